What follows belongs to an exercise in optimizing a design on an open flow for small area, a short achievable clock period and few clock cycles per item; a production flow would make more cautious choices.
RTL that was checked went through simulation tests only; none was proved equivalent to the original.
Order is by start time. A run may have started before the one above it ended, and the first run may already hold edits.
The series may have gaps, and a smaller design here may also do less where the tests do not look.
For run 1, only the layout was checked, not whether the RTL still works.

**design/flow/run.sh**
```bash
#!/bin/bash
# synth_recipe.tcl (not shown) runs the flow's synth.tcl, then flattens the netlist and writes it again
# the make line also repeats each setting of config.mk as NAME=value (left out here)
make -C /OpenROAD-flow-scripts/flow DESIGN_CONFIG=/design/flow/config.mk WORK_HOME=/design/flow/orfs CLKGATE_MAP_FILE= SYNTH_SCRIPT=/design/flow/synth_recipe.tcl finish
```
**design/flow/config.mk**
```make
export PLATFORM = sky130hd
export DESIGN_NAME = aesCore
export DESIGN_NICKNAME = aesCore
export VERILOG_FILES = /design/flow/design.v
export SDC_FILE = /design/flow/constraint.sdc
export NUM_CORES = 8
export LEC_CHECK = 0
export CAP_MARGIN = 20
export CORE_MARGIN = 2
export CORE_UTILIZATION = 20
export PLACE_DENSITY = 0.3
export SLEW_MARGIN = 20
```
**design/flow/constraint.sdc**
```tcl
create_clock -name core_clock -period 10.0 [get_ports {clk}]
set_input_delay 2.0000 -clock core_clock [delete_from_list [all_inputs] [get_ports {clk}]]
set_output_delay 2.0000 -clock core_clock [all_outputs]
set_load 0.01 [all_outputs]
```
**design/flow/design.v**
```verilog
package aesPkg;
    typedef logic [7:0] byteT;
    typedef logic [31:0] wordT;
    typedef logic [128-1:0] blockT;
    typedef logic [3:0] roundIdxT;
    typedef enum logic [1:0] {
        sIdle,
        sExpand,
        sRound,
        sDone
    } aesStateT;
endpackage
`timescale 1ns/1ns
module sBoxRom
(
    input  logic [7:0] addr,
    input  logic       inv,
    output logic [7:0] data
);
    logic T1, T2, T3, T4, T5, T6, T7, T8, T9, T10, T11, T12, T13, T14, T15, T16, T17, T18, T19, T20, T21, T22, T23, T24, T25, T26, T27, M1, M2, M3, M4, M5, M6, M7, M8, M9, M10, M11, M12, M13, M14, M15, M16, M17, M18, M19, M20, M21, M22, M23, M24, M25, M26, M27, M28, M29, M30, M31, M32, M33, M34, M35, M36, M37, M38, M39, M40, M41, M42, M43, M44, M45, M46, M47, M48, M49, M50, M51, M52, M53, M54, M55, M56, M57, M58, M59, M60, M61, M62, M63, L0, L1, L2, L3, L4, L5, L6, L7, L8, L9, L10, L11, L12, L13, L14, L15, L16, L17, L18, L19, L20, L21, L22, L23, L24, L25, L26, L27, L28, L29, S0, S1, S2, S3, S4, S5, S6, S7;
    logic U0, U1, U2, U3, U4, U5, U6, U7;
    logic [7:0] ai, u, s, si;
    assign ai = {addr[6:0], addr[7]} ^ {addr[4:0], addr[7:5]} ^ {addr[1:0], addr[7:2]} ^ 8'h05;
    assign u  = inv ? ai : addr;
    assign U0 = u[7];
    assign U1 = u[6];
    assign U2 = u[5];
    assign U3 = u[4];
    assign U4 = u[3];
    assign U5 = u[2];
    assign U6 = u[1];
    assign U7 = u[0];
    assign T1 = U0 ^ U3;
    assign T2 = U0 ^ U5;
    assign T3 = U0 ^ U6;
    assign T4 = U3 ^ U5;
    assign T5 = U4 ^ U6;
    assign T6 = T1 ^ T5;
    assign T7 = U1 ^ U2;
    assign T8 = U7 ^ T6;
    assign T9 = U7 ^ T7;
    assign T10 = T6 ^ T7;
    assign T11 = U1 ^ U5;
    assign T12 = U2 ^ U5;
    assign T13 = T3 ^ T4;
    assign T14 = T6 ^ T11;
    assign T15 = T5 ^ T11;
    assign T16 = T5 ^ T12;
    assign T17 = T9 ^ T16;
    assign T18 = U3 ^ U7;
    assign T19 = T7 ^ T18;
    assign T20 = T1 ^ T19;
    assign T21 = U6 ^ U7;
    assign T22 = T7 ^ T21;
    assign T23 = T2 ^ T22;
    assign T24 = T2 ^ T10;
    assign T25 = T20 ^ T17;
    assign T26 = T3 ^ T16;
    assign T27 = T1 ^ T12;
    assign M1 = T13 & T6;
    assign M2 = T23 & T8;
    assign M3 = T14 ^ M1;
    assign M4 = T19 & U7;
    assign M5 = M4 ^ M1;
    assign M6 = T3 & T16;
    assign M7 = T22 & T9;
    assign M8 = T26 ^ M6;
    assign M9 = T20 & T17;
    assign M10 = M9 ^ M6;
    assign M11 = T1 & T15;
    assign M12 = T4 & T27;
    assign M13 = M12 ^ M11;
    assign M14 = T2 & T10;
    assign M15 = M14 ^ M11;
    assign M16 = M3 ^ M2;
    assign M17 = M5 ^ T24;
    assign M18 = M8 ^ M7;
    assign M19 = M10 ^ M15;
    assign M20 = M16 ^ M13;
    assign M21 = M17 ^ M15;
    assign M22 = M18 ^ M13;
    assign M23 = M19 ^ T25;
    assign M24 = M22 ^ M23;
    assign M25 = M22 & M20;
    assign M26 = M21 ^ M25;
    assign M27 = M20 ^ M21;
    assign M28 = M23 ^ M25;
    assign M29 = M28 & M27;
    assign M30 = M26 & M24;
    assign M31 = M20 & M23;
    assign M32 = M27 & M31;
    assign M33 = M27 ^ M25;
    assign M34 = M21 & M22;
    assign M35 = M24 & M34;
    assign M36 = M24 ^ M25;
    assign M37 = M21 ^ M29;
    assign M38 = M32 ^ M33;
    assign M39 = M23 ^ M30;
    assign M40 = M35 ^ M36;
    assign M41 = M38 ^ M40;
    assign M42 = M37 ^ M39;
    assign M43 = M37 ^ M38;
    assign M44 = M39 ^ M40;
    assign M45 = M42 ^ M41;
    assign M46 = M44 & T6;
    assign M47 = M40 & T8;
    assign M48 = M39 & U7;
    assign M49 = M43 & T16;
    assign M50 = M38 & T9;
    assign M51 = M37 & T17;
    assign M52 = M42 & T15;
    assign M53 = M45 & T27;
    assign M54 = M41 & T10;
    assign M55 = M44 & T13;
    assign M56 = M40 & T23;
    assign M57 = M39 & T19;
    assign M58 = M43 & T3;
    assign M59 = M38 & T22;
    assign M60 = M37 & T20;
    assign M61 = M42 & T1;
    assign M62 = M45 & T4;
    assign M63 = M41 & T2;
    assign L0 = M61 ^ M62;
    assign L1 = M50 ^ M56;
    assign L2 = M46 ^ M48;
    assign L3 = M47 ^ M55;
    assign L4 = M54 ^ M58;
    assign L5 = M49 ^ M61;
    assign L6 = M62 ^ L5;
    assign L7 = M46 ^ L3;
    assign L8 = M51 ^ M59;
    assign L9 = M52 ^ M53;
    assign L10 = M53 ^ L4;
    assign L11 = M60 ^ L2;
    assign L12 = M48 ^ M51;
    assign L13 = M50 ^ L0;
    assign L14 = M52 ^ M61;
    assign L15 = M55 ^ L1;
    assign L16 = M56 ^ L0;
    assign L17 = M57 ^ L1;
    assign L18 = M58 ^ L8;
    assign L19 = M63 ^ L4;
    assign L20 = L0 ^ L1;
    assign L21 = L1 ^ L7;
    assign L22 = L3 ^ L12;
    assign L23 = L18 ^ L2;
    assign L24 = L15 ^ L9;
    assign L25 = L6 ^ L10;
    assign L26 = L7 ^ L9;
    assign L27 = L8 ^ L10;
    assign L28 = L11 ^ L14;
    assign L29 = L11 ^ L17;
    assign S0 = L6 ^ L24;
    assign S1 = ~(L16 ^ L26);
    assign S2 = ~(L19 ^ L28);
    assign S3 = L6 ^ L21;
    assign S4 = L20 ^ L22;
    assign S5 = L25 ^ L29;
    assign S6 = ~(L13 ^ L27);
    assign S7 = ~(L6 ^ L23);
    assign s[7] = S0;
    assign s[6] = S1;
    assign s[5] = S2;
    assign s[4] = S3;
    assign s[3] = S4;
    assign s[2] = S5;
    assign s[1] = S6;
    assign s[0] = S7;
    assign si = {s[6:0], s[7]} ^ {s[4:0], s[7:5]} ^ {s[1:0], s[7:2]} ^ 8'h05;
    assign data = inv ? si : s;
endmodule
`timescale 1ns/1ns
module keyExpander
(
    input  logic          backward,
    input  aesPkg::byteT  rcon,
    input  aesPkg::blockT keyIn,
    output aesPkg::blockT keyOut
);
    aesPkg::wordT w0, w1, w2, w3;
    aesPkg::wordT b3;
    aesPkg::wordT subIn;
    aesPkg::wordT subOut;
    aesPkg::wordT t;
    assign {w0, w1, w2, w3} = keyIn;
    assign b3    = w3 ^ w2;
    assign subIn = backward ? b3 : w3;
    for (genvar b = 0; b < 4; b++) begin : gSubWord
        sBoxRom box (
            .addr (subIn[8*((b+3)%4) +: 8]),
            .inv  (1'b0),
            .data (subOut[8*b +: 8])
        );
    end
    assign t = subOut ^ {rcon, 24'h000000};
    always_comb begin
        if (backward) keyOut = {w0 ^ t, w1 ^ w0, w2 ^ w1, b3};
        else          keyOut = {w0 ^ t, w0 ^ w1 ^ t, w0 ^ w1 ^ w2 ^ t, w0 ^ w1 ^ w2 ^ w3 ^ t};
    end
endmodule
`timescale 1ns/1ns
module cipherRound
(
    input  logic          decrypt,
    input  logic          last,
    input  aesPkg::blockT stateIn,
    input  aesPkg::blockT roundKey,
    output aesPkg::blockT roundOut
);
    localparam int BlockBits = 128;
    aesPkg::blockT subIn;
    aesPkg::blockT subOut;
    aesPkg::blockT invKeyed;
    aesPkg::blockT mixIn;
    aesPkg::blockT mixOut;
    function automatic aesPkg::byteT xtime(input aesPkg::byteT a);
        xtime = {a[6:0], 1'b0} ^ (a[7] ? 8'h1b : 8'h00);
    endfunction
    function automatic aesPkg::byteT getByte(input aesPkg::blockT s, input int idx);
        getByte = s[BlockBits-1-8*idx -: 8];
    endfunction
    function automatic aesPkg::blockT shiftRows(input aesPkg::blockT s, input logic inv);
        aesPkg::blockT r;
        int src;
        r = '0;
        for (int c = 0; c < 4; c++) begin
            for (int row = 0; row < 4; row++) begin
                src = inv ? (c - row + 4) % 4 : (c + row) % 4;
                r[BlockBits-1-8*(4*c+row) -: 8] = s[BlockBits-1-8*(4*src+row) -: 8];
            end
        end
        shiftRows = r;
    endfunction
    function automatic aesPkg::blockT mixCols(input aesPkg::blockT s);
        aesPkg::blockT r;
        aesPkg::byteT a0, a1, a2, a3;
        r = '0;
        for (int c = 0; c < 4; c++) begin
            a0 = getByte(s, 4*c);
            a1 = getByte(s, 4*c+1);
            a2 = getByte(s, 4*c+2);
            a3 = getByte(s, 4*c+3);
            r[BlockBits-1-8*(4*c)   -: 8] = xtime(a0 ^ a1) ^ a1 ^ a2 ^ a3;
            r[BlockBits-1-8*(4*c+1) -: 8] = xtime(a1 ^ a2) ^ a2 ^ a3 ^ a0;
            r[BlockBits-1-8*(4*c+2) -: 8] = xtime(a2 ^ a3) ^ a3 ^ a0 ^ a1;
            r[BlockBits-1-8*(4*c+3) -: 8] = xtime(a3 ^ a0) ^ a0 ^ a1 ^ a2;
        end
        mixCols = r;
    endfunction
    function automatic aesPkg::blockT preInvMix(input aesPkg::blockT s);
        aesPkg::blockT r;
        aesPkg::byteT a0, a1, a2, a3, u, v;
        r = '0;
        for (int c = 0; c < 4; c++) begin
            a0 = getByte(s, 4*c);
            a1 = getByte(s, 4*c+1);
            a2 = getByte(s, 4*c+2);
            a3 = getByte(s, 4*c+3);
            u = xtime(xtime(a0 ^ a2));
            v = xtime(xtime(a1 ^ a3));
            r[BlockBits-1-8*(4*c)   -: 8] = a0 ^ u;
            r[BlockBits-1-8*(4*c+1) -: 8] = a1 ^ v;
            r[BlockBits-1-8*(4*c+2) -: 8] = a2 ^ u;
            r[BlockBits-1-8*(4*c+3) -: 8] = a3 ^ v;
        end
        preInvMix = r;
    endfunction
    assign subIn = decrypt ? shiftRows(stateIn, 1'b1) : shiftRows(stateIn, 1'b0);
    for (genvar i = 0; i < 16; i++) begin : gSub
        sBoxRom box (
            .addr (subIn[8*i +: 8]),
            .inv  (decrypt),
            .data (subOut[8*i +: 8])
        );
    end
    assign invKeyed = subOut ^ roundKey;
    assign mixIn    = decrypt ? preInvMix(invKeyed) : subOut;
    assign mixOut   = mixCols(mixIn);
    always_comb begin
        if (decrypt) roundOut = last ? invKeyed : mixOut;
        else         roundOut = (last ? subOut : mixOut) ^ roundKey;
    end
endmodule
`timescale 1ns/1ns
module aesController
(
    input  logic          clk,
    input  logic          rst,
    input  logic          start,
    input  logic          decrypt,
    input  aesPkg::blockT key,
    input  aesPkg::blockT dataIn,
    input  aesPkg::blockT roundOut,
    input  aesPkg::blockT keyNext,
    output aesPkg::blockT stateOut,
    output aesPkg::blockT keyOut,
    output aesPkg::byteT  rcon,
    output logic          keyBackward,
    output logic          decryptMode,
    output logic          lastRound,
    output logic          ready,
    output logic          done
);
    localparam aesPkg::roundIdxT LastRound = 10;
    logic             busy;
    logic             expand;
    aesPkg::roundIdxT cnt;
    aesPkg::blockT    stateReg;
    aesPkg::blockT    keyReg;
    logic             accept;
    logic             expandLast;
    assign ready  = !busy;
    assign accept = start && !busy;
    assign stateOut    = stateReg;
    assign keyOut      = keyReg;
    assign keyBackward = decryptMode && !expand;
    assign expandLast  = cnt == LastRound;
    assign lastRound   = decryptMode ? (cnt == aesPkg::roundIdxT'(1)) : (cnt == LastRound);
    always_comb begin
        case (cnt)
            4'd1:    rcon = 8'h01;
            4'd2:    rcon = 8'h02;
            4'd3:    rcon = 8'h04;
            4'd4:    rcon = 8'h08;
            4'd5:    rcon = 8'h10;
            4'd6:    rcon = 8'h20;
            4'd7:    rcon = 8'h40;
            4'd8:    rcon = 8'h80;
            4'd9:    rcon = 8'h1b;
            4'd10:   rcon = 8'h36;
            default: rcon = 8'h00;
        endcase
    end
    always_ff @(posedge clk or posedge rst) begin
        if (rst) begin
            busy        <= 1'b0;
            done        <= 1'b0;
            expand      <= 1'b0;
            decryptMode <= 1'b0;
            cnt         <= '0;
        end else begin
            done <= 1'b0;
            if (accept) begin
                busy        <= 1'b1;
                expand      <= decrypt;
                decryptMode <= decrypt;
                cnt         <= aesPkg::roundIdxT'(1);
            end else if (busy) begin
                if (expand) begin
                    if (expandLast) expand <= 1'b0;
                    else cnt <= cnt + aesPkg::roundIdxT'(1);
                end else begin
                    if (lastRound) begin
                        busy <= 1'b0;
                        done <= 1'b1;
                    end
                    cnt <= decryptMode ? cnt - aesPkg::roundIdxT'(1) : cnt + aesPkg::roundIdxT'(1);
                end
            end
        end
    end
    always_ff @(posedge clk) begin
        if (accept) begin
            stateReg <= decrypt ? dataIn : (dataIn ^ key);
            keyReg   <= key;
        end else begin
            keyReg <= keyNext;
            if (!expand) stateReg <= roundOut;
            else if (expandLast) stateReg <= stateReg ^ keyNext;
        end
    end
endmodule
`timescale 1ns/1ns
module aesCore
(
    input  logic  clk,
    input  logic  rst,
    input  logic  start,
    input  logic  decrypt,
    input  aesPkg::blockT key,
    input  aesPkg::blockT dataIn,
    output logic  ready,
    output logic  done,
    output aesPkg::blockT dataOut
);
    aesPkg::blockT roundOut;
    aesPkg::blockT keyReg;
    aesPkg::blockT keyNext;
    aesPkg::byteT  rcon;
    logic          keyBackward;
    logic          decryptMode;
    logic          lastRound;
    aesController controller (
        .clk         (clk),
        .rst         (rst),
        .start       (start),
        .decrypt     (decrypt),
        .key         (key),
        .dataIn      (dataIn),
        .roundOut    (roundOut),
        .keyNext     (keyNext),
        .stateOut    (dataOut),
        .keyOut      (keyReg),
        .rcon        (rcon),
        .keyBackward (keyBackward),
        .decryptMode (decryptMode),
        .lastRound   (lastRound),
        .ready       (ready),
        .done        (done)
    );
    keyExpander expander (
        .backward (keyBackward),
        .rcon     (rcon),
        .keyIn    (keyReg),
        .keyOut   (keyNext)
    );
    cipherRound round (
        .decrypt  (decryptMode),
        .last     (lastRound),
        .stateIn  (dataOut),
        .roundKey (keyNext),
        .roundOut (roundOut)
    );
endmodule
```
==> metrics.md, run 1 <==
| Metric | Value |
|---|---|
| Crit path max-delay cell type | dfrtp_4 |
| Startpoint Class | register |
| Syn avg cell area | 8.127 um2 |
| Number of buffers created by CTS | 46 |
| Hpwl dp | 472,300 um |
| Maximum number of pins on one net before global-route repair | 83 |
| Number of enable flip-flop cells after synthesis | 128 |
| I/O Buffers | 389 |
| Residual DRC | 0 |
| HP Start | controller.cnt[1]$_DFFE_PP0P_ |
| Routed WL | 561,900 um |
| First-pass GRT wire length | 757,000 um |
| Ports | 390 |
| Initial antenna violation count | 37 |
| Final Net Count | 12,210 |
| Synthesized netlist cell count | 10,520 |
| Yosys cell types | 150 |
| Synth warn | 3 |
| Worst EP arrival | 10.27 ns |
| Clock H-tree levels | 2 |
| Final Hold Viols | 0 |
| Hold depth | 2 |
| CP max FO | 26 |
| Flop-to-flop setup slack | 0.20 ns |
| Critical R2R Launch | controller.decryptMode$_DFFE_PP0P_ |
| Share of cells above drive strength 1 | 0.1985 |
| Hold EP | controller.cnt[1]$_DFFE_PP0P_ |
| DRT antenna net count | 0 |
| Main synth FF type | edfxtp_1 |
| Worst skew pair latency | 0.69 ns |
| Cell mode on critical path | xnor2_2 |
| Post-synth ARST share | 0.03030 |
| Drt first pass iters | 7 |
| Max cap viols | 0 |
| Worst Tran Pin Value | 1.277 ns |
| Post-synthesis sequential area ratio | 0.07726 |
| CTS tree | done |
| Yosys reg bits | 264 |
| RePlAce Congestion | 0.9688 |
| CTS sink count | 264 |
| Initial Util | 0.2005 |
| FMAX | 0.1021 GHz |
| Worst flop-to-flop path endpoint | controller.stateReg[61]$_DFFE_PP_ |
| Clk slew on worst S/H paths | 0.07 ns |
| Max-slew violation count | 0 |
| Post-CTS Hold Buffers | 0 |
| Mapped Area | 85,510 um2 |
| Final TNS setup | 0 ns |
| Worst Path Required | 10.47 ns |
| DRT iter0 DRCs | 8,496 |
| Status | no timing/DRC/antenna violations |
| Vias | 88,930 |
| Clock skew | 0.03719 ns |
| Slew headroom | 0.1425 |
| Rows | 240 |
| Hold crit path type | register to register |
| Die Span Y | 657.9 um |
| Total Routing Usage GR | 0.2481 |
| Unrepaired setup endpoints after global routing | true |
| Die width | 657.9 um |
| Area Overhead vs Synth | 27.04% |
| CTS Root Cell | clkbuf_16 |
| Core area | 426,400 um2 |
| Final cycle utilization of the critical path | 0.9797 |
| Die area | 432,800 um2 |
| Post-Synthesis Net Count | 10,830 |
| Routed wire per std cell | 31.83 um |
| Vias in the first global route | 86,550 |
| Via/cell ratio | 5.037 |
| R2R cell count | 34 |
| Post-layout instance area | 108,600 um2 |
| Crit path kind | register to register |
| Critical path endpoint category | register |
| Setup violators final | 0 |
| Area after DPL | 105,800 um2 |
| Longest Clk Path Bufs | 3 |
| Total grt overflow | 0 |
| Crit path largest cell delay | 0.60 ns |
| Minimum clock period | 9.797 ns |
-- what timing repair did --
item,in CTS,in global routing
pin swaps,0,17
gates cloned,0,0
resized for setup,22,103
setup buffers,0,28
endpoints found under the setup margin,27,106
-- logic make-up (layout without fill, tap and decap cells) --
kind of cell / after synthesis / count (layout) / share of synthesized area
DFF: 264 / 264 / 0.07726
xor gates and xnor gates: 3234 / 3234 / 0.4315
buffers and inverters: 776 / 2191 / 0.04142
muxes: 390 / 390 / 0.05172
AOI/OAI and AO/OA: 2826 / 2826 / 0.2263
other: 0 / 32 / 0
adders and majority gates: 57 / 57 / 0.008062
and+or+nand+nor: 2975 / 2975 / 0.1637
-- stage by stage --
step             util  hold slack [ns]  setup slack (ns)  std cells
2_1_floorplan       -           0.5332             1.214      10520
3_3_place_gp   0.2479           0.5655           -0.4828      17510
3_5_place_dp   0.2481           0.5856           -0.3006      17510
4_1_cts        0.2523           0.5983          -0.01066      17600
5_1_grt        0.2547           0.6383          -0.02799      17650
6_report       0.2548           0.6117            0.2032      17660
-- synthesized netlist by cell type (51+ instances only) --
master / n / area [um2]
xnor2_1: 1838 / 16100
nor2_1: 932 / 3498
nand2b_1: 110 / 688.2
nor2b_1: 115 / 719.4
clkbuf_1: 385 / 1445
buf_1: 75 / 281.5
a22oi_1: 70 / 525.5
buf_2: 153 / 765.7
mux2i_1: 259 / 2592
xnor3_1: 368 / 8288
o22ai_1: 126 / 788.3
xnor2_2: 88 / 1431
dfxtp_1: 128 / 2562
and3_1: 58 / 362.9
and2_1: 97 / 606.8
nand3_1: 225 / 1126
xor2_1: 727 / 6367
inv_1: 93 / 349.1
or3_1: 61 / 381.6
xor2_2: 51 / 829.6
a31oi_1: 108 / 675.7
nand4_1: 65 / 406.6
a21o_1: 91 / 683.2
a211oi_1: 117 / 878.3
edfxtp_1: 128 / 3844
mux2_2: 70 / 788.3
a21oi_1: 695 / 3478
nor3_1: 251 / 1256
a221oi_1: 84 / 735.7
xor3_1: 138 / 3281
nand2_1: 833 / 3127
o21ai_0: 559 / 2798
o21a_1: 52 / 390.4
o211ai_1: 130 / 975.9
o221ai_1: 96 / 840.8
-- worst max path at each step --
| stage | from | end | slack [ns] | depth (start not counted) |
|---|---|---|---|---|
| 6_report | controller.decryptMode$_DFFE_PP0P_ | controller.stateReg[61]$_DFFE_PP_ | 0.20 | 34 |
| 2_1_floorplan | controller.stateReg[127]$_DFFE_PP_ | controller.stateReg[115]$_DFFE_PP_ | 1.21 | 31 |
| 4_1_cts | controller.expand$_DFFE_PP0P_ | controller.stateReg[61]$_DFFE_PP_ | -0.01 | 32 |
| 3_5_place_dp | controller.decryptMode$_DFFE_PP0P_ | controller.stateReg[112]$_DFFE_PP_ | -0.30 | 30 |
| 5_1_grt | controller.decryptMode$_DFFE_PP0P_ | controller.stateReg[61]$_DFFE_PP_ | -0.03 | 34 |
| 3_3_place_gp | controller.decryptMode$_DFFE_PP0P_ | controller.stateReg[61]$_DFFE_PP_ | -0.48 | 28 |
-- area by class of cell --
class                   count  area, um2
fillers                 46730     317800
well taps                5687       7116
repair buffers           2011      16480
flip-flops and latches    264       6614
inverters                  94      360.3
multi-input cells        9482      76350
diodes                     32      80.08
clock inverters            30      357.8
clock buffers              56       1271
-- routing by layer --
layer | part of all wire | vias to the layer above | track usage
met5 | 0.00012 | - | 0
met4 | 0.058 | 10 | 0.1163
met3 | 0.041 | 510 | 0.01609
met2 | 0.46 | 2886 | 0.4111
met1 | 0.44 | 44860 | 0.3283
li1 | - | 40660 | -
-- worst max-delay path, delay by kind of cell (launching register included) --
family	cells	cell delay, ns
mux	1	0.23
flops	1	0.60
compound gates	5	1.28
xor+xnor	17	5.34
buf+inv	7	1.36
simple gates	3	0.41
fa+ha+maj	1	0.30
-- cell usage in the layout, fill, tap and decap left out, drive strengths merged, types with 52 or more instances in the layout --
master / count
clkbuf: 56
o211ai: 136
clkdlybuf4s50: 388
inv: 96
nand4: 65
o21a: 52
or3: 61
o221ai: 97
nor2: 942
xnor3: 380
and3: 58
nor4: 56
edfxtp: 128
mux2i: 315
o21ai: 608
dfxtp: 128
a21oi: 740
nand3: 228
mux2: 73
xor2: 779
a211oi: 137
nand2b: 111
a31oi: 110
a221oi: 94
xor3: 142
xnor2: 1933
buf: 1623
nand2: 837
nor3: 258
nor2b: 115
and2: 99
o22ai: 127
a22oi: 73
a21o: 93
-- state kept, by name (all words and copies together) (netlist names) --
signal and count:
controller.keyReg 128, controller.stateReg 128, controller.cnt 4, controller.busy 1, controller.decryptMode 1, controller.done 1, controller.expand 1
Power of run 1 is not shown: default switching activity piles up to over one toggle a cycle in this logic, so the estimate is an artifact.
==> inputs of run 2 (changes only) <==
--- a/design/flow/design.v
+++ b/design/flow/design.v
@@ -13,15 +13,168 @@
 `timescale 1ns/1ns
 module sBoxRom
 (
-    input  logic [7:0] addr,
-    input  logic       inv,
-    output logic [7:0] data
+    input  logic [7:0] u,
+    output logic [7:0] s
 );
+    logic U0, U1, U2, U3, U4, U5, U6, U7;
     logic T1, T2, T3, T4, T5, T6, T7, T8, T9, T10, T11, T12, T13, T14, T15, T16, T17, T18, T19, T20, T21, T22, T23, T24, T25, T26, T27, M1, M2, M3, M4, M5, M6, M7, M8, M9, M10, M11, M12, M13, M14, M15, M16, M17, M18, M19, M20, M21, M22, M23, M24, M25, M26, M27, M28, M29, M30, M31, M32, M33, M34, M35, M36, M37, M38, M39, M40, M41, M42, M43, M44, M45, M46, M47, M48, M49, M50, M51, M52, M53, M54, M55, M56, M57, M58, M59, M60, M61, M62, M63, L0, L1, L2, L3, L4, L5, L6, L7, L8, L9, L10, L11, L12, L13, L14, L15, L16, L17, L18, L19, L20, L21, L22, L23, L24, L25, L26, L27, L28, L29, S0, S1, S2, S3, S4, S5, S6, S7;
+    assign U0 = u[7];
+    assign U1 = u[6];
+    assign U2 = u[5];
+    assign U3 = u[4];
+    assign U4 = u[3];
+    assign U5 = u[2];
+    assign U6 = u[1];
+    assign U7 = u[0];
+    assign T1 = U0 ^ U3;
+    assign T2 = U0 ^ U5;
+    assign T3 = U0 ^ U6;
+    assign T4 = U3 ^ U5;
+    assign T5 = U4 ^ U6;
+    assign T6 = T1 ^ T5;
+    assign T7 = U1 ^ U2;
+    assign T8 = U7 ^ T6;
+    assign T9 = U7 ^ T7;
+    assign T10 = T6 ^ T7;
+    assign T11 = U1 ^ U5;
+    assign T12 = U2 ^ U5;
+    assign T13 = T3 ^ T4;
+    assign T14 = T6 ^ T11;
+    assign T15 = T5 ^ T11;
+    assign T16 = T5 ^ T12;
+    assign T17 = T9 ^ T16;
+    assign T18 = U3 ^ U7;
+    assign T19 = T7 ^ T18;
+    assign T20 = T1 ^ T19;
+    assign T21 = U6 ^ U7;
+    assign T22 = T7 ^ T21;
+    assign T23 = T2 ^ T22;
+    assign T24 = T2 ^ T10;
+    assign T25 = T20 ^ T17;
+    assign T26 = T3 ^ T16;
+    assign T27 = T1 ^ T12;
+    assign M1 = T13 & T6;
+    assign M2 = T23 & T8;
+    assign M3 = T14 ^ M1;
+    assign M4 = T19 & U7;
+    assign M5 = M4 ^ M1;
+    assign M6 = T3 & T16;
+    assign M7 = T22 & T9;
+    assign M8 = T26 ^ M6;
+    assign M9 = T20 & T17;
+    assign M10 = M9 ^ M6;
+    assign M11 = T1 & T15;
+    assign M12 = T4 & T27;
+    assign M13 = M12 ^ M11;
+    assign M14 = T2 & T10;
+    assign M15 = M14 ^ M11;
+    assign M16 = M3 ^ M2;
+    assign M17 = M5 ^ T24;
+    assign M18 = M8 ^ M7;
+    assign M19 = M10 ^ M15;
+    assign M20 = M16 ^ M13;
+    assign M21 = M17 ^ M15;
+    assign M22 = M18 ^ M13;
+    assign M23 = M19 ^ T25;
+    assign M24 = M22 ^ M23;
+    assign M25 = M22 & M20;
+    assign M26 = M21 ^ M25;
+    assign M27 = M20 ^ M21;
+    assign M28 = M23 ^ M25;
+    assign M29 = M28 & M27;
+    assign M30 = M26 & M24;
+    assign M31 = M20 & M23;
+    assign M32 = M27 & M31;
+    assign M33 = M27 ^ M25;
+    assign M34 = M21 & M22;
+    assign M35 = M24 & M34;
+    assign M36 = M24 ^ M25;
+    assign M37 = M21 ^ M29;
+    assign M38 = M32 ^ M33;
+    assign M39 = M23 ^ M30;
+    assign M40 = M35 ^ M36;
+    assign M41 = M38 ^ M40;
+    assign M42 = M37 ^ M39;
+    assign M43 = M37 ^ M38;
+    assign M44 = M39 ^ M40;
+    assign M45 = M42 ^ M41;
+    assign M46 = M44 & T6;
+    assign M47 = M40 & T8;
+    assign M48 = M39 & U7;
+    assign M49 = M43 & T16;
+    assign M50 = M38 & T9;
+    assign M51 = M37 & T17;
+    assign M52 = M42 & T15;
+    assign M53 = M45 & T27;
+    assign M54 = M41 & T10;
+    assign M55 = M44 & T13;
+    assign M56 = M40 & T23;
+    assign M57 = M39 & T19;
+    assign M58 = M43 & T3;
+    assign M59 = M38 & T22;
+    assign M60 = M37 & T20;
+    assign M61 = M42 & T1;
+    assign M62 = M45 & T4;
+    assign M63 = M41 & T2;
+    assign L0 = M61 ^ M62;
+    assign L1 = M50 ^ M56;
+    assign L2 = M46 ^ M48;
+    assign L3 = M47 ^ M55;
+    assign L4 = M54 ^ M58;
+    assign L5 = M49 ^ M61;
+    assign L6 = M62 ^ L5;
+    assign L7 = M46 ^ L3;
+    assign L8 = M51 ^ M59;
+    assign L9 = M52 ^ M53;
+    assign L10 = M53 ^ L4;
+    assign L11 = M60 ^ L2;
+    assign L12 = M48 ^ M51;
+    assign L13 = M50 ^ L0;
+    assign L14 = M52 ^ M61;
+    assign L15 = M55 ^ L1;
+    assign L16 = M56 ^ L0;
+    assign L17 = M57 ^ L1;
+    assign L18 = M58 ^ L8;
+    assign L19 = M63 ^ L4;
+    assign L20 = L0 ^ L1;
+    assign L21 = L1 ^ L7;
+    assign L22 = L3 ^ L12;
+    assign L23 = L18 ^ L2;
+    assign L24 = L15 ^ L9;
+    assign L25 = L6 ^ L10;
+    assign L26 = L7 ^ L9;
+    assign L27 = L8 ^ L10;
+    assign L28 = L11 ^ L14;
+    assign L29 = L11 ^ L17;
+    assign S0 = L6 ^ L24;
+    assign S1 = ~(L16 ^ L26);
+    assign S2 = ~(L19 ^ L28);
+    assign S3 = L6 ^ L21;
+    assign S4 = L20 ^ L22;
+    assign S5 = L25 ^ L29;
+    assign S6 = ~(L13 ^ L27);
+    assign S7 = ~(L6 ^ L23);
+    assign s[7] = S0;
+    assign s[6] = S1;
+    assign s[5] = S2;
+    assign s[4] = S3;
+    assign s[3] = S4;
+    assign s[2] = S5;
+    assign s[1] = S6;
+    assign s[0] = S7;
+endmodule
+module sBoxFwd
+(
+    input  logic [7:0] a,
+    input  logic [7:0] b,
+    input  logic       selB,
+    output logic [7:0] y
+);
+    logic [7:0] u;
+    logic [7:0] s;
+    assign u = selB ? b : a;
     logic U0, U1, U2, U3, U4, U5, U6, U7;
-    logic [7:0] ai, u, s, si;
-    assign ai = {addr[6:0], addr[7]} ^ {addr[4:0], addr[7:5]} ^ {addr[1:0], addr[7:2]} ^ 8'h05;
-    assign u  = inv ? ai : addr;
+    logic T1, T2, T3, T4, T5, T6, T7, T8, T9, T10, T11, T12, T13, T14, T15, T16, T17, T18, T19, T20, T21, T22, T23, T24, T25, T26, T27, M1, M2, M3, M4, M5, M6, M7, M8, M9, M10, M11, M12, M13, M14, M15, M16, M17, M18, M19, M20, M21, M22, M23, M24, M25, M26, M27, M28, M29, M30, M31, M32, M33, M34, M35, M36, M37, M38, M39, M40, M41, M42, M43, M44, M45, M46, M47, M48, M49, M50, M51, M52, M53, M54, M55, M56, M57, M58, M59, M60, M61, M62, M63, L0, L1, L2, L3, L4, L5, L6, L7, L8, L9, L10, L11, L12, L13, L14, L15, L16, L17, L18, L19, L20, L21, L22, L23, L24, L25, L26, L27, L28, L29, S0, S1, S2, S3, S4, S5, S6, S7;
     assign U0 = u[7];
     assign U1 = u[6];
     assign U2 = u[5];
@@ -166,8 +319,7 @@
     assign s[2] = S5;
     assign s[1] = S6;
     assign s[0] = S7;
-    assign si = {s[6:0], s[7]} ^ {s[4:0], s[7:5]} ^ {s[1:0], s[7:2]} ^ 8'h05;
-    assign data = inv ? si : s;
+    assign y = s;
 endmodule
 `timescale 1ns/1ns
 module keyExpander
@@ -179,17 +331,20 @@
 );
     aesPkg::wordT w0, w1, w2, w3;
     aesPkg::wordT b3;
-    aesPkg::wordT subIn;
+    aesPkg::wordT rotA;
+    aesPkg::wordT rotB;
     aesPkg::wordT subOut;
     aesPkg::wordT t;
     assign {w0, w1, w2, w3} = keyIn;
-    assign b3    = w3 ^ w2;
-    assign subIn = backward ? b3 : w3;
+    assign b3   = w3 ^ w2;
+    assign rotA = {w3[23:0], w3[31:24]};
+    assign rotB = {b3[23:0], b3[31:24]};
     for (genvar b = 0; b < 4; b++) begin : gSubWord
-        sBoxRom box (
-            .addr (subIn[8*((b+3)%4) +: 8]),
-            .inv  (1'b0),
-            .data (subOut[8*b +: 8])
+        sBoxFwd box (
+            .a    (rotA[8*b +: 8]),
+            .b    (rotB[8*b +: 8]),
+            .selB (backward),
+            .y    (subOut[8*b +: 8])
         );
     end
     assign t = subOut ^ {rcon, 24'h000000};
@@ -202,15 +357,20 @@
 module cipherRound
 (
     input  logic          decrypt,
-    input  logic          last,
     input  aesPkg::blockT stateIn,
-    input  aesPkg::blockT roundKey,
-    output aesPkg::blockT roundOut
+    input  aesPkg::blockT encKey,
+    input  aesPkg::blockT decKey,
+    input  aesPkg::blockT dataIn,
+    input  aesPkg::blockT key,
+    output aesPkg::blockT encNext,
+    output aesPkg::blockT decNext,
+    output aesPkg::blockT lastOut,
+    output aesPkg::blockT encLoad,
+    output aesPkg::blockT decStart
 );
     localparam int BlockBits = 128;
-    aesPkg::blockT subIn;
-    aesPkg::blockT subOut;
-    aesPkg::blockT invKeyed;
+    aesPkg::blockT encSub;
+    aesPkg::blockT decKeyed;
     aesPkg::blockT mixIn;
     aesPkg::blockT mixOut;
     function automatic aesPkg::byteT xtime(input aesPkg::byteT a);
@@ -231,22 +391,56 @@
         end
         shiftRows = r;
     endfunction
+    function automatic aesPkg::blockT invAffineIn(input aesPkg::blockT s);
+        aesPkg::blockT r;
+        aesPkg::byteT a;
+        for (int i = 0; i < 16; i++) begin
+            a = s[8*i +: 8];
+            r[8*i +: 8] = ({a[6:0], a[7]} ^ {a[4:0], a[7:5]}) ^ ({a[1:0], a[7:2]} ^ 8'h05);
+        end
+        invAffineIn = r;
+    endfunction
+    function automatic aesPkg::blockT invAffineKey(input aesPkg::blockT s, input aesPkg::blockT k);
+        aesPkg::blockT r;
+        aesPkg::byteT a;
+        for (int i = 0; i < 16; i++) begin
+            a = s[8*i +: 8];
+            r[8*i +: 8] = ({a[6:0], a[7]} ^ {a[4:0], a[7:5]}) ^ ({a[1:0], a[7:2]} ^ (k[8*i +: 8] ^ 8'h05));
+        end
+        invAffineKey = r;
+    endfunction
     function automatic aesPkg::blockT mixCols(input aesPkg::blockT s);
         aesPkg::blockT r;
-        aesPkg::byteT a0, a1, a2, a3;
+        aesPkg::byteT a0, a1, a2, a3, p01, p12, p23, p30;
         r = '0;
         for (int c = 0; c < 4; c++) begin
             a0 = getByte(s, 4*c);
             a1 = getByte(s, 4*c+1);
             a2 = getByte(s, 4*c+2);
             a3 = getByte(s, 4*c+3);
-            r[BlockBits-1-8*(4*c)   -: 8] = xtime(a0 ^ a1) ^ a1 ^ a2 ^ a3;
-            r[BlockBits-1-8*(4*c+1) -: 8] = xtime(a1 ^ a2) ^ a2 ^ a3 ^ a0;
-            r[BlockBits-1-8*(4*c+2) -: 8] = xtime(a2 ^ a3) ^ a3 ^ a0 ^ a1;
-            r[BlockBits-1-8*(4*c+3) -: 8] = xtime(a3 ^ a0) ^ a0 ^ a1 ^ a2;
+            p01 = a0 ^ a1;
+            p12 = a1 ^ a2;
+            p23 = a2 ^ a3;
+            p30 = a3 ^ a0;
+            r[BlockBits-1-8*(4*c)   -: 8] = xtime(p01) ^ (a1 ^ p23);
+            r[BlockBits-1-8*(4*c+1) -: 8] = xtime(p12) ^ (a2 ^ p30);
+            r[BlockBits-1-8*(4*c+2) -: 8] = xtime(p23) ^ (a3 ^ p01);
+            r[BlockBits-1-8*(4*c+3) -: 8] = xtime(p30) ^ (a0 ^ p12);
         end
         mixCols = r;
     endfunction
+    function automatic aesPkg::byteT addMul4(input aesPkg::byteT a, input aesPkg::byteT q);
+        aesPkg::byteT r;
+        r[0] = a[0] ^ q[6];
+        r[1] = a[1] ^ (q[7] ^ q[6]);
+        r[2] = a[2] ^ (q[0] ^ q[7]);
+        r[3] = a[3] ^ (q[1] ^ q[6]);
+        r[4] = (a[4] ^ q[2]) ^ (q[7] ^ q[6]);
+        r[5] = a[5] ^ (q[3] ^ q[7]);
+        r[6] = a[6] ^ q[4];
+        r[7] = a[7] ^ q[5];
+        addMul4 = r;
+    endfunction
     function automatic aesPkg::blockT preInvMix(input aesPkg::blockT s);
         aesPkg::blockT r;
         aesPkg::byteT a0, a1, a2, a3, u, v;
@@ -256,30 +450,29 @@
             a1 = getByte(s, 4*c+1);
             a2 = getByte(s, 4*c+2);
             a3 = getByte(s, 4*c+3);
-            u = xtime(xtime(a0 ^ a2));
-            v = xtime(xtime(a1 ^ a3));
-            r[BlockBits-1-8*(4*c)   -: 8] = a0 ^ u;
-            r[BlockBits-1-8*(4*c+1) -: 8] = a1 ^ v;
-            r[BlockBits-1-8*(4*c+2) -: 8] = a2 ^ u;
-            r[BlockBits-1-8*(4*c+3) -: 8] = a3 ^ v;
+            u = a0 ^ a2;
+            v = a1 ^ a3;
+            r[BlockBits-1-8*(4*c)   -: 8] = addMul4(a0, u);
+            r[BlockBits-1-8*(4*c+1) -: 8] = addMul4(a1, v);
+            r[BlockBits-1-8*(4*c+2) -: 8] = addMul4(a2, u);
+            r[BlockBits-1-8*(4*c+3) -: 8] = addMul4(a3, v);
         end
         preInvMix = r;
     endfunction
-    assign subIn = decrypt ? shiftRows(stateIn, 1'b1) : shiftRows(stateIn, 1'b0);
     for (genvar i = 0; i < 16; i++) begin : gSub
         sBoxRom box (
-            .addr (subIn[8*i +: 8]),
-            .inv  (decrypt),
-            .data (subOut[8*i +: 8])
+            .u (stateIn[8*i +: 8]),
+            .s (encSub[8*i +: 8])
         );
     end
-    assign invKeyed = subOut ^ roundKey;
-    assign mixIn    = decrypt ? preInvMix(invKeyed) : subOut;
+    assign decKeyed = invAffineKey(encSub, decKey);
+    assign mixIn    = decrypt ? preInvMix(decKeyed) : encSub;
     assign mixOut   = mixCols(mixIn);
-    always_comb begin
-        if (decrypt) roundOut = last ? invKeyed : mixOut;
-        else         roundOut = (last ? subOut : mixOut) ^ roundKey;
-    end
+    assign encNext  = shiftRows(mixOut ^ encKey, 1'b0);
+    assign decNext  = invAffineIn(shiftRows(mixOut, 1'b1));
+    assign lastOut  = decrypt ? decKeyed : (encSub ^ encKey);
+    assign encLoad  = shiftRows(dataIn ^ key, 1'b0);
+    assign decStart = invAffineIn(shiftRows(stateIn ^ encKey, 1'b1));
 endmodule
 `timescale 1ns/1ns
 module aesController
@@ -290,14 +483,17 @@
     input  logic          decrypt,
     input  aesPkg::blockT key,
     input  aesPkg::blockT dataIn,
-    input  aesPkg::blockT roundOut,
+    input  aesPkg::blockT encNext,
+    input  aesPkg::blockT decNext,
+    input  aesPkg::blockT lastOut,
+    input  aesPkg::blockT encLoad,
+    input  aesPkg::blockT decStart,
     input  aesPkg::blockT keyNext,
     output aesPkg::blockT stateOut,
     output aesPkg::blockT keyOut,
     output aesPkg::byteT  rcon,
     output logic          keyBackward,
     output logic          decryptMode,
-    output logic          lastRound,
     output logic          ready,
     output logic          done
 );
@@ -309,13 +505,14 @@
     aesPkg::blockT    keyReg;
     logic             accept;
     logic             expandLast;
+    logic             lastRound;
     assign ready  = !busy;
     assign accept = start && !busy;
     assign stateOut    = stateReg;
     assign keyOut      = keyReg;
     assign keyBackward = decryptMode && !expand;
     assign expandLast  = cnt == LastRound;
-    assign lastRound   = decryptMode ? (cnt == aesPkg::roundIdxT'(1)) : (cnt == LastRound);
+    assign lastRound   = decryptMode ? (cnt == '0) : (cnt == LastRound);
     always_comb begin
         case (cnt)
             4'd1:    rcon = 8'h01;
@@ -347,8 +544,12 @@
                 cnt         <= aesPkg::roundIdxT'(1);
             end else if (busy) begin
                 if (expand) begin
-                    if (expandLast) expand <= 1'b0;
-                    else cnt <= cnt + aesPkg::roundIdxT'(1);
+                    if (expandLast) begin
+                        expand <= 1'b0;
+                        cnt    <= LastRound - aesPkg::roundIdxT'(1);
+                    end else begin
+                        cnt <= cnt + aesPkg::roundIdxT'(1);
+                    end
                 end else begin
                     if (lastRound) begin
                         busy <= 1'b0;
@@ -360,15 +561,22 @@
         end
     end
     always_ff @(posedge clk) begin
-        if (accept) begin
-            stateReg <= decrypt ? dataIn : (dataIn ^ key);
-            keyReg   <= key;
-        end else begin
-            keyReg <= keyNext;
-            if (!expand) stateReg <= roundOut;
-            else if (expandLast) stateReg <= stateReg ^ keyNext;
+        if (busy && !expand && decryptMode && !lastRound) begin
+            stateReg <= decNext;
+        end else if (busy && !expand && !decryptMode && !lastRound) begin
+            stateReg <= encNext;
+        end else if (accept) begin
+            stateReg <= decrypt ? dataIn : encLoad;
+        end else if (!expand) begin
+            stateReg <= lastOut;
+        end else if (expandLast) begin
+            stateReg <= decStart;
         end
     end
+    always_ff @(posedge clk) begin
+        if (accept) keyReg <= key;
+        else if (!(expand && expandLast)) keyReg <= keyNext;
+    end
 endmodule
 `timescale 1ns/1ns
 module aesCore
@@ -383,13 +591,16 @@
     output logic  done,
     output aesPkg::blockT dataOut
 );
-    aesPkg::blockT roundOut;
+    aesPkg::blockT encNext;
+    aesPkg::blockT decNext;
+    aesPkg::blockT lastOut;
+    aesPkg::blockT encLoad;
+    aesPkg::blockT decStart;
     aesPkg::blockT keyReg;
     aesPkg::blockT keyNext;
     aesPkg::byteT  rcon;
     logic          keyBackward;
     logic          decryptMode;
-    logic          lastRound;
     aesController controller (
         .clk         (clk),
         .rst         (rst),
@@ -397,14 +608,17 @@
         .decrypt     (decrypt),
         .key         (key),
         .dataIn      (dataIn),
-        .roundOut    (roundOut),
+        .encNext     (encNext),
+        .decNext     (decNext),
+        .lastOut     (lastOut),
+        .encLoad     (encLoad),
+        .decStart    (decStart),
         .keyNext     (keyNext),
         .stateOut    (dataOut),
         .keyOut      (keyReg),
         .rcon        (rcon),
         .keyBackward (keyBackward),
         .decryptMode (decryptMode),
-        .lastRound   (lastRound),
         .ready       (ready),
         .done        (done)
     );
@@ -416,9 +630,15 @@
     );
     cipherRound round (
         .decrypt  (decryptMode),
-        .last     (lastRound),
         .stateIn  (dataOut),
-        .roundKey (keyNext),
-        .roundOut (roundOut)
+        .encKey   (keyNext),
+        .decKey   (keyReg),
+        .dataIn   (dataIn),
+        .key      (key),
+        .encNext  (encNext),
+        .decNext  (decNext),
+        .lastOut  (lastOut),
+        .encLoad  (encLoad),
+        .decStart (decStart)
     );
 endmodule
==> design/flow/flow/run.sh (new file) <==
#!/bin/bash
# Layout flow: the standard flow (standard.sh), except that synthesis maps
# the logic with ABC through flow/abc.script (area-oriented mapping that keeps
# the XOR structure, then fanout buffering) instead of ORFS's default script.
# Everything else in synthesis is the standard flow's own synth_recipe.tcl.
# Each step's output goes to a log file in this folder: synth.log, layout.log
# (ORFS's per-step logs are under orfs/logs/).
set -euo pipefail
work=$(pwd)
abc_script=$work/flow/abc.script
{
  echo "# synth_recipe.tcl with the ABC script replaced by $abc_script"
  echo 'proc abc {args} {'
  echo '  set i [lsearch -exact $args -script]'
  echo "  if {\$i >= 0} { lset args [expr {\$i + 1}] {$abc_script} }"
  echo '  yosys abc {*}$args'
  echo '}'
  cat "$work/synth_recipe.tcl"
} > "$work/flow_synth.tcl"
bash "$work/standard.sh" synth SYNTH_SCRIPT="$work/flow_synth.tcl" > "$work/synth.log" 2>&1
bash "$work/standard.sh" > "$work/layout.log" 2>&1
==> design/flow/flow/abc.script (new file) <==
strash
dch
map -a
topo
stime -c
buffer -c
==> design/flow/standard.sh (new file) <==
#!/bin/bash
# synth_recipe.tcl (not shown) runs the flow's synth.tcl, then flattens the netlist and writes it again
# the make line also repeats each setting of config.mk as NAME=value (left out here)
make -C /OpenROAD-flow-scripts/flow DESIGN_CONFIG=/design/flow/config.mk WORK_HOME=/design/flow/orfs CLKGATE_MAP_FILE= SYNTH_SCRIPT=/design/flow/synth_recipe.tcl "${@:-finish}"
--- a/design/flow/config.mk
+++ b/design/flow/config.mk
@@ -7,6 +7,7 @@
 export LEC_CHECK = 0
 export CAP_MARGIN = 20
 export CORE_MARGIN = 2
-export CORE_UTILIZATION = 20
-export PLACE_DENSITY = 0.3
+export CORE_UTILIZATION = 45
+export PLACE_DENSITY = 0.55
+export SETUP_SLACK_MARGIN = 1.5
 export SLEW_MARGIN = 20
removed: design/flow/run.sh
==> run 2 against run 1 <==
  * Largest cell class unchanged
  * Clock skew up 0.0016 ns
  * Critical path depth is 14 higher
  * Register-to-register slack gained 1.5 ns
  * Critical endpoint is now controller.stateReg[109]$_DFFE_PP_
  * Final cell count fell by 32%
  * Cell area fell by 29%
  * Routed wire length decreased by 46%
  * Global-route usage up 16 points
  * Non-clock buffer count shrank 951
  * Worst setup slack better by 1.5 ns
  * Hold slack improved by 0.045 ns
==> metrics.md, run 2 <==
| Metric | Value |
|---|---|
| Post-synthesis sequential area ratio | 0.1252 (+0.04797) |
| Vias in the first global route | 60,640 (-30%) |
| Final Hold Viols | 0 (unchanged) |
| Top post-synthesis cells by count | 1,940 x nand2_1, 1,764 x xor2_1, 1,067 x xnor2_1 |
| Hold crit path type | register to register |
| Minimum clock period | 8.276 ns (-1.521 ns) |
| Worst Path Required | 10.32 ns (-0.15 ns) |
| CP max FO | 26 (unchanged) |
| Crit path kind | register to register |
| Yosys top cell area share | 0.2453 (+0.05704) |
| Hpwl dp | 245,100 um (-48%) |
| Max cap viols | 0 (unchanged) |
| Longest Clk Path Bufs | 3 (unchanged) |
| Clock H-tree levels | 2 (unchanged) |
| Main synth FF type | edfxtp_1 |
| Maximum number of pins on one net before global-route repair | 121 (+46%) |
| Most common cell in the netlist | nand2_1 |
| Mux cell area share after synthesis | 0.001112 (-0.05061) |
| Regs by FF count | controller.keyReg: 128 flops, controller.stateReg: 128 flops, controller.cnt: 4 flops |
| Post-synthesis simple-gate area fraction | 0.2056 (+0.04186) |
| Setup violators final | 0 (unchanged) |
| Footprint of the multi-input gates | 51,990 um2 (-32%) |
| RePlAce Congestion | 1.084 (+12%) |
| Post-Place Worst Slack | -0.2411 ns (+0.05948 ns) |
| HP Start | controller.cnt[0]$_DFFE_PP0P_ |
| Worst Tran Pin Value | 1.241 ns (-0.03616 ns) |
| Share of cells above drive strength 1 | 0.1591 (-0.03931) |
| DRT iter0 DRCs | 7,992 (-5.9%) |
| FMAX | 0.1208 GHz (+18%) |
| Yosys cell types | 58 (-61%) |
| Residual DRC | 0 (unchanged) |
| Worst skew pair latency | 0.66 ns (-0.03 ns) |
| Post-synthesis xor/xnor area fraction | 0.3937 (-0.03787) |
| Filler Cell Count | 13,950 (-70%) |
| Die Span Y | 378.1 um (-43%) |
| Routed wire per std cell | 25.41 um (-20%) |
| Synth warn | 3 (unchanged) |
| CTS tree | done |
| Worst setup margin | 1.724 ns (+1.521 ns) |
| First-pass GRT wire length | 422,600 um (-44%) |
| Post-Synthesis Net Count | 9,602 (-11%) |
| Rows | 137 (-43%) |
| Initial Util | 0.4525 (+0.2520) |
| Startpoint Class | register |
| Worst EP arrival | 8.59 ns (-1.68 ns) |
| Initial antenna violation count | 11 (-70%) |
| Die width | 378.1 um (-43%) |
| Area occupied by registers | 7895 um2 (+19%) |
| Die area | 143,000 um2 (-67%) |
| Total Routing Usage GR | 0.4051 (+0.1570) |
| Drt first pass iters | 7 (unchanged) |
| Slew headroom | 0.1639 (+0.02149) |
| Clock skew | 0.03880 ns (+0.001608 ns) |
| Critical path endpoint category | register |
| I/O Buffers | 389 (unchanged) |
| Adder-cell area share of the yosys netlist | 0.009337 (+0.001274) |
| Flop-to-flop setup slack | 1.72 ns (+1.52 ns) |
| Clk slew on worst S/H paths | 0.06 ns (about the same) |
| Status | no timing/DRC/antenna violations |
| Mapped Area | 62,990 um2 (-26%) |
| Fin cells | 12,050 (-32%) |
| Synthesized netlist cell count | 9,295 (-12%) |
| Hold depth | 1 (-1) |
| Max-slew violation count | 0 (unchanged) |
| CTS sink count | 264 (unchanged) |
| Via/cell ratio | 5.569 (+11%) |
| Critical R2R Launch | controller.decryptMode$_DFFE_PP0P_ |
| DRT antenna net count | 0 (unchanged) |
| Total grt overflow | 0 (unchanged) |
| Syn avg cell area | 6.776 um2 (-17%) |
| Final cycle utilization of the critical path | 0.8276 (-0.1521) |
| Worst flop-to-flop path endpoint | controller.stateReg[109]$_DFFE_PP_ |
| Most common cell after layout, fill and taps aside | nand2_1 |
| Ports | 390 (unchanged) |
| Most frequent cells in the layout | 1,849 x nand2_1, 1,485 x xor2_1, 1,006 x inv_1 |
| Yosys reg bits | 264 (unchanged) |
| Complex-gate fraction of the synthesized area | 0.1470 (-0.07930) |
| R2R cell count | 48 (+41%) |
| Number of enable flip-flop cells after synthesis | 256 (+100%) |
| Dpl cells | 11,700 (-33%) |
| Final Net Count | 10,450 (-14%) |
| Final TNS setup | 0 ns (unchanged) |
| Core area | 139,200 um2 (-67%) |
| Post-synth ARST share | 0.03030 (unchanged) |
| Unrepaired setup endpoints after global routing | true |
| Vias | 67,110 (-25%) |
| Routed WL | 306,200 um (-46%) |
| Post-synth top area cell | xor2_1 |
| CTS Root Cell | clkbuf_16 |
| Largest family of logic cells by synthesized area | XOR/XNOR gates |
| Hold EP | controller.cnt[0]$_DFFE_PP0P_ |
| Crit path largest cell delay | 0.50 ns (-0.10 ns) |
| Area Overhead vs Synth | 21.93% |
| Number of buffers created by CTS | 42 (-8.7%) |
| Crit path max-delay cell type | dfrtp_4 |
| Top cells by area, synth | xor2_1 25%, xnor2_1 15%, edfxtp_1 12% |
## run 2: cell types whose count changed in the layout (fill, tap and decap cells not counted), moves of 137 or more
| cell | before | now |
|---|---|---|
| nand2_1 | 826 | 1849 |
| buf_4 | 1588 | 638 |
| inv_1 | 92 | 1006 |
| xnor2_1 | 1771 | 951 |
| xor2_1 | 713 | 1485 |
| xnor3_1 | 362 | 0 |
| mux2i_1 | 255 | 7 |
| nor2_1 | 920 | 674 |
| nor3_1 | 248 | 47 |
| or2_2 | 30 | 220 |
| xor2_2 | 63 | 249 |
| a21oi_1 | 688 | 544 |
| xor3_1 | 137 | 0 |
## run 2: routing by layer
| metal | vias up | GRT usage | share of wire |
|---|---|---|---|
| met1 | 31570 | 0.5409 | 0.40 |
| li1 | 30970 | - | - |
| met3 | 793 | 0.08025 | 0.11 |
| met2 | 3770 | 0.6062 | 0.42 |
| met4 | 8 | 0.2294 | 0.071 |
| met5 | - | 0 | 0.00015 |
## run 2: through the flow
step,utilization,area [um2],hold WS (ns)
2_1_floorplan,-,62990,0.5539
3_3_place_gp,0.4946,68840,0.6143
3_5_place_dp,0.4946,68840,0.6357
4_1_cts,0.5151,71690,0.6441
5_1_grt,0.5517,76800,0.6877
6_report,0.5518,76800,0.6568
## run 2: critical path: cells and delay by family (launching register included)
kind	cells	cell delay (ns)
and+or+nand+nor	16	2.53
xor gates and xnor gates	12	2.18
DFF	1	0.50
buffers and inverters	11	1.24
adders and majority gates	1	0.30
AOI/OAI and AO/OA	8	1.12
## run 2: kinds of logic (layout without fill, tap and decap cells)
family          Yosys count  in the layout
fa+ha+maj                47             47
other cells               0              2
compound gates         1686           1686
simple gates           3177           3177
flops                   264            264
xor+xnor               2831           2831
buf+inv                1283           2161
mux                       7              7
## run 2: layout make-up
cell class                      count  area share
Sequential cell                   264      0.1028
Antenna cell                        2  0.00006517
Clock inverter                     28    0.003943
Clock buffer                       47     0.01393
Multi-Input combinational cell   7748      0.6770
Tap cell                         1876     0.03056
Timing Repair Buffer             1060      0.1210
Inverter                         1026     0.05072
## run 2: timing repair
action	CTS	global route
endpoints found under the setup margin	125	128
setup buffers	50	224
hold buffers	0	0
pin swaps	15	133
gates cloned	1	2
resized for setup	171	614
## run 2: how the worst max path moves through the flow
stage                                       startpoint                                  to  slack, ns
finish              controller.decryptMode$_DFFE_PP0P_  controller.stateReg[109]$_DFFE_PP_       1.72
global route         controller.stateReg[33]$_DFFE_PP_   controller.stateReg[19]$_DFFE_PP_       1.33
CTS                  controller.stateReg[22]$_DFFE_PP_   controller.stateReg[97]$_DFFE_PP_       1.49
detailed placement   controller.stateReg[22]$_DFFE_PP_   controller.stateReg[97]$_DFFE_PP_      -0.24
global placement     controller.stateReg[22]$_DFFE_PP_   controller.stateReg[97]$_DFFE_PP_      -0.29
floorplan            controller.stateReg[92]$_DFFE_PP_   controller.stateReg[95]$_DFFE_PP_       2.19
Testbench counts for the RTL of run 2, summed over its fixed seeds: cycles 12,108, items 768.
Power of run 2 is left out for the same reason.
==> inputs of run 3 (changes only) <==
--- a/design/flow/design.v
+++ b/design/flow/design.v
@@ -166,13 +166,11 @@
 module sBoxFwd
 (
     input  logic [7:0] a,
-    input  logic [7:0] b,
-    input  logic       selB,
     output logic [7:0] y
 );
     logic [7:0] u;
     logic [7:0] s;
-    assign u = selB ? b : a;
+    assign u = a;
     logic U0, U1, U2, U3, U4, U5, U6, U7;
     logic T1, T2, T3, T4, T5, T6, T7, T8, T9, T10, T11, T12, T13, T14, T15, T16, T17, T18, T19, T20, T21, T22, T23, T24, T25, T26, T27, M1, M2, M3, M4, M5, M6, M7, M8, M9, M10, M11, M12, M13, M14, M15, M16, M17, M18, M19, M20, M21, M22, M23, M24, M25, M26, M27, M28, M29, M30, M31, M32, M33, M34, M35, M36, M37, M38, M39, M40, M41, M42, M43, M44, M45, M46, M47, M48, M49, M50, M51, M52, M53, M54, M55, M56, M57, M58, M59, M60, M61, M62, M63, L0, L1, L2, L3, L4, L5, L6, L7, L8, L9, L10, L11, L12, L13, L14, L15, L16, L17, L18, L19, L20, L21, L22, L23, L24, L25, L26, L27, L28, L29, S0, S1, S2, S3, S4, S5, S6, S7;
     assign U0 = u[7];
@@ -321,47 +319,286 @@
     assign s[0] = S7;
     assign y = s;
 endmodule
+module invMixCol
+(
+    input  logic [7:0] c0,
+    input  logic [7:0] c1,
+    input  logic [7:0] c2,
+    input  logic [7:0] c3,
+    output logic [7:0] r0,
+    output logic [7:0] r1,
+    output logic [7:0] r2,
+    output logic [7:0] r3
+);
+    logic g0, g1, g2, g3, g4, g5, g6, g7, g8, g9, g10, g11, g12, g13, g14, g15;
+    logic g16, g17, g18, g19, g20, g21, g22, g23, g24, g25, g26, g27, g28, g29, g30, g31;
+    logic g32, g33, g34, g35, g36, g37, g38, g39, g40, g41, g42, g43, g44, g45, g46, g47;
+    logic g48, g49, g50, g51, g52, g53, g54, g55, g56, g57, g58, g59, g60, g61, g62, g63;
+    logic g64, g65, h0, h1, h2, h3, h4, h5, h6, h7, h8, h9, h10, h11, h12, h13;
+    logic h14, h15, h16, h17, h18, h19, h20, h21, h22, h23, h24, h25, h26, h27, h28, h29;
+    logic h30, h31, h32, h33, h34, h35, h36, h37, h38, h39, h40, h41, h42, h43, h44, h45;
+    logic h46, h47, h48, h49, h50, h51, h52, h53, h54, h55, h56, h57, h58, h59, h60, h61;
+    logic h62, h63, h64, h65, h66, h67, h68, h69, h70, h71, h72, h73, h74, h75, h76, h77;
+    logic h78, h79, h80, h81, h82, h83, h84, h85, h86, h87, h88, h89, h90, h91, h92, h93;
+    logic h94, h95, h96, h97, h98, h99, h100, h101, h102, h103, h104, h105, h106, h107, h108, h109;
+    logic h110, h111, h112, h113, h114;
+    assign g0 = c0[2] ^ c0[5];
+    assign g1 = c1[2] ^ c1[5];
+    assign g2 = c2[2] ^ c2[5];
+    assign g3 = c3[2] ^ c3[5];
+    assign g4 = c0[3] ^ c0[6];
+    assign g5 = c1[7] ^ c3[7];
+    assign g6 = c1[3] ^ c1[6];
+    assign g7 = c2[3] ^ c2[6];
+    assign g8 = c0[7] ^ c2[7];
+    assign g9 = c3[3] ^ c3[6];
+    assign g10 = c2[0] ^ c2[4];
+    assign g11 = c0[0] ^ c0[4];
+    assign g12 = c1[0] ^ c1[4];
+    assign g13 = c3[0] ^ c3[4];
+    assign g14 = c0[1] ^ g0;
+    assign g15 = c1[1] ^ g1;
+    assign g16 = c3[1] ^ g3;
+    assign g17 = c2[1] ^ g2;
+    assign g18 = g4 ^ g5;
+    assign g19 = g6 ^ g8;
+    assign g20 = g11 ^ g7;
+    assign g21 = g12 ^ g9;
+    assign g22 = c3[4] ^ g14;
+    assign g23 = c0[4] ^ g15;
+    assign g24 = c1[4] ^ g17;
+    assign g25 = c2[4] ^ g16;
+    assign g26 = c1[1] ^ c1[6];
+    assign g27 = c2[1] ^ c2[6];
+    assign g28 = c3[1] ^ c3[6];
+    assign g29 = c0[1] ^ c0[6];
+    assign g30 = c0[0] ^ g10;
+    assign g31 = g11 ^ g6;
+    assign g32 = c0[5] ^ g13;
+    assign g33 = g12 ^ g7;
+    assign g34 = g10 ^ g7;
+    assign g35 = g13 ^ g4;
+    assign g36 = c3[0] ^ g14;
+    assign g37 = c2[0] ^ g16;
+    assign g38 = g20 ^ g5;
+    assign g39 = g21 ^ g8;
+    assign g40 = c1[0] ^ g17;
+    assign g41 = c1[5] ^ c3[5];
+    assign g42 = c1[6] ^ c3[6];
+    assign g43 = c0[6] ^ c2[6];
+    assign g44 = c0[3] ^ g1;
+    assign g45 = c2[7] ^ g2;
+    assign g46 = c0[1] ^ g9;
+    assign g47 = c1[3] ^ g28;
+    assign g48 = c3[7] ^ g3;
+    assign g49 = c2[3] ^ g29;
+    assign g50 = c0[7] ^ g0;
+    assign g51 = g1 ^ g9;
+    assign g52 = c3[3] ^ g26;
+    assign g53 = c2[7] ^ g30;
+    assign g54 = g27 ^ g44;
+    assign g55 = c1[1] ^ g20;
+    assign g56 = g19 ^ g32;
+    assign g57 = g15 ^ g48;
+    assign g58 = c2[1] ^ g21;
+    assign g59 = g15 ^ g6;
+    assign g60 = c2[5] ^ g18;
+    assign g61 = c3[5] ^ g19;
+    assign g62 = g36 ^ g4;
+    assign g63 = g31 ^ g37;
+    assign g64 = g13 ^ g24;
+    assign g65 = g35 ^ g40;
+    assign h0 = c2[3] ^ g26;
+    assign h1 = g41 ^ g18;
+    assign h2 = h0 ^ g22;
+    assign h3 = g53 ^ h1;
+    assign r0[0] = h2 ^ h3;
+    assign h4 = c2[4] ^ g11;
+    assign h5 = g42 ^ g14;
+    assign h6 = h4 ^ g54;
+    assign r0[1] = h5 ^ h6;
+    assign h7 = c1[0] ^ g14;
+    assign h8 = g18 ^ g31;
+    assign h9 = g45 ^ h7;
+    assign r0[2] = h8 ^ h9;
+    assign h10 = c0[7] ^ c1[7];
+    assign h11 = g12 ^ h10;
+    assign h12 = h11 ^ g55;
+    assign r0[3] = g62 ^ h12;
+    assign h13 = c3[1] ^ g10;
+    assign h14 = g8 ^ h13;
+    assign h15 = g23 ^ h14;
+    assign r0[4] = g62 ^ h15;
+    assign h16 = c0[2] ^ c1[7];
+    assign h17 = h16 ^ g54;
+    assign r0[5] = g63 ^ h17;
+    assign h18 = c1[5] ^ c2[6];
+    assign h19 = g11 ^ g3;
+    assign h20 = g4 ^ h18;
+    assign h21 = g19 ^ g46;
+    assign h22 = h19 ^ h20;
+    assign h23 = g24 ^ h21;
+    assign r0[6] = h22 ^ h23;
+    assign h24 = c1[5] ^ c1[6];
+    assign h25 = c2[2] ^ h24;
+    assign h26 = h25 ^ g22;
+    assign h27 = g38 ^ g39;
+    assign r0[7] = h26 ^ h27;
+    assign h28 = c1[0] ^ c2[5];
+    assign h29 = c3[3] ^ c3[7];
+    assign h30 = g27 ^ h28;
+    assign h31 = h29 ^ h30;
+    assign h32 = g23 ^ g56;
+    assign r1[0] = h31 ^ h32;
+    assign h33 = c3[4] ^ g12;
+    assign h34 = g2 ^ g43;
+    assign h35 = g15 ^ g47;
+    assign h36 = h33 ^ h34;
+    assign r1[1] = h35 ^ h36;
+    assign h37 = c2[0] ^ g19;
+    assign h38 = g33 ^ g57;
+    assign r1[2] = h37 ^ h38;
+    assign h39 = c1[7] ^ g53;
+    assign h40 = g58 ^ g59;
+    assign r1[3] = h39 ^ h40;
+    assign h41 = c0[0] ^ c0[1];
+    assign h42 = g5 ^ h41;
+    assign h43 = h42 ^ g59;
+    assign r1[4] = g64 ^ h43;
+    assign h44 = c1[2] ^ g33;
+    assign h45 = g45 ^ g47;
+    assign h46 = g36 ^ h44;
+    assign r1[5] = h45 ^ h46;
+    assign h47 = c1[1] ^ c3[6];
+    assign h48 = g0 ^ g6;
+    assign h49 = h47 ^ g33;
+    assign h50 = h48 ^ g25;
+    assign h51 = g60 ^ h49;
+    assign r1[6] = h50 ^ h51;
+    assign h52 = c2[6] ^ c3[2];
+    assign h53 = g10 ^ h52;
+    assign h54 = h53 ^ g23;
+    assign h55 = g39 ^ g60;
+    assign r1[7] = h54 ^ h55;
+    assign h56 = c0[3] ^ c0[7];
+    assign h57 = c2[0] ^ g28;
+    assign h58 = g41 ^ h56;
+    assign h59 = h57 ^ h58;
+    assign h60 = g24 ^ g38;
+    assign r2[0] = h59 ^ h60;
+    assign h61 = c0[4] ^ g10;
+    assign h62 = g3 ^ g42;
+    assign h63 = g17 ^ g49;
+    assign h64 = h61 ^ h62;
+    assign r2[1] = h63 ^ h64;
+    assign h65 = c3[0] ^ g5;
+    assign h66 = g9 ^ g17;
+    assign h67 = g34 ^ g50;
+    assign h68 = h65 ^ h66;
+    assign r2[2] = h67 ^ h68;
+    assign h69 = c2[7] ^ c3[1];
+    assign h70 = c3[7] ^ h69;
+    assign h71 = g34 ^ h70;
+    assign r2[3] = h71 ^ g65;
+    assign h72 = g8 ^ g25;
+    assign h73 = g40 ^ g55;
+    assign r2[4] = h72 ^ h73;
+    assign h74 = c2[2] ^ g9;
+    assign h75 = g30 ^ g49;
+    assign h76 = h74 ^ g57;
+    assign r2[5] = h75 ^ h76;
+    assign h77 = c0[6] ^ c2[1];
+    assign h78 = h77 ^ g34;
+    assign h79 = g51 ^ g22;
+    assign h80 = g61 ^ h78;
+    assign r2[6] = h79 ^ h80;
+    assign h81 = c0[2] ^ c3[6];
+    assign h82 = g10 ^ h81;
+    assign h83 = g18 ^ h82;
+    assign h84 = g61 ^ h83;
+    assign r2[7] = g64 ^ h84;
+    assign h85 = c0[5] ^ c1[3];
+    assign h86 = c1[7] ^ c2[5];
+    assign h87 = c3[0] ^ g29;
+    assign h88 = h85 ^ h86;
+    assign h89 = h87 ^ h88;
+    assign h90 = g25 ^ g39;
+    assign r3[0] = h89 ^ h90;
+    assign h91 = c1[4] ^ g0;
+    assign h92 = g13 ^ g43;
+    assign h93 = g16 ^ g52;
+    assign h94 = h91 ^ h92;
+    assign r3[1] = h93 ^ h94;
+    assign h95 = c0[0] ^ c1[7];
+    assign h96 = g8 ^ h95;
+    assign h97 = g16 ^ g35;
+    assign h98 = g51 ^ h96;
+    assign r3[2] = h97 ^ h98;
+    assign h99 = c0[7] ^ c3[7];
+    assign h100 = g13 ^ h99;
+    assign h101 = g46 ^ h100;
+    assign r3[3] = h101 ^ g63;
+    assign h102 = g5 ^ g22;
+    assign h103 = g37 ^ g58;
+    assign r3[4] = h102 ^ h103;
+    assign h104 = c3[2] ^ g50;
+    assign h105 = g52 ^ h104;
+    assign r3[5] = g65 ^ h105;
+    assign h106 = c1[6] ^ c3[1];
+    assign h107 = g2 ^ g7;
+    assign h108 = g9 ^ h106;
+    assign h109 = g18 ^ g32;
+    assign h110 = h107 ^ h108;
+    assign h111 = g23 ^ h109;
+    assign r3[6] = h110 ^ h111;
+    assign h112 = c0[6] ^ c1[2];
+    assign h113 = h112 ^ g25;
+    assign h114 = g38 ^ g56;
+    assign r3[7] = h113 ^ h114;
+endmodule
 `timescale 1ns/1ns
 module keyExpander
 (
+    input  logic          useLoad,
     input  logic          backward,
     input  aesPkg::byteT  rcon,
+    input  aesPkg::blockT keyLoad,
     input  aesPkg::blockT keyIn,
     output aesPkg::blockT keyOut
 );
     aesPkg::wordT w0, w1, w2, w3;
-    aesPkg::wordT b3;
-    aesPkg::wordT rotA;
-    aesPkg::wordT rotB;
+    aesPkg::wordT regSub;
+    aesPkg::wordT subIn;
+    aesPkg::wordT rot;
     aesPkg::wordT subOut;
     aesPkg::wordT t;
-    assign {w0, w1, w2, w3} = keyIn;
-    assign b3   = w3 ^ w2;
-    assign rotA = {w3[23:0], w3[31:24]};
-    assign rotB = {b3[23:0], b3[31:24]};
+    aesPkg::wordT tFwd;
+    aesPkg::wordT a2, a3;
+    assign {w0, w1, w2, w3} = useLoad ? keyLoad : keyIn;
+    assign regSub = backward ? (keyIn[31:0] ^ keyIn[63:32]) : keyIn[31:0];
+    assign subIn  = useLoad ? keyLoad[31:0] : regSub;
+    assign rot    = {subIn[23:0], subIn[31:24]};
     for (genvar b = 0; b < 4; b++) begin : gSubWord
         sBoxFwd box (
-            .a    (rotA[8*b +: 8]),
-            .b    (rotB[8*b +: 8]),
-            .selB (backward),
-            .y    (subOut[8*b +: 8])
+            .a (rot[8*b +: 8]),
+            .y (subOut[8*b +: 8])
         );
     end
-    assign t = subOut ^ {rcon, 24'h000000};
-    always_comb begin
-        if (backward) keyOut = {w0 ^ t, w1 ^ w0, w2 ^ w1, b3};
-        else          keyOut = {w0 ^ t, w0 ^ w1 ^ t, w0 ^ w1 ^ w2 ^ t, w0 ^ w1 ^ w2 ^ w3 ^ t};
-    end
+    assign t    = subOut ^ {rcon, 24'h000000};
+    assign tFwd = backward ? 32'h0 : t;
+    assign a2 = backward ? (w2 ^ w1) : ((w0 ^ w1) ^ w2);
+    assign a3 = backward ? (w3 ^ w2) : ((w0 ^ w1) ^ (w2 ^ w3));
+    assign keyOut = {w0 ^ t, (w0 ^ w1) ^ tFwd, a2 ^ tFwd, a3 ^ tFwd};
 endmodule
 `timescale 1ns/1ns
 module cipherRound
 (
     input  logic          decrypt,
     input  aesPkg::blockT stateIn,
-    input  aesPkg::blockT encKey,
-    input  aesPkg::blockT decKey,
+    input  aesPkg::blockT roundKey,
     input  aesPkg::blockT dataIn,
     input  aesPkg::blockT key,
+    input  logic          loadDecrypt,
     output aesPkg::blockT encNext,
     output aesPkg::blockT decNext,
     output aesPkg::blockT lastOut,
@@ -371,8 +608,8 @@
     localparam int BlockBits = 128;
     aesPkg::blockT encSub;
     aesPkg::blockT decKeyed;
-    aesPkg::blockT mixIn;
     aesPkg::blockT mixOut;
+    aesPkg::blockT decMix;
     function automatic aesPkg::byteT xtime(input aesPkg::byteT a);
         xtime = {a[6:0], 1'b0} ^ (a[7] ? 8'h1b : 8'h00);
     endfunction
@@ -429,50 +666,31 @@
         end
         mixCols = r;
     endfunction
-    function automatic aesPkg::byteT addMul4(input aesPkg::byteT a, input aesPkg::byteT q);
-        aesPkg::byteT r;
-        r[0] = a[0] ^ q[6];
-        r[1] = a[1] ^ (q[7] ^ q[6]);
-        r[2] = a[2] ^ (q[0] ^ q[7]);
-        r[3] = a[3] ^ (q[1] ^ q[6]);
-        r[4] = (a[4] ^ q[2]) ^ (q[7] ^ q[6]);
-        r[5] = a[5] ^ (q[3] ^ q[7]);
-        r[6] = a[6] ^ q[4];
-        r[7] = a[7] ^ q[5];
-        addMul4 = r;
-    endfunction
-    function automatic aesPkg::blockT preInvMix(input aesPkg::blockT s);
-        aesPkg::blockT r;
-        aesPkg::byteT a0, a1, a2, a3, u, v;
-        r = '0;
-        for (int c = 0; c < 4; c++) begin
-            a0 = getByte(s, 4*c);
-            a1 = getByte(s, 4*c+1);
-            a2 = getByte(s, 4*c+2);
-            a3 = getByte(s, 4*c+3);
-            u = a0 ^ a2;
-            v = a1 ^ a3;
-            r[BlockBits-1-8*(4*c)   -: 8] = addMul4(a0, u);
-            r[BlockBits-1-8*(4*c+1) -: 8] = addMul4(a1, v);
-            r[BlockBits-1-8*(4*c+2) -: 8] = addMul4(a2, u);
-            r[BlockBits-1-8*(4*c+3) -: 8] = addMul4(a3, v);
-        end
-        preInvMix = r;
-    endfunction
     for (genvar i = 0; i < 16; i++) begin : gSub
         sBoxRom box (
             .u (stateIn[8*i +: 8]),
             .s (encSub[8*i +: 8])
         );
     end
-    assign decKeyed = invAffineKey(encSub, decKey);
-    assign mixIn    = decrypt ? preInvMix(decKeyed) : encSub;
-    assign mixOut   = mixCols(mixIn);
-    assign encNext  = shiftRows(mixOut ^ encKey, 1'b0);
-    assign decNext  = invAffineIn(shiftRows(mixOut, 1'b1));
-    assign lastOut  = decrypt ? decKeyed : (encSub ^ encKey);
-    assign encLoad  = shiftRows(dataIn ^ key, 1'b0);
-    assign decStart = invAffineIn(shiftRows(stateIn ^ encKey, 1'b1));
+    assign decKeyed = invAffineKey(encSub, roundKey);
+    assign mixOut   = mixCols(encSub);
+    assign encNext  = shiftRows(mixOut ^ roundKey, 1'b0);
+    for (genvar c = 0; c < 4; c++) begin : gInvMix
+        invMixCol mix (
+            .c0 (decKeyed[BlockBits-1-8*(4*c)   -: 8]),
+            .c1 (decKeyed[BlockBits-1-8*(4*c+1) -: 8]),
+            .c2 (decKeyed[BlockBits-1-8*(4*c+2) -: 8]),
+            .c3 (decKeyed[BlockBits-1-8*(4*c+3) -: 8]),
+            .r0 (decMix[BlockBits-1-8*(4*c)   -: 8]),
+            .r1 (decMix[BlockBits-1-8*(4*c+1) -: 8]),
+            .r2 (decMix[BlockBits-1-8*(4*c+2) -: 8]),
+            .r3 (decMix[BlockBits-1-8*(4*c+3) -: 8])
+        );
+    end
+    assign decNext  = shiftRows(decMix, 1'b1) ^ {16{8'h05}};
+    assign lastOut  = decrypt ? decKeyed : (encSub ^ roundKey);
+    assign encLoad  = shiftRows(dataIn ^ (key & {128{!loadDecrypt}}), 1'b0);
+    assign decStart = invAffineIn(shiftRows(shiftRows(stateIn, 1'b1) ^ roundKey, 1'b1));
 endmodule
 `timescale 1ns/1ns
 module aesController
@@ -481,8 +699,6 @@
     input  logic          rst,
     input  logic          start,
     input  logic          decrypt,
-    input  aesPkg::blockT key,
-    input  aesPkg::blockT dataIn,
     input  aesPkg::blockT encNext,
     input  aesPkg::blockT decNext,
     input  aesPkg::blockT lastOut,
@@ -492,12 +708,14 @@
     output aesPkg::blockT stateOut,
     output aesPkg::blockT keyOut,
     output aesPkg::byteT  rcon,
+    output logic          keyLoad,
     output logic          keyBackward,
     output logic          decryptMode,
     output logic          ready,
     output logic          done
 );
     localparam aesPkg::roundIdxT LastRound = 10;
+    localparam aesPkg::roundIdxT LastEncCnt = 10 + 1;
     logic             busy;
     logic             expand;
     aesPkg::roundIdxT cnt;
@@ -506,15 +724,18 @@
     logic             accept;
     logic             expandLast;
     logic             lastRound;
+    logic             decFirst;
+    aesPkg::roundIdxT rconIdx;
     assign ready  = !busy;
     assign accept = start && !busy;
     assign stateOut    = stateReg;
     assign keyOut      = keyReg;
-    assign keyBackward = decryptMode && !expand;
+    assign keyLoad     = !busy;
     assign expandLast  = cnt == LastRound;
-    assign lastRound   = decryptMode ? (cnt == '0) : (cnt == LastRound);
+    assign lastRound   = decryptMode ? (cnt == '0 && !decFirst) : (cnt == LastEncCnt);
+    assign rconIdx = busy ? cnt : 4'd1;
     always_comb begin
-        case (cnt)
+        case (rconIdx)
             4'd1:    rcon = 8'h01;
             4'd2:    rcon = 8'h02;
             4'd3:    rcon = 8'h04;
@@ -534,6 +755,8 @@
             done        <= 1'b0;
             expand      <= 1'b0;
             decryptMode <= 1'b0;
+            keyBackward <= 1'b0;
+            decFirst    <= 1'b0;
             cnt         <= '0;
         end else begin
             done <= 1'b0;
@@ -541,41 +764,44 @@
                 busy        <= 1'b1;
                 expand      <= decrypt;
                 decryptMode <= decrypt;
-                cnt         <= aesPkg::roundIdxT'(1);
+                keyBackward <= 1'b0;
+                cnt         <= aesPkg::roundIdxT'(2);
             end else if (busy) begin
                 if (expand) begin
                     if (expandLast) begin
-                        expand <= 1'b0;
-                        cnt    <= LastRound - aesPkg::roundIdxT'(1);
+                        expand      <= 1'b0;
+                        keyBackward <= 1'b1;
+                        decFirst    <= 1'b1;
                     end else begin
                         cnt <= cnt + aesPkg::roundIdxT'(1);
                     end
                 end else begin
                     if (lastRound) begin
-                        busy <= 1'b0;
-                        done <= 1'b1;
+                        busy        <= 1'b0;
+                        done        <= 1'b1;
+                        keyBackward <= 1'b0;
                     end
+                    decFirst <= 1'b0;
                     cnt <= decryptMode ? cnt - aesPkg::roundIdxT'(1) : cnt + aesPkg::roundIdxT'(1);
                 end
             end
         end
     end
     always_ff @(posedge clk) begin
-        if (busy && !expand && decryptMode && !lastRound) begin
+        if (busy && !expand && decryptMode && !decFirst && !lastRound) begin
             stateReg <= decNext;
         end else if (busy && !expand && !decryptMode && !lastRound) begin
             stateReg <= encNext;
-        end else if (accept) begin
-            stateReg <= decrypt ? dataIn : encLoad;
+        end else if (!busy) begin
+            stateReg <= encLoad;
+        end else if (decFirst) begin
+            stateReg <= decStart;
         end else if (!expand) begin
             stateReg <= lastOut;
-        end else if (expandLast) begin
-            stateReg <= decStart;
         end
     end
     always_ff @(posedge clk) begin
-        if (accept) keyReg <= key;
-        else if (!(expand && expandLast)) keyReg <= keyNext;
+        keyReg <= keyNext;
     end
 endmodule
 `timescale 1ns/1ns
@@ -599,6 +825,7 @@
     aesPkg::blockT keyReg;
     aesPkg::blockT keyNext;
     aesPkg::byteT  rcon;
+    logic          keyLoad;
     logic          keyBackward;
     logic          decryptMode;
     aesController controller (
@@ -606,8 +833,6 @@
         .rst         (rst),
         .start       (start),
         .decrypt     (decrypt),
-        .key         (key),
-        .dataIn      (dataIn),
         .encNext     (encNext),
         .decNext     (decNext),
         .lastOut     (lastOut),
@@ -617,24 +842,27 @@
         .stateOut    (dataOut),
         .keyOut      (keyReg),
         .rcon        (rcon),
+        .keyLoad     (keyLoad),
         .keyBackward (keyBackward),
         .decryptMode (decryptMode),
         .ready       (ready),
         .done        (done)
     );
     keyExpander expander (
+        .useLoad  (keyLoad),
         .backward (keyBackward),
         .rcon     (rcon),
+        .keyLoad  (key),
         .keyIn    (keyReg),
         .keyOut   (keyNext)
     );
     cipherRound round (
         .decrypt  (decryptMode),
         .stateIn  (dataOut),
-        .encKey   (keyNext),
-        .decKey   (keyReg),
+        .roundKey (keyReg),
         .dataIn   (dataIn),
         .key      (key),
+        .loadDecrypt (decrypt),
         .encNext  (encNext),
         .decNext  (decNext),
         .lastOut  (lastOut),
==> design/flow/flow/run.sh (replaced) <==
#!/bin/bash
# Layout flow: the standard flow (standard.sh) with these changes:
#  - synthesis maps the logic with ABC through flow/abc.script (area-oriented
#    mapping that keeps the XOR structure, then fanout buffering) instead of
#    ORFS's default script, and without delay cells; everything else in
#    synthesis is the standard flow's own synth_recipe.tcl;
#  - ports are buffered with sky130_fd_sc_hd__buf_1;
#  - timing repair aims at a setup slack margin of PRE_MARGIN ns (below) up to
#    clock tree synthesis and of POST_MARGIN ns after it.
# Each step's output goes to a log file in this folder (synth.log,
# place_cts.log, route_finish.log); ORFS's per-step logs are under orfs/logs/.
set -euo pipefail
work=$(pwd)
PRE_MARGIN=1.5
POST_MARGIN=0
abc_script=$work/flow/abc.script
dont_use="sky130_fd_sc_hd__clkdlybuf4s15_1 sky130_fd_sc_hd__clkdlybuf4s15_2 sky130_fd_sc_hd__clkdlybuf4s18_1 sky130_fd_sc_hd__clkdlybuf4s18_2 sky130_fd_sc_hd__clkdlybuf4s25_1 sky130_fd_sc_hd__clkdlybuf4s25_2 sky130_fd_sc_hd__clkdlybuf4s50_1 sky130_fd_sc_hd__clkdlybuf4s50_2 sky130_fd_sc_hd__dlygate4sd1_1 sky130_fd_sc_hd__dlygate4sd2_1 sky130_fd_sc_hd__dlygate4sd3_1 sky130_fd_sc_hd__dlymetal6s2s_1 sky130_fd_sc_hd__dlymetal6s4s_1 sky130_fd_sc_hd__dlymetal6s6s_1"
{
  echo "# synth_recipe.tcl with ABC run through $abc_script and without delay cells"
  echo 'proc abc {args} {'
  echo '  set i [lsearch -exact $args -script]'
  echo "  if {\$i >= 0} { lset args [expr {\$i + 1}] {$abc_script} }"
  echo "  foreach c {$dont_use} { lappend args -dont_use \$c }"
  echo '  yosys abc {*}$args'
  echo '}'
  cat "$work/synth_recipe.tcl"
} > "$work/flow_synth.tcl"
ports="BUFFER_PORTS_ARGS=-buffer_cell sky130_fd_sc_hd__buf_1"
bash "$work/standard.sh" synth SYNTH_SCRIPT="$work/flow_synth.tcl" > "$work/synth.log" 2>&1
bash "$work/standard.sh" cts "$ports" SETUP_SLACK_MARGIN=$PRE_MARGIN > "$work/place_cts.log" 2>&1
bash "$work/standard.sh" finish "$ports" SETUP_SLACK_MARGIN=$POST_MARGIN > "$work/route_finish.log" 2>&1
--- a/design/flow/config.mk
+++ b/design/flow/config.mk
@@ -7,7 +7,6 @@
 export LEC_CHECK = 0
 export CAP_MARGIN = 20
 export CORE_MARGIN = 2
-export CORE_UTILIZATION = 45
-export PLACE_DENSITY = 0.55
-export SETUP_SLACK_MARGIN = 1.5
+export CORE_UTILIZATION = 55
+export PLACE_DENSITY = 0.65
 export SLEW_MARGIN = 20
==> run 3 against run 2 <==
  * Still clean on timing, DRC and antenna
  * Critical path depth is 17 lower
  * Worst setup slack lost 0.67 ns
  * Die area down 16%
  * Global-route usage grew 15 points
  * Synthesized area rose by 1.9%
  * Core utilization is 2.4 points higher
  * Maximum frequency shrank 7.5%
  * Hold slack lost 0.040 ns
  * Final cell count is 7.0% lower
  * Via count grew 3.6%
  * Non-clock buffer count decreased by 546
  * Clock-buffer cell count is 2 higher
  * Critical path type unchanged
  * Largest cell class unchanged
==> metrics.md, run 3 <==
| Metric | Value |
|---|---|
| Status | no timing/DRC/antenna violations |
| Mapped Area | 64,190 um2 (+1.9%) |
| Die area | 119,500 um2 (-16%) |
| Post-CTS Hold Buffers | 0 (unchanged) |
| Initial antenna violation count | 29 (+18) |
| DRT antenna net count | 0 (unchanged) |
| Final TNS setup | 0 ns (unchanged) |
| Drt first pass iters | 13 (+6) |
| Ports | 390 (unchanged) |
| Yosys cell types | 57 (-1.7%) |
| CP max FO | 7 (-73%) |
| Via/cell ratio | 6.201 (+11%) |
| Routed WL | 349,700 um (+14%) |
| Worst Tran Pin Value | 1.373 ns (+0.1316 ns) |
| I/O Buffers | 389 (unchanged) |
| Regs by FF count | controller.keyReg: 128 flops, controller.stateReg: 128 flops, controller.cnt: 4 flops |
| Residual DRC | 0 (unchanged) |
| Startpoint Class | register |
| Minimum clock period | 8.943 ns (+0.6669 ns) |
| Final Net Count | 9,944 (-4.8%) |
| R2R cell count | 31 (-35%) |
| Critical path origin | controller.stateReg[29]$_DFFE_PP_ |
| Most frequent cells in the layout | 2,190 x xor2_1, 1,845 x nand2_1, 1,125 x xnor2_1 |
| Vias | 69,520 (+3.6%) |
| Vias in the first global route | 63,500 (+4.7%) |
| Final Hold Viols | 0 (unchanged) |
| Final cycle utilization of the critical path | 0.8943 (+0.06669) |
| Die Span Y | 345.6 um (-8.6%) |
| Synth warn | 2 (-1) |
| Top post-synthesis cells by count | 2,196 x xor2_1, 1,845 x nand2_1, 1,131 x xnor2_1 |
| Syn avg cell area | 6.863 um2 (+1.3%) |
| Yosys reg bits | 266 (+0.76%) |
| Critical R2R Launch | controller.stateReg[29]$_DFFE_PP_ |
| Initial Util | 0.5531 (+0.1006) |
| FMAX | 0.1118 GHz (-7.5%) |
| Die width | 345.6 um (-8.6%) |
| Hold crit path type | register to register |
| HP Start | controller.cnt[0]$_DFFE_PP0P_ |
| Number of buffers created by CTS | 39 (-7.1%) |
| Post-synthesis sequential area ratio | 0.1037 (-0.02153) |
| Critical path endpoint category | register |
| Post-Synthesis Net Count | 9,661 (+0.61%) |
| CTS Root Cell | clkbuf_16 |
| Clk slew on worst S/H paths | 0.06 ns (about the same) |
| RePlAce Congestion | 1.193 (+10%) |
| Worst Path Required | 10.35 ns (+0.03 ns) |
| Area Overhead vs Synth | 4.109% |
| Clock skew | 0.02748 ns (-0.01132 ns) |
| Most common cell after layout, fill and taps aside | xor2_1 |
| Unrepaired setup endpoints after global routing | false |
| DRT iter0 DRCs | 12,010 (+50%) |
| Max cap viols | 0 (unchanged) |
| Top cells by area, synth | xor2_1 30%, xnor2_1 15%, nand2_1 11% |
| Clock H-tree levels | 2 (unchanged) |
| Crit path max-delay cell type | xnor2_1 |
| Maximum number of pins on one net before global-route repair | 133 (+9.9%) |
| Hold depth | 2 (+1) |
| Routed wire per std cell | 31.20 um (+23%) |
| Worst EP arrival | 9.29 ns (+0.70 ns) |
| Post-synth top area cell | xor2_1 |
| Slew headroom | 0.07834 (-0.08560) |
| First-pass GRT wire length | 474,200 um (+12%) |
| Core area | 116,000 um2 (-17%) |
| Number of enable flip-flop cells after synthesis | 128 (-50%) |
| Total grt overflow | 0 (unchanged) |
| Cell mode on critical path | xor2_1 |
| Worst skew pair latency | 0.65 ns (about the same) |
| Synthesized netlist cell count | 9,353 (+0.62%) |
| Most common cell in the netlist | xor2_1 |
| Crit path kind | register to register |
| Share of cells above drive strength 1 | 0.07024 (-0.08891) |
| Max-slew violation count | 0 (unchanged) |
| Post-synth ARST share | 0.03759 (+0.007291) |
| Setup violators final | 0 (unchanged) |
| Main synth FF type | edfxtp_1 |
| Crit path largest cell delay | 0.74 ns (+0.24 ns) |
| Hpwl dp | 287,200 um (+17%) |
| Rows | 125 (-8.8%) |
| CTS sink count | 266 (+0.76%) |
| Longest Clk Path Bufs | 3 (unchanged) |
| CTS tree | done |
| Yosys top cell area share | 0.2996 (+0.05433) |
| Total Routing Usage GR | 0.5574 (+0.1523) |
run 3: kinds of logic (layout without fill, tap and decap cells):
family                     Yosys count  after routing  synth area share
xor gates and xnor gates          3327           3327            0.4539
muxes                                5              5         0.0007797
DFF                                266            266            0.1037
AOI/OAI and AO/OA                 1440           1440            0.1253
adders and majority gates           48             48          0.009356
buffers and inverters             1208           1522            0.1050
and+or+nand+nor                   3059           3059            0.2019
other                                0             20                 0
run 3: repair_timing:
action / in CTS / in global routing
gates resized for setup: 7 / 0
endpoints found under the setup margin: 16 / 0
setup buffers: 0 / 0
run 3: metal layers:
layer | share of wire | global-route usage | wire (um) | up-vias
li1 | - | - | - | 29900
met1 | 0.35 | 0.6585 | 123700 | 32080
met2 | 0.37 | 0.7608 | 130300 | 5943
met3 | 0.17 | 0.2735 | 59310 | 1589
met4 | 0.10 | 0.4358 | 36110 | 14
met5 | 0.00083 | 0.008804 | 289 | -
run 3: through the flow:
stage | utilization | instance area, um2 | hold slack [ns] | setup WS (ns) | std cells
after detailed placement | 0.5628 | 65310 | 0.6011 | 1.269 | 11110
after floorplan | - | 64190 | 0.5303 | 3.095 | 9353
final | 0.5759 | 66830 | 0.6164 | 1.057 | 11210
after CTS | 0.5744 | 66660 | 0.6158 | 1.530 | 11180
after global routing | 0.5755 | 66790 | 0.6394 | 0.6864 | 11200
after global placement | 0.5627 | 65310 | 0.5616 | 1.107 | 11110
run 3: worst paths after layout:
kind / end / slack (ns)
max in group asynchronous: controller.decFirst$_DFFE_PP0P_ / 8.36
hold / removal: controller.cnt[0]$_DFFE_PP0P_ / 0.62
min in group asynchronous: controller.done$_DFF_PP0_ / 1.31
setup / recovery: controller.stateReg[26]$_DFFE_PP_ / 1.06
hold reg to reg: controller.cnt[0]$_DFFE_PP0P_ / 0.62
setup reg to reg: controller.stateReg[26]$_DFFE_PP_ / 1.06
run 3: layout make-up:
cell class / count / area (um2)
antenna: 20 / 50.05
clock buffer: 49 / 1097
clock inverter: 23 / 200.2
fill: 11200 / 49220
inverter: 936 / 3532
multi-input combinational: 7879 / 50970
sequential: 266 / 6665
tap: 1524 / 1907
timing repair buffer: 514 / 2407
run 3: critical path: cells and delay by family, from the launching register on:
family	cells	cell delay, ns
compound gates	3	1.08
xor+xnor	15	4.50
flops	1	0.57
simple gates	9	1.69
fa+ha+maj	1	0.28
buf+inv	3	0.52
Testbench counts for the RTL of run 3, summed over its fixed seeds: cycles 12,108, items 768.
Power of run 3 is left out for the same reason.
==> inputs of run 4 (changes only) <==
--- a/design/flow/design.v
+++ b/design/flow/design.v
@@ -701,7 +701,6 @@
     input  logic          decrypt,
     input  aesPkg::blockT encNext,
     input  aesPkg::blockT decNext,
-    input  aesPkg::blockT lastOut,
     input  aesPkg::blockT encLoad,
     input  aesPkg::blockT decStart,
     input  aesPkg::blockT keyNext,
@@ -715,25 +714,28 @@
     output logic          done
 );
     localparam aesPkg::roundIdxT LastRound = 10;
-    localparam aesPkg::roundIdxT LastEncCnt = 10 + 1;
     logic             busy;
     logic             expand;
+    logic             decFirst;
     aesPkg::roundIdxT cnt;
     aesPkg::blockT    stateReg;
     aesPkg::blockT    keyReg;
     logic             accept;
     logic             expandLast;
     logic             lastRound;
-    logic             decFirst;
+    logic             midRound;
+    logic             rdy;
     aesPkg::roundIdxT rconIdx;
-    assign ready  = !busy;
-    assign accept = start && !busy;
-    assign stateOut    = stateReg;
-    assign keyOut      = keyReg;
-    assign keyLoad     = !busy;
-    assign expandLast  = cnt == LastRound;
-    assign lastRound   = decryptMode ? (cnt == '0 && !decFirst) : (cnt == LastEncCnt);
-    assign rconIdx = busy ? cnt : 4'd1;
+    assign midRound  = busy && !expand && !decFirst;
+    assign lastRound = busy && rdy;
+    assign done      = lastRound;
+    assign ready     = rdy;
+    assign accept    = start && ready;
+    assign stateOut   = stateReg;
+    assign keyOut     = keyReg;
+    assign keyLoad    = ready;
+    assign expandLast = cnt == LastRound;
+    assign rconIdx = ready ? 4'd1 : cnt;
     always_comb begin
         case (rconIdx)
             4'd1:    rcon = 8'h01;
@@ -752,52 +754,55 @@
     always_ff @(posedge clk or posedge rst) begin
         if (rst) begin
             busy        <= 1'b0;
-            done        <= 1'b0;
             expand      <= 1'b0;
             decryptMode <= 1'b0;
             keyBackward <= 1'b0;
             decFirst    <= 1'b0;
+            rdy         <= 1'b1;
             cnt         <= '0;
-        end else begin
-            done <= 1'b0;
-            if (accept) begin
-                busy        <= 1'b1;
-                expand      <= decrypt;
-                decryptMode <= decrypt;
-                keyBackward <= 1'b0;
-                cnt         <= aesPkg::roundIdxT'(2);
-            end else if (busy) begin
-                if (expand) begin
-                    if (expandLast) begin
-                        expand      <= 1'b0;
-                        keyBackward <= 1'b1;
-                        decFirst    <= 1'b1;
-                    end else begin
-                        cnt <= cnt + aesPkg::roundIdxT'(1);
-                    end
+        end else if (accept) begin
+            rdy         <= 1'b0;
+            busy        <= 1'b1;
+            expand      <= decrypt;
+            decryptMode <= decrypt;
+            keyBackward <= 1'b0;
+            decFirst    <= 1'b0;
+            cnt         <= aesPkg::roundIdxT'(2);
+        end else if (lastRound) begin
+            busy <= 1'b0;
+        end else if (busy) begin
+            if (expand) begin
+                if (expandLast) begin
+                    expand      <= 1'b0;
+                    keyBackward <= 1'b1;
+                    decFirst    <= 1'b1;
                 end else begin
-                    if (lastRound) begin
-                        busy        <= 1'b0;
-                        done        <= 1'b1;
+                    cnt <= cnt + aesPkg::roundIdxT'(1);
+                end
+            end else begin
+                decFirst <= 1'b0;
+                if (decryptMode) begin
+                    cnt <= cnt - aesPkg::roundIdxT'(1);
+                    if (cnt == aesPkg::roundIdxT'(1) && !decFirst) begin
                         keyBackward <= 1'b0;
+                        rdy         <= 1'b1;
                     end
-                    decFirst <= 1'b0;
-                    cnt <= decryptMode ? cnt - aesPkg::roundIdxT'(1) : cnt + aesPkg::roundIdxT'(1);
+                end else begin
+                    cnt <= cnt + aesPkg::roundIdxT'(1);
+                    if (cnt == LastRound) rdy <= 1'b1;
                 end
             end
         end
     end
     always_ff @(posedge clk) begin
-        if (busy && !expand && decryptMode && !decFirst && !lastRound) begin
+        if (midRound && decryptMode && !lastRound) begin
             stateReg <= decNext;
-        end else if (busy && !expand && !decryptMode && !lastRound) begin
+        end else if (midRound && !decryptMode && !lastRound) begin
             stateReg <= encNext;
-        end else if (!busy) begin
+        end else if (ready) begin
             stateReg <= encLoad;
         end else if (decFirst) begin
             stateReg <= decStart;
-        end else if (!expand) begin
-            stateReg <= lastOut;
         end
     end
     always_ff @(posedge clk) begin
@@ -819,7 +824,7 @@
 );
     aesPkg::blockT encNext;
     aesPkg::blockT decNext;
-    aesPkg::blockT lastOut;
+    aesPkg::blockT stateReg;
     aesPkg::blockT encLoad;
     aesPkg::blockT decStart;
     aesPkg::blockT keyReg;
@@ -835,11 +840,10 @@
         .decrypt     (decrypt),
         .encNext     (encNext),
         .decNext     (decNext),
-        .lastOut     (lastOut),
         .encLoad     (encLoad),
         .decStart    (decStart),
         .keyNext     (keyNext),
-        .stateOut    (dataOut),
+        .stateOut    (stateReg),
         .keyOut      (keyReg),
         .rcon        (rcon),
         .keyLoad     (keyLoad),
@@ -858,14 +862,14 @@
     );
     cipherRound round (
         .decrypt  (decryptMode),
-        .stateIn  (dataOut),
+        .stateIn  (stateReg),
         .roundKey (keyReg),
         .dataIn   (dataIn),
         .key      (key),
         .loadDecrypt (decrypt),
         .encNext  (encNext),
         .decNext  (decNext),
-        .lastOut  (lastOut),
+        .lastOut  (dataOut),
         .encLoad  (encLoad),
         .decStart (decStart)
     );
==> run 4 against run 3 <==
  * Worst setup slack improved by 0.12 ns
  * Final cell count up 1.4%
  * Highest routed layer unchanged
  * Flip-flop and latch count unchanged
  * Clock-buffer cell count up 2
  * Critical endpoint is now dataOut[109]
  * Synthesized cell count up 2.1%
  * Critical path depth up 2
  * First-iteration DRC count is 25% lower
  * Via count decreased by 5.5%
  * Still clean
  * Non-clock buffer count fell by 38
  * Routed wire length shrank 18%
==> metrics.md, run 4 <==
| Metric | Value |
|---|---|
| Status | no timing/DRC/antenna violations |
| Slew headroom | 0.1436 (+0.06527) |
| Area after DPL | 64,990 um2 (-0.49%) |
| Number of enable flip-flop cells after synthesis | 128 (unchanged) |
| Critical path endpoint category | output port |
| Longest Clk Path Bufs | 3 (unchanged) |
| Startpoint Class | register |
| Die Span Y | 346.2 um (+0.16%) |
| Synth warn | 2 (unchanged) |
| CP top delay family | simple AND/OR/NAND/NOR gates |
| Routed wire per std cell | 25.12 um (-19%) |
| Maximum number of pins on one net before global-route repair | 91 (-32%) |
| Most frequent cells in the layout | 2,174 x xor2_1, 2,162 x nand2_1, 1,028 x inv_1 |
| Final core occ | 0.5774 (+0.001539) |
| CTS sink count | 266 (unchanged) |
| Final cycle utilization of the critical path | 0.8822 (-0.01215) |
| Unrepaired setup endpoints after global routing | false |
| Clk slew on worst S/H paths | 0.08 ns (+0.02 ns) |
| Die width | 346.2 um (+0.16%) |
| Post-synth ARST share | 0.03759 (unchanged) |
| Synthesized netlist cell count | 9,546 (+2.1%) |
| Hpwl dp | 235,500 um (-18%) |
| Ports | 390 (unchanged) |
| Setup violators final | 0 (unchanged) |
| Clock H-tree levels | 2 (unchanged) |
| RePlAce Congestion | 1.168 (-2.1%) |
| Most common cell in the netlist | xor2_1 |
| Drt first pass iters | 9 (-4) |
| Worst EP arrival | 6.82 ns (-2.47 ns) |
| Yosys reg bits | 266 (unchanged) |
| Area Overhead vs Synth | 4.197% (about the same) |
| Total Routing Usage GR | 0.4564 (-0.1010) |
| Crit path largest cell delay | 0.47 ns (-0.27 ns) |
| Vias in the first global route | 60,340 (-5.0%) |
| Hold crit path type | register to register |
| I/O Buffers | 389 (unchanged) |
| First-pass GRT wire length | 404,600 um (-15%) |
| Post-Synthesis Net Count | 9,854 (+2.0%) |
| Total grt overflow | 0 (unchanged) |
| Most common cell after layout, fill and taps aside | xor2_1 |
| Post-synthesis sequential area ratio | 0.1034 (-0.0003090) |
| Crit path buffers/inverters | 8 (+5) |
| FMAX | 0.1134 GHz (+1.4%) |
| Core area | 116,200 um2 (+0.13%) |
| CP max FO | 7 (unchanged) |
| Clock skew | 0.04088 ns (+0.01340 ns) |
| Cell mode on critical path | inv_1 |
| Final Net Count | 10,120 (+1.8%) |
| Number of buffers created by CTS | 37 (-5.1%) |
| Minimum clock period | 8.822 ns (-0.1215 ns) |
| Crit path max-delay cell type | edfxtp_1 |
| Worst Tran Pin Value | 1.276 ns (-0.09660 ns) |
| Max-slew violation count | 0 (unchanged) |
| Initial antenna violation count | 18 (-38%) |
| Yosys top cell area share | 0.2996 (about the same) |
| Mapped Area | 64,400 um2 (+0.32%) |
| Via/cell ratio | 5.775 (-6.9%) |
| Final Hold Viols | 0 (unchanged) |
| Worst Path Required | 8.00 ns (-2.35 ns) |
| Max cap viols | 0 (unchanged) |
| Routed WL | 285,600 um (-18%) |
| DRT antenna net count | 0 (unchanged) |
| Top cells by area, synth | xor2_1 30%, xnor2_1 13%, nand2_1 13% |
| Yosys cell types | 52 (-8.8%) |
| Post-synth top area cell | xor2_1 |
| Share of cells above drive strength 1 | 0.07398 (+0.003737) |
| Residual DRC | 0 (unchanged) |
| Main synth FF type | edfxtp_1 |
| Post-layout instance area | 67,100 um2 (+0.40%) |
| Crit path kind | register to output port |
| Die area | 119,800 um2 (+0.32%) |
| CTS tree | done |
| Initial Util | 0.5542 (+0.001011) |
| DRT iter0 DRCs | 8,978 (-25%) |
| Post-CTS Hold Buffers | 0 (unchanged) |
| Worst skew pair latency | 0.64 ns (about the same) |
| Vias | 65,660 (-5.5%) |
| CTS Root Cell | clkbuf_16 |
| Rows | 125 (unchanged) |
| Top post-synthesis cells by count | 2,203 x xor2_1, 2,180 x nand2_1, 1,035 x inv_1 |
| Regs by FF count | controller.keyReg: 128 flops, controller.stateReg: 128 flops, controller.cnt: 4 flops |
| Syn avg cell area | 6.746 um2 (-1.7%) |
| Final TNS setup | 0 ns (unchanged) |
==> run 4: cell types whose count changed after synthesis, moves of 24 or more <==
cell	previous run	this run
or2_2	299	327
nand2_1	1845	2180
o221ai_1	11	59
nor2_1	508	460
o21ai_0	712	611
a221oi_1	61	3
nand3_1	195	314
nand4_1	13	37
a21oi_1	409	375
clkbuf_8	183	156
a22oi_1	12	48
a31oi_1	48	4
xnor2_1	1131	979
inv_1	929	1035
==> run 4: cells by family after synthesis <==
family                     Yosys count  synth area share
xor gates and xnor gates          3182            0.4328
and+or+nand+nor                   3530            0.2340
muxes                               17          0.002642
buffers and inverters             1289            0.1130
adders and majority gates           48          0.009326
AOI/OAI and AO/OA                 1214            0.1049
DFF                                266            0.1034
==> run 4: metrics by stage <==
stage                     instances  hold WS (ns)  worst slack [ns]
after floorplan                9546        0.4988             2.513
after global placement        11280        0.5360             1.641
after detailed placement      11280        0.5521             1.460
after CTS                     11370        0.5665             1.295
after global routing          11370        0.5914            0.7929
final                         11370        0.5722             1.178
==> run 4: what timing repair did <==
action	4_1_cts	5_1_grt
resized for setup	139	0
setup endpoints to repair	104	0
setup buffers	21	0
==> run 4: worst min-delay path, cell delays in order (launching register included) <==
cell	delay [ns]
dfrtp_1	0.38
o21ai_0	0.09
o21ai_0	0.07
==> run 4: cell type report <==
| cell class | count | area [um2] |
|---|---|---|
| clock buffers | 51 | 1091 |
| multi-input cells | 7991 | 51150 |
| fillers | 11650 | 49110 |
| repair buffers | 476 | 2155 |
| clock inverters | 16 | 181.4 |
| flip-flops and latches | 266 | 6665 |
| inverters | 1041 | 3938 |
| diodes | 6 | 15.01 |
| well taps | 1524 | 1907 |
==> run 4: metal layers <==
metal	part of all wire	track usage
met5	0.00055	0
met4	0.077	0.3010
met3	0.14	0.1534
met2	0.39	0.6406
met1	0.39	0.5896
==> run 4: path summary, 6_finish.rpt <==
check | start | to | slack [ns] | cells past startpoint
worst max-delay path | controller.stateReg[105]$_DFFE_PP_ | dataOut[109] | 1.18 | 33
worst min-delay path | controller.decFirst$_DFFE_PP0P_ | controller.decFirst$_DFFE_PP0P_ | 0.57 | 2
worst max register to register | controller.stateReg[105]$_DFFE_PP_ | controller.stateReg[84]$_DFFE_PP_ | 1.66 | 38
worst min register to register | controller.decFirst$_DFFE_PP0P_ | controller.decFirst$_DFFE_PP0P_ | 0.57 | 2
max in group asynchronous | rst | controller.rdy$_DFFE_PP1P_ | 8.32 | 2
min in group asynchronous | rst | controller.decryptMode$_DFFE_PP0P_ | 1.33 | 2
Testbench counts for the RTL of run 4, summed over its fixed seeds: cycles 11,340, items 768.
Power of run 4 is left out for the same reason.
==> inputs of run 5 (changes only) <==
--- a/design/flow/design.v
+++ b/design/flow/design.v
@@ -319,243 +319,6 @@
     assign s[0] = S7;
     assign y = s;
 endmodule
-module invMixCol
-(
-    input  logic [7:0] c0,
-    input  logic [7:0] c1,
-    input  logic [7:0] c2,
-    input  logic [7:0] c3,
-    output logic [7:0] r0,
-    output logic [7:0] r1,
-    output logic [7:0] r2,
-    output logic [7:0] r3
-);
-    logic g0, g1, g2, g3, g4, g5, g6, g7, g8, g9, g10, g11, g12, g13, g14, g15;
-    logic g16, g17, g18, g19, g20, g21, g22, g23, g24, g25, g26, g27, g28, g29, g30, g31;
-    logic g32, g33, g34, g35, g36, g37, g38, g39, g40, g41, g42, g43, g44, g45, g46, g47;
-    logic g48, g49, g50, g51, g52, g53, g54, g55, g56, g57, g58, g59, g60, g61, g62, g63;
-    logic g64, g65, h0, h1, h2, h3, h4, h5, h6, h7, h8, h9, h10, h11, h12, h13;
-    logic h14, h15, h16, h17, h18, h19, h20, h21, h22, h23, h24, h25, h26, h27, h28, h29;
-    logic h30, h31, h32, h33, h34, h35, h36, h37, h38, h39, h40, h41, h42, h43, h44, h45;
-    logic h46, h47, h48, h49, h50, h51, h52, h53, h54, h55, h56, h57, h58, h59, h60, h61;
-    logic h62, h63, h64, h65, h66, h67, h68, h69, h70, h71, h72, h73, h74, h75, h76, h77;
-    logic h78, h79, h80, h81, h82, h83, h84, h85, h86, h87, h88, h89, h90, h91, h92, h93;
-    logic h94, h95, h96, h97, h98, h99, h100, h101, h102, h103, h104, h105, h106, h107, h108, h109;
-    logic h110, h111, h112, h113, h114;
-    assign g0 = c0[2] ^ c0[5];
-    assign g1 = c1[2] ^ c1[5];
-    assign g2 = c2[2] ^ c2[5];
-    assign g3 = c3[2] ^ c3[5];
-    assign g4 = c0[3] ^ c0[6];
-    assign g5 = c1[7] ^ c3[7];
-    assign g6 = c1[3] ^ c1[6];
-    assign g7 = c2[3] ^ c2[6];
-    assign g8 = c0[7] ^ c2[7];
-    assign g9 = c3[3] ^ c3[6];
-    assign g10 = c2[0] ^ c2[4];
-    assign g11 = c0[0] ^ c0[4];
-    assign g12 = c1[0] ^ c1[4];
-    assign g13 = c3[0] ^ c3[4];
-    assign g14 = c0[1] ^ g0;
-    assign g15 = c1[1] ^ g1;
-    assign g16 = c3[1] ^ g3;
-    assign g17 = c2[1] ^ g2;
-    assign g18 = g4 ^ g5;
-    assign g19 = g6 ^ g8;
-    assign g20 = g11 ^ g7;
-    assign g21 = g12 ^ g9;
-    assign g22 = c3[4] ^ g14;
-    assign g23 = c0[4] ^ g15;
-    assign g24 = c1[4] ^ g17;
-    assign g25 = c2[4] ^ g16;
-    assign g26 = c1[1] ^ c1[6];
-    assign g27 = c2[1] ^ c2[6];
-    assign g28 = c3[1] ^ c3[6];
-    assign g29 = c0[1] ^ c0[6];
-    assign g30 = c0[0] ^ g10;
-    assign g31 = g11 ^ g6;
-    assign g32 = c0[5] ^ g13;
-    assign g33 = g12 ^ g7;
-    assign g34 = g10 ^ g7;
-    assign g35 = g13 ^ g4;
-    assign g36 = c3[0] ^ g14;
-    assign g37 = c2[0] ^ g16;
-    assign g38 = g20 ^ g5;
-    assign g39 = g21 ^ g8;
-    assign g40 = c1[0] ^ g17;
-    assign g41 = c1[5] ^ c3[5];
-    assign g42 = c1[6] ^ c3[6];
-    assign g43 = c0[6] ^ c2[6];
-    assign g44 = c0[3] ^ g1;
-    assign g45 = c2[7] ^ g2;
-    assign g46 = c0[1] ^ g9;
-    assign g47 = c1[3] ^ g28;
-    assign g48 = c3[7] ^ g3;
-    assign g49 = c2[3] ^ g29;
-    assign g50 = c0[7] ^ g0;
-    assign g51 = g1 ^ g9;
-    assign g52 = c3[3] ^ g26;
-    assign g53 = c2[7] ^ g30;
-    assign g54 = g27 ^ g44;
-    assign g55 = c1[1] ^ g20;
-    assign g56 = g19 ^ g32;
-    assign g57 = g15 ^ g48;
-    assign g58 = c2[1] ^ g21;
-    assign g59 = g15 ^ g6;
-    assign g60 = c2[5] ^ g18;
-    assign g61 = c3[5] ^ g19;
-    assign g62 = g36 ^ g4;
-    assign g63 = g31 ^ g37;
-    assign g64 = g13 ^ g24;
-    assign g65 = g35 ^ g40;
-    assign h0 = c2[3] ^ g26;
-    assign h1 = g41 ^ g18;
-    assign h2 = h0 ^ g22;
-    assign h3 = g53 ^ h1;
-    assign r0[0] = h2 ^ h3;
-    assign h4 = c2[4] ^ g11;
-    assign h5 = g42 ^ g14;
-    assign h6 = h4 ^ g54;
-    assign r0[1] = h5 ^ h6;
-    assign h7 = c1[0] ^ g14;
-    assign h8 = g18 ^ g31;
-    assign h9 = g45 ^ h7;
-    assign r0[2] = h8 ^ h9;
-    assign h10 = c0[7] ^ c1[7];
-    assign h11 = g12 ^ h10;
-    assign h12 = h11 ^ g55;
-    assign r0[3] = g62 ^ h12;
-    assign h13 = c3[1] ^ g10;
-    assign h14 = g8 ^ h13;
-    assign h15 = g23 ^ h14;
-    assign r0[4] = g62 ^ h15;
-    assign h16 = c0[2] ^ c1[7];
-    assign h17 = h16 ^ g54;
-    assign r0[5] = g63 ^ h17;
-    assign h18 = c1[5] ^ c2[6];
-    assign h19 = g11 ^ g3;
-    assign h20 = g4 ^ h18;
-    assign h21 = g19 ^ g46;
-    assign h22 = h19 ^ h20;
-    assign h23 = g24 ^ h21;
-    assign r0[6] = h22 ^ h23;
-    assign h24 = c1[5] ^ c1[6];
-    assign h25 = c2[2] ^ h24;
-    assign h26 = h25 ^ g22;
-    assign h27 = g38 ^ g39;
-    assign r0[7] = h26 ^ h27;
-    assign h28 = c1[0] ^ c2[5];
-    assign h29 = c3[3] ^ c3[7];
-    assign h30 = g27 ^ h28;
-    assign h31 = h29 ^ h30;
-    assign h32 = g23 ^ g56;
-    assign r1[0] = h31 ^ h32;
-    assign h33 = c3[4] ^ g12;
-    assign h34 = g2 ^ g43;
-    assign h35 = g15 ^ g47;
-    assign h36 = h33 ^ h34;
-    assign r1[1] = h35 ^ h36;
-    assign h37 = c2[0] ^ g19;
-    assign h38 = g33 ^ g57;
-    assign r1[2] = h37 ^ h38;
-    assign h39 = c1[7] ^ g53;
-    assign h40 = g58 ^ g59;
-    assign r1[3] = h39 ^ h40;
-    assign h41 = c0[0] ^ c0[1];
-    assign h42 = g5 ^ h41;
-    assign h43 = h42 ^ g59;
-    assign r1[4] = g64 ^ h43;
-    assign h44 = c1[2] ^ g33;
-    assign h45 = g45 ^ g47;
-    assign h46 = g36 ^ h44;
-    assign r1[5] = h45 ^ h46;
-    assign h47 = c1[1] ^ c3[6];
-    assign h48 = g0 ^ g6;
-    assign h49 = h47 ^ g33;
-    assign h50 = h48 ^ g25;
-    assign h51 = g60 ^ h49;
-    assign r1[6] = h50 ^ h51;
-    assign h52 = c2[6] ^ c3[2];
-    assign h53 = g10 ^ h52;
-    assign h54 = h53 ^ g23;
-    assign h55 = g39 ^ g60;
-    assign r1[7] = h54 ^ h55;
-    assign h56 = c0[3] ^ c0[7];
-    assign h57 = c2[0] ^ g28;
-    assign h58 = g41 ^ h56;
-    assign h59 = h57 ^ h58;
-    assign h60 = g24 ^ g38;
-    assign r2[0] = h59 ^ h60;
-    assign h61 = c0[4] ^ g10;
-    assign h62 = g3 ^ g42;
-    assign h63 = g17 ^ g49;
-    assign h64 = h61 ^ h62;
-    assign r2[1] = h63 ^ h64;
-    assign h65 = c3[0] ^ g5;
-    assign h66 = g9 ^ g17;
-    assign h67 = g34 ^ g50;
-    assign h68 = h65 ^ h66;
-    assign r2[2] = h67 ^ h68;
-    assign h69 = c2[7] ^ c3[1];
-    assign h70 = c3[7] ^ h69;
-    assign h71 = g34 ^ h70;
-    assign r2[3] = h71 ^ g65;
-    assign h72 = g8 ^ g25;
-    assign h73 = g40 ^ g55;
-    assign r2[4] = h72 ^ h73;
-    assign h74 = c2[2] ^ g9;
-    assign h75 = g30 ^ g49;
-    assign h76 = h74 ^ g57;
-    assign r2[5] = h75 ^ h76;
-    assign h77 = c0[6] ^ c2[1];
-    assign h78 = h77 ^ g34;
-    assign h79 = g51 ^ g22;
-    assign h80 = g61 ^ h78;
-    assign r2[6] = h79 ^ h80;
-    assign h81 = c0[2] ^ c3[6];
-    assign h82 = g10 ^ h81;
-    assign h83 = g18 ^ h82;
-    assign h84 = g61 ^ h83;
-    assign r2[7] = g64 ^ h84;
-    assign h85 = c0[5] ^ c1[3];
-    assign h86 = c1[7] ^ c2[5];
-    assign h87 = c3[0] ^ g29;
-    assign h88 = h85 ^ h86;
-    assign h89 = h87 ^ h88;
-    assign h90 = g25 ^ g39;
-    assign r3[0] = h89 ^ h90;
-    assign h91 = c1[4] ^ g0;
-    assign h92 = g13 ^ g43;
-    assign h93 = g16 ^ g52;
-    assign h94 = h91 ^ h92;
-    assign r3[1] = h93 ^ h94;
-    assign h95 = c0[0] ^ c1[7];
-    assign h96 = g8 ^ h95;
-    assign h97 = g16 ^ g35;
-    assign h98 = g51 ^ h96;
-    assign r3[2] = h97 ^ h98;
-    assign h99 = c0[7] ^ c3[7];
-    assign h100 = g13 ^ h99;
-    assign h101 = g46 ^ h100;
-    assign r3[3] = h101 ^ g63;
-    assign h102 = g5 ^ g22;
-    assign h103 = g37 ^ g58;
-    assign r3[4] = h102 ^ h103;
-    assign h104 = c3[2] ^ g50;
-    assign h105 = g52 ^ h104;
-    assign r3[5] = g65 ^ h105;
-    assign h106 = c1[6] ^ c3[1];
-    assign h107 = g2 ^ g7;
-    assign h108 = g9 ^ h106;
-    assign h109 = g18 ^ g32;
-    assign h110 = h107 ^ h108;
-    assign h111 = g23 ^ h109;
-    assign r3[6] = h110 ^ h111;
-    assign h112 = c0[6] ^ c1[2];
-    assign h113 = h112 ^ g25;
-    assign h114 = g38 ^ g56;
-    assign r3[7] = h113 ^ h114;
-endmodule
 `timescale 1ns/1ns
 module keyExpander
 (
@@ -608,8 +371,8 @@
     localparam int BlockBits = 128;
     aesPkg::blockT encSub;
     aesPkg::blockT decKeyed;
+    aesPkg::blockT mixIn;
     aesPkg::blockT mixOut;
-    aesPkg::blockT decMix;
     function automatic aesPkg::byteT xtime(input aesPkg::byteT a);
         xtime = {a[6:0], 1'b0} ^ (a[7] ? 8'h1b : 8'h00);
     endfunction
@@ -666,6 +429,36 @@
         end
         mixCols = r;
     endfunction
+    function automatic aesPkg::byteT addMul4(input aesPkg::byteT a, input aesPkg::byteT q);
+        aesPkg::byteT r;
+        r[0] = a[0] ^ q[6];
+        r[1] = a[1] ^ (q[7] ^ q[6]);
+        r[2] = a[2] ^ (q[0] ^ q[7]);
+        r[3] = a[3] ^ (q[1] ^ q[6]);
+        r[4] = (a[4] ^ q[2]) ^ (q[7] ^ q[6]);
+        r[5] = a[5] ^ (q[3] ^ q[7]);
+        r[6] = a[6] ^ q[4];
+        r[7] = a[7] ^ q[5];
+        addMul4 = r;
+    endfunction
+    function automatic aesPkg::blockT preInvMix(input aesPkg::blockT s);
+        aesPkg::blockT r;
+        aesPkg::byteT a0, a1, a2, a3, u, v;
+        r = '0;
+        for (int c = 0; c < 4; c++) begin
+            a0 = getByte(s, 4*c);
+            a1 = getByte(s, 4*c+1);
+            a2 = getByte(s, 4*c+2);
+            a3 = getByte(s, 4*c+3);
+            u = a0 ^ a2;
+            v = a1 ^ a3;
+            r[BlockBits-1-8*(4*c)   -: 8] = addMul4(a0, u);
+            r[BlockBits-1-8*(4*c+1) -: 8] = addMul4(a1, v);
+            r[BlockBits-1-8*(4*c+2) -: 8] = addMul4(a2, u);
+            r[BlockBits-1-8*(4*c+3) -: 8] = addMul4(a3, v);
+        end
+        preInvMix = r;
+    endfunction
     for (genvar i = 0; i < 16; i++) begin : gSub
         sBoxRom box (
             .u (stateIn[8*i +: 8]),
@@ -673,21 +466,10 @@
         );
     end
     assign decKeyed = invAffineKey(encSub, roundKey);
-    assign mixOut   = mixCols(encSub);
+    assign mixIn    = decrypt ? preInvMix(decKeyed) : encSub;
+    assign mixOut   = mixCols(mixIn);
     assign encNext  = shiftRows(mixOut ^ roundKey, 1'b0);
-    for (genvar c = 0; c < 4; c++) begin : gInvMix
-        invMixCol mix (
-            .c0 (decKeyed[BlockBits-1-8*(4*c)   -: 8]),
-            .c1 (decKeyed[BlockBits-1-8*(4*c+1) -: 8]),
-            .c2 (decKeyed[BlockBits-1-8*(4*c+2) -: 8]),
-            .c3 (decKeyed[BlockBits-1-8*(4*c+3) -: 8]),
-            .r0 (decMix[BlockBits-1-8*(4*c)   -: 8]),
-            .r1 (decMix[BlockBits-1-8*(4*c+1) -: 8]),
-            .r2 (decMix[BlockBits-1-8*(4*c+2) -: 8]),
-            .r3 (decMix[BlockBits-1-8*(4*c+3) -: 8])
-        );
-    end
-    assign decNext  = shiftRows(decMix, 1'b1) ^ {16{8'h05}};
+    assign decNext  = invAffineIn(shiftRows(mixOut, 1'b1));
     assign lastOut  = decrypt ? decKeyed : (encSub ^ roundKey);
     assign encLoad  = shiftRows(dataIn ^ (key & {128{!loadDecrypt}}), 1'b0);
     assign decStart = invAffineIn(shiftRows(shiftRows(stateIn, 1'b1) ^ roundKey, 1'b1));
==> run 5 against run 4 <==
  * Cell area down 5.7%
  * Worst setup slack better by 0.0056 ns
  * Register-to-register slack worse by 0.48 ns
  * First-iteration DRC count fell by 22%
  * Maximum frequency is essentially flat
  * Critical endpoint is now controller.stateReg[84]$_DFFE_PP_
  * Clock-buffer cell count down 5
  * Highest routed layer unchanged
  * Routed wire length fell by 12%
  * Critical path type is now register to register
  * Clock skew down 0.00064 ns
  * Still clean
  * Hold slack worse by 0.040 ns
==> metrics.md, run 5 <==
| Metric | Value |
|---|---|
| Share of cells above drive strength 1 | 0.06312 (-0.01085) |
| Number of buffers created by CTS | 37 (unchanged) |
| Rows | 122 (-2.4%) |
| Worst Tran Pin Value | 1.246 ns (-0.03051 ns) |
| CTS sink count | 266 (unchanged) |
| Cell mode on critical path | xor2_1 |
| Hpwl dp | 209,100 um (-11%) |
| Max cap viols | 0 (unchanged) |
| Worst Path Required | 10.33 ns (+2.33 ns) |
| Main synth FF type | edfxtp_1 |
| Die width | 336.6 um (-2.8%) |
| Yosys top cell area share | 0.2637 (-0.03592) |
| Crit path largest cell delay | 0.49 ns (+0.02 ns) |
| Total Routing Usage GR | 0.4257 (-0.03070) |
| Post-Synthesis Net Count | 9,237 (-6.3%) |
| Flop-to-flop setup slack | 1.18 ns (-0.48 ns) |
| Routed wire per std cell | 23.43 um (-6.7%) |
| Synthesized netlist cell count | 8,929 (-6.5%) |
| RePlAce Congestion | 1.078 (-7.7%) |
| Minimum clock period | 8.816 ns (-0.005620 ns) |
| Core area | 110,200 um2 (-5.2%) |
| Top cells by area, synth | xor2_1 26%, xnor2_1 16%, nand2_1 12% |
| First-pass GRT wire length | 359,300 um (-11%) |
| Final core occ | 0.5741 (-0.003310) |
| Synth warn | 2 (unchanged) |
| Critical path endpoint category | register |
| Clock skew | 0.04024 ns (-0.0006441 ns) |
| Crit path kind | register to register |
| Clk slew on worst S/H paths | 0.07 ns (about the same) |
| CP top delay family | XOR/XNOR gates |
| Final cycle utilization of the critical path | 0.8816 (about the same) |
| DRT antenna net count | 0 (unchanged) |
| Drt first pass iters | 6 (-3) |
| CTS tree | done |
| Initial antenna violation count | 16 (-2) |
| Post-synth top area cell | xor2_1 |
| Most common cell after layout, fill and taps aside | nand2_1 |
| Status | no timing/DRC/antenna violations |
| Regs by FF count | controller.keyReg: 128 flops, controller.stateReg: 128 flops, controller.cnt: 4 flops |
| Syn avg cell area | 6.814 um2 (+1.0%) |
| Crit path buffers/inverters | 4 (-4) |
| Worst EP arrival | 9.15 ns (+2.33 ns) |
| Worst setup margin | 1.184 ns (+0.005620 ns) |
| CP max FO | 5 (-2) |
| Startpoint Class | register |
| Final Net Count | 9,499 (-6.1%) |
| Initial Util | 0.5521 (-0.002078) |
| DRT iter0 DRCs | 6,997 (-22%) |
| Residual DRC | 0 (unchanged) |
| Die Span Y | 336.6 um (-2.8%) |
| Post-synth ARST share | 0.03759 (unchanged) |
| Mapped Area | 60,840 um2 (-5.5%) |
| Most common cell in the netlist | nand2_1 |
| Vias in the first global route | 55,600 (-7.9%) |
| I/O Buffers | 389 (unchanged) |
| Final Hold Viols | 0 (unchanged) |
| Max-slew violation count | 0 (unchanged) |
| Maximum number of pins on one net before global-route repair | 157 (+73%) |
| Clock H-tree levels | 2 (unchanged) |
| Slew headroom | 0.1459 (+0.002293) |
| Yosys cell types | 56 (+7.7%) |
| Crit path max-delay cell type | a31oi_2 |
| Total grt overflow | 0 (unchanged) |
| Most frequent cells in the layout | 1,903 x nand2_1, 1,762 x xor2_1, 1,064 x xnor2_1 |
| Die area | 113,300 um2 (-5.5%) |
| Unrepaired setup endpoints after global routing | false |
| Worst hold margin | 0.5319 ns (-0.04032 ns) |
| CTS Root Cell | clkbuf_16 |
| Number of enable flip-flop cells after synthesis | 128 (unchanged) |
| Longest Clk Path Bufs | 3 (unchanged) |
| Top post-synthesis cells by count | 1,909 x nand2_1, 1,832 x xor2_1, 1,080 x xnor2_1 |
| Post-synthesis sequential area ratio | 0.1094 (+0.006034) |
| Routed WL | 250,900 um (-12%) |
| Final TNS setup | 0 ns (unchanged) |
| Post-Place Worst Slack | 0.6340 ns (-0.8257 ns) |
| Hold crit path type | register to register |
| Yosys reg bits | 266 (unchanged) |
| Area Overhead vs Synth | 3.989% |
| FMAX | 0.1134 GHz (about the same) |
| Ports | 390 (unchanged) |
| Post-CTS Hold Buffers | 0 (unchanged) |
| Setup violators final | 0 (unchanged) |
| Worst skew pair latency | 0.62 ns (-0.02 ns) |
| Filler Cell Count | 11,150 (-4.3%) |
| Vias | 60,860 (-7.3%) |
| Via/cell ratio | 5.682 (-1.6%) |
## run 5: area by class of cell
type                       instances  area, um2  area share
tap                             1488       1862     0.02943
clock inverter                    22      191.4    0.003026
sequential                       266       6665      0.1053
clock buffer                      46      979.7     0.01548
multi-input combinational       7460      47750      0.7547
antenna                            3      7.507   0.0001186
timing repair buffer             494       2285     0.03611
inverter                         932       3531     0.05581
## run 5: cells by family after synthesis
group	count (synthesis)	synth area share
AND/OR/NAND/NOR	3137	0.2138
AO/OA/AOI/OAI	1354	0.1273
XOR/XNOR	2912	0.4192
multiplexers	9	0.001481
adder cells (fa/ha/maj)	48	0.009871
buffers and inverters	1203	0.1189
flip-flops	266	0.1094
## run 5: path summary, 6_finish.rpt
check                                                    from                                 to  cells past startpoint
min reg2reg                   controller.decFirst$_DFFE_PP0P_    controller.decFirst$_DFFE_PP0P_                      2
min                           controller.decFirst$_DFFE_PP0P_    controller.decFirst$_DFFE_PP0P_                      2
max                        controller.stateReg[105]$_DFFE_PP_  controller.stateReg[84]$_DFFE_PP_                     38
max in group asynchronous                                 rst         controller.rdy$_DFFE_PP1P_                      2
max reg2reg                controller.stateReg[105]$_DFFE_PP_  controller.stateReg[84]$_DFFE_PP_                     38
min in group asynchronous                                 rst      controller.cnt[0]$_DFFE_PP0P_                      2
## run 5: worst min-delay path, cell delays in order (launching register included)
cell and delay (ns):
dfrtp_1 0.38, nand2_1 0.07, nand2_1 0.06
## run 5: through the flow
stage | area (um2) | instances
2_1_floorplan | 60840 | 8929
3_3_place_gp | 61210 | 10620
3_5_place_dp | 61220 | 10630
4_1_cts | 63260 | 10710
5_1_grt | 63260 | 10710
6_report | 63270 | 10710
## run 5: layer usage
layer	part of all wire	track usage	up-vias
met5	0.00037	0	-
met4	0.059	0.2065	16
met3	0.12	0.09312	642
met2	0.42	0.6516	3326
met1	0.40	0.5648	28300
li1	-	-	28580
## run 5: timing repair
action                     4_1_cts  5_1_grt
setup buffers                   14        0
hold endpoints to repair         0        0
resized for setup              123        0
setup endpoints to repair      179        0
Testbench counts for the RTL of run 5, summed over its fixed seeds: cycles 11,340, items 768.
Power of run 5 is left out for the same reason.
==> inputs of run 6 (changes only) <==
--- a/design/flow/flow/run.sh
+++ b/design/flow/flow/run.sh
@@ -1,7 +1,7 @@
 #!/bin/bash
 # Layout flow: the standard flow (standard.sh) with these changes:
 #  - synthesis maps the logic with ABC through flow/abc.script (area-oriented
-#    mapping that keeps the XOR structure, then fanout buffering) instead of
+#    &nf mapping after choice computation, then fanout buffering) instead of
 #    ORFS's default script, and without delay cells; everything else in
 #    synthesis is the standard flow's own synth_recipe.tcl;
 #  - ports are buffered with sky130_fd_sc_hd__buf_1;
@@ -11,7 +11,7 @@
 # place_cts.log, route_finish.log); ORFS's per-step logs are under orfs/logs/.
 set -euo pipefail
 work=$(pwd)
-PRE_MARGIN=1.5
+PRE_MARGIN=2
 POST_MARGIN=0
 abc_script=$work/flow/abc.script
 dont_use="sky130_fd_sc_hd__clkdlybuf4s15_1 sky130_fd_sc_hd__clkdlybuf4s15_2 sky130_fd_sc_hd__clkdlybuf4s18_1 sky130_fd_sc_hd__clkdlybuf4s18_2 sky130_fd_sc_hd__clkdlybuf4s25_1 sky130_fd_sc_hd__clkdlybuf4s25_2 sky130_fd_sc_hd__clkdlybuf4s50_1 sky130_fd_sc_hd__clkdlybuf4s50_2 sky130_fd_sc_hd__dlygate4sd1_1 sky130_fd_sc_hd__dlygate4sd2_1 sky130_fd_sc_hd__dlygate4sd3_1 sky130_fd_sc_hd__dlymetal6s2s_1 sky130_fd_sc_hd__dlymetal6s4s_1 sky130_fd_sc_hd__dlymetal6s6s_1"
==> design/flow/flow/abc.script (replaced) <==
strash
&get -n
&st
&dch
&nf -R 1000
&put
topo
stime -c
buffer -c
--- a/design/flow/config.mk
+++ b/design/flow/config.mk
@@ -10,3 +10,4 @@
 export CORE_UTILIZATION = 55
 export PLACE_DENSITY = 0.65
 export SLEW_MARGIN = 20
+export TNS_END_PERCENT = 30
==> run 6 against run 5 <==
  * Still clean on timing, DRC and antenna
  * Non-clock buffer count increased by 207
  * Die area down 3.0%
  * Routed wire length is 10% lower
  * Clock skew down 0.0044 ns
  * Register-to-register slack gained 0.48 ns
  * Hold slack gained 0.086 ns
  * Clock-buffer cell count up 7
==> metrics.md, run 6 <==
| Metric | Value |
|---|---|
| Status | no timing/DRC/antenna violations |
| DRT iter0 DRCs | 5,211 (-26%) |
| Worst setup margin | 1.667 ns (+0.4826 ns) |
| Hold crit path type | register to register |
| Final TNS setup | 0 ns (unchanged) |
| Cell mode on critical path | xnor2_1 |
| Yosys top cell area share | 0.3916 (+0.1279) |
| Worst EP arrival | 8.61 ns (-0.54 ns) |
| CTS tree | done |
| RePlAce Congestion | 1.089 (+1.0%) |
| Crit path largest cell delay | 0.65 ns (+0.16 ns) |
| Final cycle utilization of the critical path | 0.8333 (-0.04825) |
| Unrepaired setup endpoints after global routing | false |
| Vias in the first global route | 48,400 (-13%) |
| Minimum clock period | 8.333 ns (-0.4825 ns) |
| FMAX | 0.1200 GHz (+5.8%) |
| Footprint of the multi-input gates | 50,060 um2 (+4.8%) |
| Filler Cell Count | 9,741 (-13%) |
| I/O Buffers | 389 (unchanged) |
| Worst Tran Pin Value | 1.143 ns (-0.1026 ns) |
| Most frequent cells in the layout | 2,400 x xnor2_1, 1,044 x xor2_1, 564 x nor2_1 |
| Routed WL | 224,700 um (-10%) |
| Crit path max-delay cell type | a21oi_1 |
| Clock H-tree levels | 2 (unchanged) |
| Worst Path Required | 10.28 ns (-0.05 ns) |
| Initial antenna violation count | 10 (-6) |
| Number of enable flip-flop cells after synthesis | 128 (unchanged) |
| Slew headroom | 0.2381 (+0.09215) |
| CTS sink count | 266 (unchanged) |
| Regs by FF count | controller.keyReg: 128 flops, controller.stateReg: 128 flops, controller.cnt: 4 flops |
| Main synth FF type | edfxtp_1 |
| First-pass GRT wire length | 323,600 um (-9.9%) |
| Die area | 109,900 um2 (-3.0%) |
| Post-Place Worst Slack | 0.4855 ns (-0.1485 ns) |
| DRT antenna net count | 0 (unchanged) |
| Top cells by area, synth | xnor2_1 39%, xor2_1 16%, edfxtp_1 6.5% |
| Ports | 390 (unchanged) |
| Clk slew on worst S/H paths | 0.06 ns (about the same) |
| Core area | 106,800 um2 (-3.1%) |
| Setup violators final | 0 (unchanged) |
| Yosys reg bits | 266 (unchanged) |
| Max-slew violation count | 0 (unchanged) |
| Total Routing Usage GR | 0.3947 (-0.03096) |
| Synthesized netlist cell count | 7,043 (-21%) |
| Via/cell ratio | 5.644 (-0.67%) |
| Initial Util | 0.5525 (about the same) |
| Longest Clk Path Bufs | 3 (unchanged) |
| Area occupied by registers | 6669 um2 (about the same) |
| Post-synth ARST share | 0.03759 (unchanged) |
| Most common cell in the netlist | xnor2_1 |
| Crit path kind | register to register |
| Clock skew | 0.03579 ns (-0.004441 ns) |
| Routed wire per std cell | 25.46 um (+8.7%) |
| Most common cell after layout, fill and taps aside | xnor2_1 |
| Dpl cells | 8,656 (-19%) |
| DR top layer | met5 |
| Die Span Y | 331.5 um (-1.5%) |
| Total grt overflow | 0 (unchanged) |
| Share of cells above drive strength 1 | 0.1397 (+0.07656) |
| Post-synthesis sequential area ratio | 0.1129 (+0.003451) |
| Max cap viols | 0 (unchanged) |
| CP max FO | 5 (unchanged) |
| Met3 WL | 22,010 um (-25%) |
| Residual DRC | 0 (unchanged) |
| Fin cells | 8,824 (-18%) |
| Met1 WL | 94,700 um (-5.9%) |
| Yosys cell types | 56 (unchanged) |
| Top post-synthesis cells by count | 2,637 x xnor2_1, 1,111 x xor2_1, 565 x nor2_1 |
| Post-synth top area cell | xnor2_1 |
| Final Hold Viols | 0 (unchanged) |
| Final Net Count | 7,698 (-19%) |
| Syn avg cell area | 8.375 um2 (+23%) |
| Post-Synthesis Net Count | 7,351 (-20%) |
| Worst hold margin | 0.6183 ns (+0.08639 ns) |
| Mapped Area | 58,980 um2 (-3.1%) |
| Hpwl dp | 185,100 um (-11%) |
| Met2 routed WL | 95,980 um (-9.6%) |
| Number of buffers created by CTS | 36 (-2.7%) |
| CTS Root Cell | clkbuf_16 |
| Vias | 49,810 (-18%) |
| Rows | 120 (-1.6%) |
| Drt first pass iters | 6 (unchanged) |
| Area Overhead vs Synth | 8.402% |
| Maximum number of pins on one net before global-route repair | 214 (+36%) |
| Worst skew pair latency | 0.60 ns (-0.02 ns) |
| Synth warn | 2 (unchanged) |
| Die width | 331.5 um (-1.5%) |
| Startpoint Class | register |
| Critical path endpoint category | register |
run 6: changes by cell type in the layout (fill, tap and decap cells not counted), moves of 191 or more:
cell / delta
inv_1: -836
xor2_1: -718
nand3_1: -228
nand2_1: -1421
or2_2: -229
buf_4: +208
xnor2_1: +1336
xnor2_2: +191
run 6: cells by family after synthesis:
group,share of synthesized area
AOI/OAI and AO/OA,0.09348
and+or+nand+nor,0.1088
DFF,0.1129
adders and majority gates,0.01018
muxes,0.02842
buffers and inverters,0.08886
xor gates and xnor gates,0.5574
run 6: per-stage QoR:
step	utilization	cell area (um2)
global placement	0.5525	58980
global route	0.5989	63930
CTS	0.5989	63930
floorplan	-	58980
finish	0.5990	63940
detailed placement	0.5525	58980
run 6: routing by layer:
layer  up-vias  track usage
li1      23080            -
met1     24010       0.5325
met2      2273       0.6028
met3       437      0.08080
met4         4       0.1827
met5         -            0
run 6: worst paths after layout:
check / startpoint / endpoint / slack (ns) / depth (start not counted)
min: controller.keyReg[109]$_DFF_P_ / controller.keyReg[109]$_DFF_P_ / 0.62 / 2
min reg2reg: controller.keyReg[109]$_DFF_P_ / controller.keyReg[109]$_DFF_P_ / 0.62 / 2
max in group asynchronous: rst / controller.keyBackward$_DFFE_PP0P_ / 8.29 / 2
max reg2reg: controller.stateReg[61]$_DFFE_PP_ / controller.stateReg[108]$_DFFE_PP_ / 1.67 / 30
min in group asynchronous: rst / controller.decryptMode$_DFFE_PP0P_ / 1.39 / 2
max: controller.stateReg[61]$_DFFE_PP_ / controller.stateReg[108]$_DFFE_PP_ / 1.67 / 30
run 6: layout make-up:
| cell class | instances | area share |
|---|---|---|
| antenna | 4 | 0.0001565 |
| clock buffer | 53 | 0.01704 |
| clock inverter | 12 | 0.002681 |
| inverter | 90 | 0.005362 |
| multi-input combinational | 6295 | 0.7829 |
| sequential | 266 | 0.1043 |
| tap | 1403 | 0.02745 |
| timing repair buffer | 701 | 0.06011 |
run 6: critical path, delay by kind of cell (launching register included):
family | cells | cell delay [ns]
buf+inv | 2 | 0.26
fa+ha+maj | 1 | 0.30
compound gates | 4 | 1.19
flops | 1 | 0.51
xor+xnor | 21 | 5.55
simple gates | 2 | 0.18
run 6: repair_timing:
action | CTS | global route
endpoints found under the setup margin | 256 | 0
gates resized for setup | 407 | 0
hold endpoints to repair | 0 | 0
setup buffers | 99 | 0
hold buffers | 0 | 0
Power of run 6 is left out for the same reason.

-- separate check: timing with driven ports --
The results above use ideal ports. As a check the final layouts listed here were re-extracted and re-timed, cells and wires unchanged. Step 1 assumes that a clkbuf_16 drives the clock port and a buf_2 every other input. Step 2 moves the port delays by t, midway between the first and last clock arrival at a register: inputs arrive t later, outputs are due t later. That takes back most of the time a late clock gives input paths. a / b / c = ideal ports / drivers / drivers and shift; a / b = the first two.
run	t (ns)	setup WS [ns]	hold WS [ns]	latest minus earliest clock arrival (ns)	cell pins on the clock port's net
run 1	0.760	0.203 / 0.203 / 0.203	0.612 / 0.612 / 0.612	0.038 / 0.037	1
run 2	0.732	1.724 / 1.724 / 1.724	0.657 / 0.657 / 0.657	0.039 / 0.039	1
run 3	0.722	1.057 / 1.057 / 1.057	0.616 / 0.616 / 0.616	0.027 / 0.027	1
run 4	0.705	1.178 / 1.093 / 1.563	0.572 / 0.572 / 0.572	0.041 / 0.041	1
run 5	0.676	1.184 / 1.162 / 1.177	0.532 / 0.532 / 0.532	0.040 / 0.040	1
run 6	0.650	1.667 / 1.602 / 1.587	0.618 / 0.618 / 0.618	0.036 / 0.036	1
After both steps setup and hold are still met in every run listed. For run 6, which loses most, drivers alone change the setup slack by -0.065 ns; drivers and shift together by -0.080 ns.
